Background: an optimization exercise with open tools, aiming at small area, a short achievable clock period and few clock cycles. Do not read the settings as production practice.
Function was checked by simulation only, so behaviour that the tests miss may differ from the original.
Runs are listed by start time; runs that overlapped did not see each other's results, and the first one shown may already differ from the original design.
Some runs may be left out. An edit can pass the tests and still lose a function that they never use.
Power is estimated from default activity; no workload was simulated.

File: design/flow/design.v
package alu_pkg;
	localparam int data_width = 8;
	typedef logic [data_width-1:0] alu_word_t;
	typedef logic [$clog2(data_width)-1:0] shamt_t;
	typedef logic [data_width/2-1:0] nibble_t;
	typedef enum logic [3:0] {
		op_nop0  = 4'd0,
		op_add   = 4'd1,
		op_sub   = 4'd2,
		op_rsb   = 4'd3,
		op_mulhi = 4'd4,
		op_nop5  = 4'd5,
		op_nop6  = 4'd6,
		op_nop7  = 4'd7,
		op_nor   = 4'd8,
		op_not   = 4'd9,
		op_nand  = 4'd10,
		op_xnor  = 4'd11,
		op_srl   = 4'd12,
		op_sll   = 4'd13,
		op_ror   = 4'd14,
		op_rol   = 4'd15
	} alu_op_t;
endpackage
package bus_map_pkg;
	localparam int apb_addr_width = 10;
	typedef logic [apb_addr_width-1:0] apb_addr_t;
	localparam int mem_depth = 512;
	localparam apb_addr_t addr_op_a    = 10'h200;
	localparam apb_addr_t addr_op_b    = 10'h201;
	localparam apb_addr_t addr_op_code = 10'h202;
	localparam apb_addr_t addr_result  = 10'h203;
	typedef enum logic [1:0] {
		st_idle,
		st_access,
		st_mem_wait
	} bus_state_t;
endpackage
`timescale 1ns/100ps
module word_ram #(
	parameter int mem_depth = bus_map_pkg::mem_depth
) (
	input  logic                   clk,
	input  logic                   mem_en,
	input  logic                   mem_we,
	input  bus_map_pkg::apb_addr_t mem_addr,
	input  alu_pkg::alu_word_t     mem_wdata,
	output alu_pkg::alu_word_t     mem_rdata
);
	localparam int index_width = $clog2(mem_depth);
	alu_pkg::alu_word_t mem [mem_depth];
	logic [index_width-1:0] word_idx;
	assign word_idx = mem_addr[index_width-1:0];
	always_ff @(posedge clk) begin
		if (mem_en) begin
			if (mem_we) begin
				mem[word_idx] <= mem_wdata;
			end else begin
				mem_rdata <= mem[word_idx];
			end
		end
	end
endmodule
`timescale 1ns/100ps
module array_multiplier #(
	parameter int nibble_width = alu_pkg::data_width / 2
) (
	input  alu_pkg::nibble_t   mcand,
	input  alu_pkg::nibble_t   mplier,
	output alu_pkg::alu_word_t product
);
	logic [nibble_width-1:0] rows [nibble_width];
	for (genvar i = 0; i < nibble_width; i++) begin : g_row
		assign rows[i] = mcand & {nibble_width{mplier[i]}};
	end
	always_comb begin
		logic [nibble_width-1:0] pp;
		logic [nibble_width-1:0] sum;
		logic carry;
		product[0] = rows[0][0];
		pp = {1'b0, rows[0][nibble_width-1:1]};
		for (int i = 1; i < nibble_width; i++) begin
			carry = 1'b0;
			for (int j = 0; j < nibble_width; j++) begin
				sum[j] = rows[i][j] ^ pp[j] ^ carry;
				carry = (rows[i][j] & pp[j]) | (carry & (rows[i][j] ^ pp[j]));
			end
			product[i] = sum[0];
			pp = {carry, sum[nibble_width-1:1]};
		end
		product[2*nibble_width-1:nibble_width] = pp;
	end
endmodule
`timescale 1ns/100ps
module shift_rotate #(
	parameter int data_width = alu_pkg::data_width
) (
	input  alu_pkg::alu_word_t value,
	input  alu_pkg::shamt_t    amount,
	input  logic               to_right,
	input  logic               rotate,
	output alu_pkg::alu_word_t shifted
);
	always_comb begin
		logic [data_width-1:0] stage;
		logic [data_width-1:0] wrap;
		stage = value;
		wrap = '0;
		for (int k = 0; k < $clog2(data_width); k++) begin
			if (amount[k]) begin
				if (to_right) begin
					wrap = stage << (data_width - (1 << k));
					stage = stage >> (1 << k);
				end else begin
					wrap = stage >> (data_width - (1 << k));
					stage = stage << (1 << k);
				end
				if (rotate) begin
					stage = stage | wrap;
				end
			end
		end
		shifted = stage;
	end
endmodule
`timescale 1ns/100ps
module alu_core #(
	parameter int data_width = alu_pkg::data_width
) (
	input  alu_pkg::alu_word_t op_a,
	input  alu_pkg::alu_word_t op_b,
	input  alu_pkg::alu_op_t   op_code,
	output alu_pkg::alu_word_t result
);
	localparam int half_width = data_width / 2;
	alu_pkg::alu_word_t add_x;
	alu_pkg::alu_word_t add_y;
	logic      add_cin;
	alu_pkg::alu_word_t sum;
	alu_pkg::alu_word_t product;
	alu_pkg::alu_word_t shifted;
	logic      to_right;
	logic      rotate;
	always_comb begin
		add_x = op_a;
		add_y = op_b;
		add_cin = 1'b0;
		if (op_code == alu_pkg::op_sub) begin
			add_y = ~op_b;
			add_cin = 1'b1;
		end else if (op_code == alu_pkg::op_rsb) begin
			add_x = ~op_a;
			add_cin = 1'b1;
		end
	end
	assign sum = add_x + add_y + {{(data_width-1){1'b0}}, add_cin};
	array_multiplier #(
		.nibble_width(half_width)
	) i_mul (
		.mcand  (op_a[data_width-1 -: half_width]),
		.mplier (op_b[data_width-1 -: half_width]),
		.product(product)
	);
	assign to_right = (op_code == alu_pkg::op_srl) || (op_code == alu_pkg::op_ror);
	assign rotate   = (op_code == alu_pkg::op_ror) || (op_code == alu_pkg::op_rol);
	shift_rotate #(
		.data_width(data_width)
	) i_shift (
		.value   (op_a),
		.amount  (op_b[$clog2(data_width)-1:0]),
		.to_right(to_right),
		.rotate  (rotate),
		.shifted (shifted)
	);
	always_comb begin
		case (op_code)
			alu_pkg::op_add, alu_pkg::op_sub, alu_pkg::op_rsb: result = sum;
			alu_pkg::op_mulhi:               result = product;
			alu_pkg::op_nor:                 result = ~(op_a | op_b);
			alu_pkg::op_not:                 result = ~op_b;
			alu_pkg::op_nand:                result = ~(op_a & op_b);
			alu_pkg::op_xnor:                result = op_a ~^ op_b;
			alu_pkg::op_srl, alu_pkg::op_sll:         result = shifted;
			alu_pkg::op_ror, alu_pkg::op_rol:         result = shifted;
			alu_pkg::op_nop0, alu_pkg::op_nop5:       result = '0;
			alu_pkg::op_nop6, alu_pkg::op_nop7:       result = '0;
		endcase
	end
endmodule
`timescale 1ns/100ps
module apb_regs (
	input  logic                   clk,
	input  logic                   rst_n,
	input  logic                   psel,
	input  logic                   penable,
	input  logic                   pwrite,
	input  bus_map_pkg::apb_addr_t paddr,
	input  alu_pkg::alu_word_t     pwdata,
	output alu_pkg::alu_word_t     prdata,
	output logic                   pready,
	output logic                   pslverr,
	input  alu_pkg::alu_word_t     alu_result,
	output alu_pkg::alu_word_t     op_a,
	output alu_pkg::alu_word_t     op_b,
	output alu_pkg::alu_op_t       op_code,
	output logic                   mem_en,
	output logic                   mem_we,
	output bus_map_pkg::apb_addr_t mem_addr,
	output alu_pkg::alu_word_t     mem_wdata,
	input  alu_pkg::alu_word_t     mem_rdata
);
	bus_map_pkg::bus_state_t state;
	logic      hit_mem;
	logic      hit_a;
	logic      hit_b;
	logic      hit_code;
	logic      hit_result;
	logic      addr_err;
	alu_pkg::alu_word_t reg_rdata;
	alu_pkg::alu_word_t rd_data_q;
	logic      rd_from_mem;
	logic      setup;
	logic      done;
	assign setup = psel && !penable;
	assign done  = psel && penable && pready;
	assign hit_mem    = paddr < bus_map_pkg::mem_depth;
	assign hit_a      = (paddr == bus_map_pkg::addr_op_a);
	assign hit_b      = (paddr == bus_map_pkg::addr_op_b);
	assign hit_code   = (paddr == bus_map_pkg::addr_op_code);
	assign hit_result = (paddr == bus_map_pkg::addr_result);
	assign addr_err = !(hit_mem || hit_a || hit_b || hit_code || hit_result)
		|| (pwrite && hit_result);
	always_comb begin
		case (paddr)
			bus_map_pkg::addr_op_a:    reg_rdata = op_a;
			bus_map_pkg::addr_op_b:    reg_rdata = op_b;
			bus_map_pkg::addr_op_code: reg_rdata = {4'b0, op_code};
			bus_map_pkg::addr_result:  reg_rdata = alu_result;
			default:      reg_rdata = '0;
		endcase
	end
	always_ff @(posedge clk) begin
		if (!rst_n) begin
			state <= bus_map_pkg::st_idle;
			pready <= 1'b0;
			pslverr <= 1'b0;
			rd_data_q <= '0;
			rd_from_mem <= 1'b0;
			mem_en <= 1'b0;
			mem_we <= 1'b0;
			op_a <= '0;
			op_b <= '0;
			op_code <= alu_pkg::op_nop0;
		end else begin
			case (state)
				bus_map_pkg::st_idle: begin
					if (setup) begin
						if (hit_mem) begin
							mem_en <= 1'b1;
							mem_we <= pwrite;
						end
						if (hit_mem && !pwrite) begin
							rd_from_mem <= 1'b1;
							state <= bus_map_pkg::st_mem_wait;
						end else begin
							pready <= 1'b1;
							pslverr <= addr_err;
							rd_data_q <= pwrite ? '0 : reg_rdata;
							state <= bus_map_pkg::st_access;
						end
					end
				end
				bus_map_pkg::st_mem_wait: begin
					mem_en <= 1'b0;
					pready <= 1'b1;
					state <= bus_map_pkg::st_access;
				end
				bus_map_pkg::st_access: begin
					if (done) begin
						if (pwrite && hit_a) begin
							op_a <= pwdata;
						end
						if (pwrite && hit_b) begin
							op_b <= pwdata;
						end
						if (pwrite && hit_code) begin
							op_code <= alu_pkg::alu_op_t'(pwdata[3:0]);
						end
						mem_en <= 1'b0;
						mem_we <= 1'b0;
						pready <= 1'b0;
						pslverr <= 1'b0;
						rd_from_mem <= 1'b0;
						state <= bus_map_pkg::st_idle;
					end
				end
				default: state <= bus_map_pkg::st_idle;
			endcase
		end
	end
	always_ff @(posedge clk) begin
		if (state == bus_map_pkg::st_idle && setup) begin
			mem_addr <= paddr;
			mem_wdata <= pwdata;
		end
	end
	assign prdata = rd_from_mem ? mem_rdata : rd_data_q;
endmodule
`timescale 1ns/100ps
module alu_apb_top #(
	parameter int data_width = alu_pkg::data_width,
	parameter int mem_depth  = bus_map_pkg::mem_depth
) (
	input  logic                   clk,
	input  logic                   rst_n,
	input  logic                   psel,
	input  logic                   penable,
	input  logic                   pwrite,
	input  bus_map_pkg::apb_addr_t paddr,
	input  alu_pkg::alu_word_t     pwdata,
	output alu_pkg::alu_word_t     prdata,
	output logic                   pready,
	output logic                   pslverr
);
	alu_pkg::alu_word_t op_a;
	alu_pkg::alu_word_t op_b;
	alu_pkg::alu_op_t   op_code;
	alu_pkg::alu_word_t alu_result;
	logic      mem_en;
	logic      mem_we;
	bus_map_pkg::apb_addr_t mem_addr;
	alu_pkg::alu_word_t mem_wdata;
	alu_pkg::alu_word_t mem_rdata;
	apb_regs i_regs (
		.clk       (clk),
		.rst_n     (rst_n),
		.psel      (psel),
		.penable   (penable),
		.pwrite    (pwrite),
		.paddr     (paddr),
		.pwdata    (pwdata),
		.prdata    (prdata),
		.pready    (pready),
		.pslverr   (pslverr),
		.alu_result(alu_result),
		.op_a      (op_a),
		.op_b      (op_b),
		.op_code   (op_code),
		.mem_en    (mem_en),
		.mem_we    (mem_we),
		.mem_addr  (mem_addr),
		.mem_wdata (mem_wdata),
		.mem_rdata (mem_rdata)
	);
	word_ram #(
		.mem_depth(mem_depth)
	) i_ram (
		.clk      (clk),
		.mem_en   (mem_en),
		.mem_we   (mem_we),
		.mem_addr (mem_addr),
		.mem_wdata(mem_wdata),
		.mem_rdata(mem_rdata)
	);
	alu_core #(
		.data_width(data_width)
	) i_alu (
		.op_a   (op_a),
		.op_b   (op_b),
		.op_code(op_code),
		.result (alu_result)
	);
endmodule
File: design/flow/run.sh
#!/bin/bash
# synth_recipe.tcl (not shown) runs the flow's synth.tcl, then flattens the netlist and writes it again
# the make line also repeats each setting of config.mk as NAME=value (left out here)
make -C /OpenROAD-flow-scripts/flow DESIGN_CONFIG=/design/flow/config.mk WORK_HOME=/design/flow/orfs CLKGATE_MAP_FILE= SYNTH_SCRIPT=/design/flow/synth_recipe.tcl finish
File: design/flow/config.mk
export PLATFORM = sky130hd
export DESIGN_NAME = alu_apb_top
export DESIGN_NICKNAME = alu_apb_top
export VERILOG_FILES = /design/flow/design.v
export SDC_FILE = /design/flow/constraint.sdc
export NUM_CORES = 4
export LEC_CHECK = 0
export CAP_MARGIN = 20
export CORE_MARGIN = 2
export CORE_UTILIZATION = 40
export SLEW_MARGIN = 20
File: design/flow/constraint.sdc
create_clock -name core_clock -period 8.0 [get_ports {clk}]
set_input_delay 1.6000 -clock core_clock [delete_from_list [all_inputs] [get_ports {clk}]]
set_output_delay 1.6000 -clock core_clock [all_outputs]
set_load 0.01 [all_outputs]
==> results.tsv, run 1 <==
stage	metric	value	unit
final_layout	final_area	184000	sq um
floorplan	start_util	0.401	
status	status	no timing/DRC/antenna violations	
timing	worst_slack	2280	ps
placement	gp_congestion	0.893	
synthesis	syn_nets	7937	
synthesis	ys_types	84	
global_routing	overflow	0	
global_routing	grt_pass1_wl	682	mm
global_routing	grt_util_all_layers	0.235	
timing	max_slew_margin	0.107	
final_layout	area_growth	13.0	%
synthesis	avgSynthCellArea	20.7	sq um
setup_path	cp-end-kind	register	
synthesis	synth_edf_count	4121	
clock_tree	cts_resized	0	
global_routing	first_global_vias	83200	
clock_tree	cts_max_level	5	
floorplan	core	406000	sq um
placement	dp_hpwl	303	mm
global_routing	antenna_found_initial	27	
timing	whs	494	ps
setup_path	cp.arrival	6440	ps
timing	grt_setup_unrepaired	false	
placement	postPlaceCellArea	170000	sq um
synthesis	synth_cells	7874	
global_routing	grt-busiest-layer	met2	
synthesis	ys_top_cells_by_area	edfxtp_1 76%, mux4_2 14%, nor2_1 1.4%	
setup_path	crit_chain	buf_12 -> buf_12 -> buf_4 -> mux4_2 -> a22oi_1 -> a21oi_1 -> a211oi_1 -> nand4_1 -> a211oi_1 -> o211ai_1	
synthesis	yosysTopAreaCellShare	0.759	
detailed_routing	vias	85300	
clock_tree	cts_made_buffers	421	
clock_tree	clk_pin_slew	60	ps
detailed_routing	drt-wirelength-per-cell	35.7	microns
synthesis	synth-async-reset-ratio	0	
detailed_routing	first_iter_violations	12800	
detailed_routing	vias_per_cell	6.15	
setup_path	start_kind	register	
floorplan	io_pins	33	
synthesis	synth_most_common_cell	edfxtp_1	
min_path	hold_class	reg -> reg	
synthesis	yosys.area.top_type	edfxtp_1	
clock_tree	max-clock-path-buffers	4	
global_routing	grt_max_degree	211	
timing	max_freq	175	MHz
detailed_routing	first_pass_iters	6	
timing	maxSlewViolCount	0	
power_and_ir_drop	power_density	266	nW/um^2
synthesis	synth_ff_type	edfxtp_1	
timing	totalNegativeSetupSlack	0	ps
timing	fin_crit_sh	0.715	
final_layout	drive_gt1_frac	0.232	
setup_path	cpPeakStageDelay	890	ps
setup_path	crit_type	reg -> reg	
clock_tree	cts_hold_buffers	0	
synthesis	ys_ff_latch	4156	
setup_path	path_delay_family	compound AO/OA/AOI/OAI gates	
synthesis	synthesis.area	163000	sq um
global_routing	grt_use_met1	0.323	
final_layout	nNetsFinal	8134	
run	cap_viol_max_count	0	
final_layout	final_util	0.454	
setup_path	path_buf_inv	3	
detailed_routing	wirelength	495	mm
global_routing	grt_use_met2	0.356	
setup_path	cp_slowest_cell	a211oi_1	
timing	setup_viol	0	
placement	portBuffers	32	
timing	worst_clock_skew	75.7	ps
synthesis	ys_warn_count	6	
placement	pre_cts_slack	2340	ps
detailed_routing	ant_nets	0	
setup_path	cp_max_fo	56	
clock_tree	postCtsSetupBuffers	0	
power_and_ir_drop	p_leak	56.4	nW
timing	layout_min_cycle_time	5720	ps
floorplan	die_y	642	microns
clock_tree	cts_tree	built	
floorplan	die_area	413000	sq um
floorplan	row_count	234	
clock_tree	clkLatencyLatePin	1020	ps
clock_tree	root_buffer	clkbuf_16	
power_and_ir_drop	irDropWorstVdd	0.180	mV
global_routing	grt.met3_usage	0.0607	
clock_tree	clkSinkCount	4156	
synthesis	seq_area_frac_synth	0.763	
floorplan	fp.dieW	642	microns
detailed_routing	drc	0	
timing	worstMarginPinSlew	1340	ps
timing	hold_violations	0	
synthesis	synthTopCellsByCount	4121 x edfxtp_1, 980 x mux4_2, 618 x nor2_1, 229 x mux2i_1, 207 x clkbuf_1	
setup_path	cp.required	8720	ps
## flip-flops by register name, indices dropped and copies added (netlist names), 2 cells and up
name	cells
i_regs.op_code	4
i_ram.mem_rdata	8
i_regs.op_b	8
i_regs.state	2
i_regs.op_a	8
i_ram.mem	4096
i_regs.mem_wdata	8
i_regs.mem_addr	9
i_regs.rd_data_q	8
## power breakdown
part	switching (mW)	internal (mW)
sequential	0.0762	24.4
clock	8.53	11.3
combinational	3.18	1.44
total	11.8	37.1
## cells in the final DEF (no fill, tap or decap), types with 41 or more instances in the layout
| cell | n |
|---|---|
| bufinv_16 | 49 |
| a22oi_1 | 202 |
| clkinv_2 | 79 |
| nand3_1 | 77 |
| clkbuf_16 | 424 |
| o21ai_0 | 68 |
| a221oi_1 | 43 |
| clkinv_1 | 97 |
| clkbuf_1 | 77 |
| mux4_2 | 980 |
| a21oi_1 | 150 |
| nand2_1 | 171 |
| edfxtp_1 | 4121 |
| buf_12 | 41 |
| nor2_1 | 613 |
| mux2_2 | 54 |
| buf_4 | 194 |
| mux2i_1 | 228 |
| nand4_1 | 43 |
## stage by stage
stage,instances,total power [mW]
2_1_floorplan,7874,27.7
3_3_place_gp,13100,29.3
3_5_place_dp,13100,29.4
4_1_cts,13900,49.0
5_1_grt,13900,50.0
6_report,13900,48.9
## cell families after synthesis
kind of cell,count (synthesis),synth area share
mux,1265,0.153
simple gates,1103,0.0296
buf+inv,547,0.0171
fa+ha+maj,40,0.00348
compound gates,745,0.0320
xor+xnor,18,0.000967
flops,4156,0.763
## per-layer routing
layer / wire (microns) / up-vias / share of wire
li1: - / 33300 / -
met1: 189000 / 45600 / 0.38
met2: 225000 / 5420 / 0.45
met3: 57200 / 982 / 0.12
met4: 24800 / 8 / 0.050
met5: 56 / - / 0.00011
## worst paths after layout
kind	startpoint	to	slack, ps	cells after the start
setup / recovery	i_regs.mem_addr[0]	i_ram.mem_rdata[2]	2280	10
hold / removal	i_regs.pslverr	i_regs.pslverr	490	2
setup reg to reg	i_regs.mem_addr[0]	i_ram.mem_rdata[2]	2280	10
hold reg to reg	i_regs.pslverr	i_regs.pslverr	490	2
## area by class of cell
type	count	area, sq um
inverters	45	179
clock buffers	501	10900
well taps	5428	6790
diodes	23	57.6
multi-input cells	3171	36100
clock inverters	278	2950
fillers	33700	222000
flip-flops and latches	4156	124000
repair buffers	276	2730
## worst min-delay path: cells and delay by family, from the launching register on
family,cells,cell delay [ps]
AO/OA/AOI/OAI,2,130
flip-flops,1,310
Testbench counts, summed over its fixed seeds: cycles 57,540.
==> inputs of run 2 (changes only) <==
--- a/design/flow/design.v
+++ b/design/flow/design.v
@@ -43,21 +43,14 @@
 	input  logic                   clk,
-	input  logic                   mem_en,
-	input  logic                   mem_we,
-	input  bus_map_pkg::apb_addr_t mem_addr,
-	input  alu_pkg::alu_word_t     mem_wdata,
-	output alu_pkg::alu_word_t     mem_rdata
+	input  logic [$clog2(mem_depth)-1:0] addr,
+	input  logic                   wr_en,
+	input  alu_pkg::alu_word_t     wdata,
+	output alu_pkg::alu_word_t     rdata
 );
-	localparam int index_width = $clog2(mem_depth);
 	alu_pkg::alu_word_t mem [mem_depth];
-	logic [index_width-1:0] word_idx;
-	assign word_idx = mem_addr[index_width-1:0];
 	always_ff @(posedge clk) begin
-		if (mem_en) begin
-			if (mem_we) begin
-				mem[word_idx] <= mem_wdata;
-			end else begin
-				mem_rdata <= mem[word_idx];
-			end
+		if (wr_en) begin
+			mem[addr] <= wdata;
 		end
 	end
+	assign rdata = mem[addr];
 endmodule
@@ -201,3 +194,2 @@
 	output logic                   pslverr,
-	input  alu_pkg::alu_word_t     alu_result,
 	output alu_pkg::alu_word_t     op_a,
@@ -205,37 +197,28 @@
 	output alu_pkg::alu_op_t       op_code,
-	output logic                   mem_en,
-	output logic                   mem_we,
-	output bus_map_pkg::apb_addr_t mem_addr,
-	output alu_pkg::alu_word_t     mem_wdata,
+	input  alu_pkg::alu_word_t     alu_result,
+	output logic                   mem_wr,
 	input  alu_pkg::alu_word_t     mem_rdata
 );
-	bus_map_pkg::bus_state_t state;
 	logic      hit_mem;
-	logic      hit_a;
-	logic      hit_b;
-	logic      hit_code;
-	logic      hit_result;
+	logic      hit_reg;
 	logic      addr_err;
 	alu_pkg::alu_word_t reg_rdata;
-	alu_pkg::alu_word_t rd_data_q;
-	logic      rd_from_mem;
-	logic      setup;
-	logic      done;
-	assign setup = psel && !penable;
-	assign done  = psel && penable && pready;
-	assign hit_mem    = paddr < bus_map_pkg::mem_depth;
-	assign hit_a      = (paddr == bus_map_pkg::addr_op_a);
-	assign hit_b      = (paddr == bus_map_pkg::addr_op_b);
-	assign hit_code   = (paddr == bus_map_pkg::addr_op_code);
-	assign hit_result = (paddr == bus_map_pkg::addr_result);
-	assign addr_err = !(hit_mem || hit_a || hit_b || hit_code || hit_result)
-		|| (pwrite && hit_result);
+	alu_pkg::alu_word_t result_q;
+	assign hit_mem  = !paddr[9];
+	assign hit_reg  = paddr[9] && (paddr[8:2] == '0);
+	assign addr_err = paddr[9] && (!hit_reg || (pwrite && paddr[1:0] == 2'd3));
+	assign mem_wr = psel && pwrite && hit_mem;
 	always_comb begin
-		case (paddr)
-			bus_map_pkg::addr_op_a:    reg_rdata = op_a;
-			bus_map_pkg::addr_op_b:    reg_rdata = op_b;
-			bus_map_pkg::addr_op_code: reg_rdata = {4'b0, op_code};
-			bus_map_pkg::addr_result:  reg_rdata = alu_result;
-			default:      reg_rdata = '0;
+		case (paddr[1:0])
+			2'd0: reg_rdata = op_a;
+			2'd1: reg_rdata = op_b;
+			2'd2: reg_rdata = {4'b0, op_code};
+			default: reg_rdata = result_q;
 		endcase
+		if (!hit_reg) reg_rdata = '0;
+	end
+	assign pready = 1'b1;
+	always_ff @(posedge clk) begin
+		prdata  <= hit_mem ? mem_rdata : reg_rdata;
+		pslverr <= addr_err;
 	end
@@ -243,9 +226,2 @@
 		if (!rst_n) begin
-			state <= bus_map_pkg::st_idle;
-			pready <= 1'b0;
-			pslverr <= 1'b0;
-			rd_data_q <= '0;
-			rd_from_mem <= 1'b0;
-			mem_en <= 1'b0;
-			mem_we <= 1'b0;
 			op_a <= '0;
@@ -253,56 +229,16 @@
 			op_code <= alu_pkg::op_nop0;
+			result_q <= '0;
 		end else begin
-			case (state)
-				bus_map_pkg::st_idle: begin
-					if (setup) begin
-						if (hit_mem) begin
-							mem_en <= 1'b1;
-							mem_we <= pwrite;
-						end
-						if (hit_mem && !pwrite) begin
-							rd_from_mem <= 1'b1;
-							state <= bus_map_pkg::st_mem_wait;
-						end else begin
-							pready <= 1'b1;
-							pslverr <= addr_err;
-							rd_data_q <= pwrite ? '0 : reg_rdata;
-							state <= bus_map_pkg::st_access;
-						end
-					end
-				end
-				bus_map_pkg::st_mem_wait: begin
-					mem_en <= 1'b0;
-					pready <= 1'b1;
-					state <= bus_map_pkg::st_access;
-				end
-				bus_map_pkg::st_access: begin
-					if (done) begin
-						if (pwrite && hit_a) begin
-							op_a <= pwdata;
-						end
-						if (pwrite && hit_b) begin
-							op_b <= pwdata;
-						end
-						if (pwrite && hit_code) begin
-							op_code <= alu_pkg::alu_op_t'(pwdata[3:0]);
-						end
-						mem_en <= 1'b0;
-						mem_we <= 1'b0;
-						pready <= 1'b0;
-						pslverr <= 1'b0;
-						rd_from_mem <= 1'b0;
-						state <= bus_map_pkg::st_idle;
-					end
-				end
-				default: state <= bus_map_pkg::st_idle;
-			endcase
-		end
-	end
-	always_ff @(posedge clk) begin
-		if (state == bus_map_pkg::st_idle && setup) begin
-			mem_addr <= paddr;
-			mem_wdata <= pwdata;
+			if (psel && pwrite && hit_reg && paddr[1:0] == 2'd0) begin
+				op_a <= pwdata;
+			end
+			if (psel && pwrite && hit_reg && paddr[1:0] == 2'd1) begin
+				op_b <= pwdata;
+			end
+			if (psel && pwrite && hit_reg && paddr[1:0] == 2'd2) begin
+				op_code <= alu_pkg::alu_op_t'(pwdata[3:0]);
+			end
+			result_q <= alu_result;
 		end
 	end
-	assign prdata = rd_from_mem ? mem_rdata : rd_data_q;
 endmodule
@@ -328,7 +264,4 @@
 	alu_pkg::alu_word_t alu_result;
-	logic      mem_en;
-	logic      mem_we;
-	bus_map_pkg::apb_addr_t mem_addr;
-	alu_pkg::alu_word_t mem_wdata;
-	alu_pkg::alu_word_t mem_rdata;
+	logic                 mem_wr;
+	alu_pkg::alu_word_t   mem_rdata;
 	apb_regs i_regs (
@@ -344,3 +277,2 @@
 		.pslverr   (pslverr),
-		.alu_result(alu_result),
 		.op_a      (op_a),
@@ -348,6 +280,4 @@
 		.op_code   (op_code),
-		.mem_en    (mem_en),
-		.mem_we    (mem_we),
-		.mem_addr  (mem_addr),
-		.mem_wdata (mem_wdata),
+		.alu_result(alu_result),
+		.mem_wr    (mem_wr),
 		.mem_rdata (mem_rdata)
@@ -357,8 +287,7 @@
 	) i_ram (
-		.clk      (clk),
-		.mem_en   (mem_en),
-		.mem_we   (mem_we),
-		.mem_addr (mem_addr),
-		.mem_wdata(mem_wdata),
-		.mem_rdata(mem_rdata)
+		.clk     (clk),
+		.addr    (paddr[8:0]),
+		.wr_en   (mem_wr),
+		.wdata   (pwdata),
+		.rdata   (mem_rdata)
 	);
--- a/design/flow/config.mk
+++ b/design/flow/config.mk
@@ -9,3 +9,5 @@
 export CORE_MARGIN = 2
-export CORE_UTILIZATION = 40
+export CORE_UTILIZATION = 55
+export SETUP_SLACK_MARGIN = 5
 export SLEW_MARGIN = 20
+export TNS_END_PERCENT = 100
==> run 2 against run 1 <==
  * First-iteration DRC count up 9.5%
  * Critical path depth up 8
  * Sequential cell count down 23
  * Clock power about the same
  * Register-to-register slack better by 1500 ps
  * Synthesized cell count up 1.1%
  * Routed wire length up 8.5%
  * Synthesized area down 0.52%
  * Count of clock-buffer cells in the layout up 6
  * Global-route usage up 12 points
  * Largest power group unchanged
==> results.tsv, run 2 <==
stage	metric	value	unit	change
synthesis	seq_area_frac_synth	0.763		about the same
min_path	min_from	i_regs.op_a[1]		
timing	totalNegativeSetupSlack	0	ps	unchanged
clock_tree	cts_tree	built		
clock_tree	clkSinkCount	4133		-0.55%
synthesis	synthTopCellsByCount	4096 x edfxtp_1, 892 x mux4_2, 624 x nor2_1, 399 x mux2i_1, 214 x nand2_1		
setup_path	start_kind	register		
timing	maxSlewViolCount	0		unchanged
synthesis	synthesis.area	162000	sq um	-0.52%
final_layout	layout_commonest_cell	edfxtp_1		
placement	portBuffers	30		-6.3%
global_routing	grt_util_all_layers	0.358		+0.123
timing	fin_crit_sh	0.524		-0.190
floorplan	die_area	299000	sq um	-27%
setup_path	cp-end-kind	register		
timing	grt_setup_unrepaired	true		
detailed_routing	first_pass_iters	6		unchanged
setup_path	cp.required	8820	ps	+100 ps
setup_path	crit_type	reg -> reg		
floorplan	die_y	547	microns	-15%
status	status	no timing/DRC/antenna violations		
clock_tree	root_buffer	clkbuf_16		
setup_path	rr_startpoint	i_regs.op_a[5]		
final_layout	top_register	i_ram.mem		
clock_tree	cts_made_buffers	422		+0.24%
synthesis	synth_most_common_cell	edfxtp_1		
synthesis	avgSynthCellArea	20.4	sq um	-1.6%
global_routing	grt.met3_usage	0.0875		+0.0268
final_layout	layout_common_cells	4096 x edfxtp_1, 892 x mux4_2, 523 x nor2_4		
synthesis	synth-async-reset-ratio	0		unchanged
detailed_routing	ant_nets	0		unchanged
floorplan	io_pins	33		unchanged
setup_path	cp.arrival	5020	ps	-1420 ps
final_layout	final_area	198000	sq um	+7.2%
floorplan	row_count	199		-15%
final_layout	largest_register_ffs	4096		unchanged
detailed_routing	vias	89700		+5.1%
synthesis	ys_types	88		+4.8%
floorplan	fp.dieW	547	microns	-15%
synthesis	synth_edf_count	4096		-0.61%
placement	dp_hpwl	303	mm	-0.16%
detailed_routing	drc	0		unchanged
final_layout	drive_gt1_frac	0.360		+0.128
final_layout	final_util	0.673		+0.219
global_routing	grt_use_met1	0.516		+0.193
clock_tree	max-clock-path-buffers	4		unchanged
timing	setup_viol	0		unchanged
global_routing	grt-busiest-layer	met2		
floorplan	core	294000	sq um	-28%
timing	max_freq	238	MHz	+36%
synthesis	ys_top_cells_by_area	edfxtp_1 76%, mux4_2 12%, mux2i_1 2.5%		
detailed_routing	wirelength	537	mm	+8.5%
synthesis	ys_warn_count	6		unchanged
setup_path	critPathLaunch	i_regs.op_a[5]		
detailed_routing	drt-wirelength-per-cell	41.1	microns	+15%
run	cap_viol_max_count	0		unchanged
clock_tree	cts_hold_buffers	0		unchanged
power_and_ir_drop	p_total	46.5	mW	-4.9%
global_routing	grt_max_degree	193		-8.5%
clock_tree	clk_pin_slew	60	ps	about the same
timing	worstMarginPinSlew	1330	ps	-5.71 ps
global_routing	first_global_vias	86300		+3.7%
global_routing	grt_pass1_wl	728	mm	+6.7%
synthesis	yosys.area.top_type	edfxtp_1		
clock_tree	clkLatencyLatePin	1000	ps	-20 ps
power_and_ir_drop	power_density	236	nW/um^2	-11%
placement	gp_congestion	0.910		+1.9%
timing	hold_violations	0		unchanged
detailed_routing	first_iter_violations	14100		+9.5%
timing	max_slew_margin	0.111		+0.00381
final_layout	nNetsFinal	8836		+8.6%
power_and_ir_drop	p_leak	62.3	nW	+11%
synthesis	yosysTopAreaCellShare	0.758		about the same
synthesis	synth_cells	7958		+1.1%
detailed_routing	vias_per_cell	6.87		+12%
placement	postPlaceCellArea	172000	sq um	+0.99%
global_routing	overflow	0		unchanged
global_routing	antenna_found_initial	28		+3.7%
final_layout	area_growth	21.8	%	
synthesis	syn_nets	8017		+1.0%
floorplan	start_util	0.552		+0.151
synthesis	ys_ff_latch	4133		-0.55%
setup_path	cp_max_fo	4		-93%
timing	worst_clock_skew	60.5	ps	-15.1 ps
min_path	hold_class	reg -> reg		
power_and_ir_drop	irDropWorstVdd	0.221	mV	+23%
timing	layout_min_cycle_time	4200	ps	-1520 ps
synthesis	synth_ff_type	edfxtp_1		
global_routing	grt_use_met2	0.531		+0.175
clock_tree	cts_max_level	5		unchanged
## run 2: metal layers
metal	routed length, microns	vias to the layer above
met1	203000	48200
li1	-	34900
met5	69	-
met4	26800	10
met2	243000	5593
met3	64700	1008
## run 2: path summary, 6_finish.rpt
kind | end | slack [ps] | depth (start not counted)
worst max-delay path | i_regs.result_q[6] | 3800 | 18
worst min-delay path | i_regs.op_a[1] | 590 | 2
worst max register to register | i_regs.result_q[6] | 3800 | 18
worst min register to register | i_regs.op_a[1] | 590 | 2
## run 2: metrics by stage
step / worst slack [ps] / std cells / hold slack (ps)
2_1_floorplan: 3980 / 7958 / 495
3_3_place_gp: 1280 / 11700 / 536
3_5_place_dp: 1240 / 11700 / 557
4_1_cts: 3750 / 12900 / 571
5_1_grt: 3720 / 13100 / 621
6_report: 3800 / 13100 / 593
## run 2: cell type report
type                            instances  area (sq um)
Fill cell                           18800         96000
Tap cell                             3919          4900
Clock inverter                        275          2830
Timing Repair Buffer                  898         12900
Multi-Input combinational cell       3287         41900
Clock buffer                          507         11000
Inverter                               35           174
Sequential cell                      4133        124000
Antenna cell                           16          40.0
## run 2: timing repair
action / CTS / global route
pin swaps: 213 / 120
setup buffers: 391 / 138
setup endpoints to repair: 4141 / 1807
cloned: 69 / 8
resized for setup: 587 / 115
## run 2: cell families (layout without fill, tap and decap cells)
kind of cell / count (synthesis) / after routing / share of synthesized area
flip-flops: 4133 / 4133 / 0.763
other: 1 / 17 / 0.0000231
AND/OR/NAND/NOR: 1104 / 1116 / 0.0294
multiplexers: 1321 / 1321 / 0.151
adder cells (fa/ha/maj): 36 / 36 / 0.00319
AO/OA/AOI/OAI: 792 / 792 / 0.0344
buffers and inverters: 550 / 1715 / 0.0183
XOR/XNOR: 21 / 21 / 0.00113
## run 2: power breakdown
part	leakage (nW)	internal, mW	switching, mW	total [mW]
combinational	18.4	0.977	1.81	2.79
clock	6.80	11.5	8.41	19.9
sequential	37.1	23.8	0.0132	23.8
total	62.3	36.3	10.2	46.5
## run 2: worst max-delay path, cell delays in order (launching register included)
cell	delay [ps]
dfxtp_4	380
inv_4	40
nor2_4	120
ha_4	140
fa_2	190
inv_2	40
fa_1	480
inv_2	40
fa_2	350
fa_2	360
inv_2	60
fa_1	420
fa_2	350
inv_2	70
fa_2	450
a31oi_1	150
o31ai_1	100
a22oi_1	250
nor2b_1	90
Testbench counts for the RTL of run 2, summed over its fixed seeds: cycles 48,000.
==> inputs of run 3 (changes only) <==
--- a/design/flow/design.v
+++ b/design/flow/design.v
@@ -46,11 +46,23 @@
 	input  alu_pkg::alu_word_t     wdata,
-	output alu_pkg::alu_word_t     rdata
+	output alu_pkg::alu_word_t     rdata_lo,
+	output alu_pkg::alu_word_t     rdata_hi
 );
-	alu_pkg::alu_word_t mem [mem_depth];
+	localparam int half_depth = mem_depth / 2;
+	localparam int half_width = $clog2(half_depth);
+	alu_pkg::alu_word_t mem_lo [half_depth];
+	alu_pkg::alu_word_t mem_hi [half_depth];
+	logic [half_width-1:0] idx;
+	assign idx = addr[half_width-1:0];
 	always_ff @(posedge clk) begin
-		if (wr_en) begin
-			mem[addr] <= wdata;
+		if (wr_en && !addr[half_width]) begin
+			mem_lo[idx] <= wdata;
 		end
 	end
-	assign rdata = mem[addr];
+	always_ff @(posedge clk) begin
+		if (wr_en && addr[half_width]) begin
+			mem_hi[idx] <= wdata;
+		end
+	end
+	assign rdata_lo = mem_lo[idx];
+	assign rdata_hi = mem_hi[idx];
 endmodule
@@ -64,23 +76,3 @@
 );
-	logic [nibble_width-1:0] rows [nibble_width];
-	for (genvar i = 0; i < nibble_width; i++) begin : g_row
-		assign rows[i] = mcand & {nibble_width{mplier[i]}};
-	end
-	always_comb begin
-		logic [nibble_width-1:0] pp;
-		logic [nibble_width-1:0] sum;
-		logic carry;
-		product[0] = rows[0][0];
-		pp = {1'b0, rows[0][nibble_width-1:1]};
-		for (int i = 1; i < nibble_width; i++) begin
-			carry = 1'b0;
-			for (int j = 0; j < nibble_width; j++) begin
-				sum[j] = rows[i][j] ^ pp[j] ^ carry;
-				carry = (rows[i][j] & pp[j]) | (carry & (rows[i][j] ^ pp[j]));
-			end
-			product[i] = sum[0];
-			pp = {carry, sum[nibble_width-1:1]};
-		end
-		product[2*nibble_width-1:nibble_width] = pp;
-	end
+	assign product = {{nibble_width{1'b0}}, mcand} * {{nibble_width{1'b0}}, mplier};
 endmodule
@@ -96,22 +88,13 @@
 );
+	logic [2*data_width-1:0] dbl_r;
+	logic [2*data_width-1:0] dbl_l;
+	assign dbl_r = {value, value} >> amount;
+	assign dbl_l = {value, value} << amount;
 	always_comb begin
-		logic [data_width-1:0] stage;
-		logic [data_width-1:0] wrap;
-		stage = value;
-		wrap = '0;
-		for (int k = 0; k < $clog2(data_width); k++) begin
-			if (amount[k]) begin
-				if (to_right) begin
-					wrap = stage << (data_width - (1 << k));
-					stage = stage >> (1 << k);
-				end else begin
-					wrap = stage >> (data_width - (1 << k));
-					stage = stage << (1 << k);
-				end
-				if (rotate) begin
-					stage = stage | wrap;
-				end
-			end
-		end
-		shifted = stage;
+		case ({to_right, rotate})
+			2'b10:   shifted = value >> amount;
+			2'b00:   shifted = value << amount;
+			2'b11:   shifted = dbl_r[data_width-1:0];
+			default: shifted = dbl_l[2*data_width-1:data_width];
+		endcase
 	end
@@ -125,26 +108,14 @@
 	input  alu_pkg::alu_op_t   op_code,
-	output alu_pkg::alu_word_t result
+	output alu_pkg::alu_word_t product,
+	output alu_pkg::alu_word_t other,
+	output logic               is_mul
 );
 	localparam int half_width = data_width / 2;
-	alu_pkg::alu_word_t add_x;
-	alu_pkg::alu_word_t add_y;
-	logic      add_cin;
 	alu_pkg::alu_word_t sum;
-	alu_pkg::alu_word_t product;
+	alu_pkg::alu_word_t diff;
+	alu_pkg::alu_word_t rdiff;
 	alu_pkg::alu_word_t shifted;
-	logic      to_right;
-	logic      rotate;
-	always_comb begin
-		add_x = op_a;
-		add_y = op_b;
-		add_cin = 1'b0;
-		if (op_code == alu_pkg::op_sub) begin
-			add_y = ~op_b;
-			add_cin = 1'b1;
-		end else if (op_code == alu_pkg::op_rsb) begin
-			add_x = ~op_a;
-			add_cin = 1'b1;
-		end
-	end
-	assign sum = add_x + add_y + {{(data_width-1){1'b0}}, add_cin};
+	assign sum   = op_a + op_b;
+	assign diff  = op_a - op_b;
+	assign rdiff = op_b - op_a;
 	array_multiplier #(
@@ -156,4 +127,2 @@
 	);
-	assign to_right = (op_code == alu_pkg::op_srl) || (op_code == alu_pkg::op_ror);
-	assign rotate   = (op_code == alu_pkg::op_ror) || (op_code == alu_pkg::op_rol);
 	shift_rotate #(
@@ -163,18 +132,19 @@
 		.amount  (op_b[$clog2(data_width)-1:0]),
-		.to_right(to_right),
-		.rotate  (rotate),
+		.to_right(op_code == alu_pkg::op_srl || op_code == alu_pkg::op_ror),
+		.rotate  (op_code[1]),
 		.shifted (shifted)
 	);
+	assign is_mul = (op_code == alu_pkg::op_mulhi);
 	always_comb begin
 		case (op_code)
-			alu_pkg::op_add, alu_pkg::op_sub, alu_pkg::op_rsb: result = sum;
-			alu_pkg::op_mulhi:               result = product;
-			alu_pkg::op_nor:                 result = ~(op_a | op_b);
-			alu_pkg::op_not:                 result = ~op_b;
-			alu_pkg::op_nand:                result = ~(op_a & op_b);
-			alu_pkg::op_xnor:                result = op_a ~^ op_b;
-			alu_pkg::op_srl, alu_pkg::op_sll:         result = shifted;
-			alu_pkg::op_ror, alu_pkg::op_rol:         result = shifted;
-			alu_pkg::op_nop0, alu_pkg::op_nop5:       result = '0;
-			alu_pkg::op_nop6, alu_pkg::op_nop7:       result = '0;
+			alu_pkg::op_add:                 other = sum;
+			alu_pkg::op_sub:                 other = diff;
+			alu_pkg::op_rsb:                 other = rdiff;
+			alu_pkg::op_nor:                 other = ~(op_a | op_b);
+			alu_pkg::op_not:                 other = ~op_b;
+			alu_pkg::op_nand:                other = ~(op_a & op_b);
+			alu_pkg::op_xnor:                other = op_a ~^ op_b;
+			alu_pkg::op_srl, alu_pkg::op_sll,
+			alu_pkg::op_ror, alu_pkg::op_rol: other = shifted;
+			default:                         other = '0;
 		endcase
@@ -197,5 +167,8 @@
 	output alu_pkg::alu_op_t       op_code,
-	input  alu_pkg::alu_word_t     alu_result,
+	input  alu_pkg::alu_word_t     alu_product,
+	input  alu_pkg::alu_word_t     alu_other,
+	input  logic                   alu_is_mul,
 	output logic                   mem_wr,
-	input  alu_pkg::alu_word_t     mem_rdata
+	input  alu_pkg::alu_word_t     mem_rdata_lo,
+	input  alu_pkg::alu_word_t     mem_rdata_hi
 );
@@ -205,3 +178,9 @@
 	alu_pkg::alu_word_t reg_rdata;
-	alu_pkg::alu_word_t result_q;
+	alu_pkg::alu_word_t product_q;
+	alu_pkg::alu_word_t other_q;
+	logic      is_mul_q;
+	alu_pkg::alu_word_t result;
+	alu_pkg::alu_word_t rd_lo_q;
+	alu_pkg::alu_word_t rd_hi_q;
+	alu_pkg::alu_word_t rd_reg_q;
 	assign hit_mem  = !paddr[9];
@@ -210,2 +189,3 @@
 	assign mem_wr = psel && pwrite && hit_mem;
+	assign result = is_mul_q ? product_q : other_q;
 	always_comb begin
@@ -215,3 +195,3 @@
 			2'd2: reg_rdata = {4'b0, op_code};
-			default: reg_rdata = result_q;
+			default: reg_rdata = result;
 		endcase
@@ -221,5 +201,8 @@
 	always_ff @(posedge clk) begin
-		prdata  <= hit_mem ? mem_rdata : reg_rdata;
-		pslverr <= addr_err;
+		rd_lo_q    <= (hit_mem && !paddr[8]) ? mem_rdata_lo : '0;
+		rd_hi_q    <= (hit_mem && paddr[8]) ? mem_rdata_hi : '0;
+		rd_reg_q   <= hit_mem ? '0 : reg_rdata;
+		pslverr    <= addr_err;
 	end
+	assign prdata = rd_lo_q | rd_hi_q | rd_reg_q;
 	always_ff @(posedge clk) begin
@@ -229,3 +212,5 @@
 			op_code <= alu_pkg::op_nop0;
-			result_q <= '0;
+			product_q <= '0;
+			other_q <= '0;
+			is_mul_q <= 1'b0;
 		end else begin
@@ -240,3 +225,5 @@
 			end
-			result_q <= alu_result;
+			product_q <= alu_product;
+			other_q <= alu_other;
+			is_mul_q <= alu_is_mul;
 		end
@@ -263,5 +250,8 @@
 	alu_pkg::alu_op_t   op_code;
-	alu_pkg::alu_word_t alu_result;
+	alu_pkg::alu_word_t alu_product;
+	alu_pkg::alu_word_t alu_other;
+	logic               alu_is_mul;
 	logic                 mem_wr;
-	alu_pkg::alu_word_t   mem_rdata;
+	alu_pkg::alu_word_t   mem_rdata_lo;
+	alu_pkg::alu_word_t   mem_rdata_hi;
 	apb_regs i_regs (
@@ -280,5 +270,8 @@
 		.op_code   (op_code),
-		.alu_result(alu_result),
+		.alu_product(alu_product),
+		.alu_other (alu_other),
+		.alu_is_mul(alu_is_mul),
 		.mem_wr    (mem_wr),
-		.mem_rdata (mem_rdata)
+		.mem_rdata_lo(mem_rdata_lo),
+		.mem_rdata_hi(mem_rdata_hi)
 	);
@@ -291,3 +284,4 @@
 		.wdata   (pwdata),
-		.rdata   (mem_rdata)
+		.rdata_lo(mem_rdata_lo),
+		.rdata_hi(mem_rdata_hi)
 	);
@@ -299,3 +293,5 @@
 		.op_code(op_code),
-		.result (alu_result)
+		.product(alu_product),
+		.other  (alu_other),
+		.is_mul (alu_is_mul)
 	);
--- a/design/flow/config.mk
+++ b/design/flow/config.mk
@@ -10,4 +10,3 @@
 export CORE_UTILIZATION = 55
-export SETUP_SLACK_MARGIN = 5
+export SETUP_SLACK_MARGIN = 4.6
 export SLEW_MARGIN = 20
-export TNS_END_PERCENT = 100
==> run 3 against run 2 <==
  * Synthesized cell count down 4.5%
  * Sequential cell count up 25
  * Final area down 3.3%
  * Global-route usage down 1.8 points
  * Synthesized area up 0.49%
==> results.tsv, run 3 <==
stage	metric	value	unit	change
detailed_routing	first_iter_violations	13600		-3.2%
status	status	no timing/DRC/antenna violations		
synthesis	synthTopCellsByCount	4096 x edfxtp_1, 1115 x mux4_2, 596 x nor2_1, 208 x nand2_1, 187 x mux2i_1		
detailed_routing	drc	0		unchanged
timing	max_slew_margin	0.125		+0.0141
detailed_routing	first_pass_iters	8		+2
power_and_ir_drop	power_frac_comb	0.060		about the same
final_layout	nNetsFinal	8072		-8.6%
clock_tree	clk_pin_slew	60	ps	about the same
clock_tree	max-clock-path-buffers	4		unchanged
run	cap_viol_max_count	0		unchanged
power_and_ir_drop	power.internal	36.1	mW	-0.67%
synthesis	syn_nets	7671		-4.3%
power_and_ir_drop	irDropWorstVdd	0.255	mV	+15%
power_and_ir_drop	p_seq_frac	0.520		+0.008
timing	totalNegativeSetupSlack	0	ps	unchanged
synthesis	ys_warn_count	4		-2
timing	worstMarginPinSlew	1310	ps	-27.1 ps
power_and_ir_drop	p_sw	10.0	mW	-2.1%
setup_path	crit_type	in -> reg		
timing	hold_violations	0		unchanged
setup_path	cp_max_fo	20		+16
timing	fin_crit_sh	0.455		-0.0692
synthesis	yosysTopAreaCellShare	0.755		-0.00370
global_routing	grt_util_all_layers	0.340		-0.0177
timing	worst_clock_skew	48.9	ps	-11.6 ps
clock_tree	clkLatencyLatePin	980	ps	-20 ps
power_and_ir_drop	p_leak	58.6	nW	-6.0%
setup_path	cp-end-kind	register		
synthesis	ys_ff_latch	4158		+0.60%
clock_tree	clkSinkCount	4158		+0.60%
timing	grt_setup_unrepaired	true		
synthesis	yosys.area.top_type	edfxtp_1		
floorplan	fp.dieW	548	microns	+0.24%
floorplan	io_pins	33		unchanged
timing	setup_viol	0		unchanged
floorplan	row_count	199		unchanged
global_routing	antenna_found_initial	17		-39%
synthesis	synth_edf_count	4096		unchanged
detailed_routing	vias	85000		-5.3%
placement	gp_congestion	0.936		+2.8%
global_routing	grt_pass1_wl	693	mm	-4.8%
setup_path	cp.arrival	4430	ps	-590 ps
final_layout	final_area	191000	sq um	-3.3%
detailed_routing	vias_per_cell	6.93		+0.88%
synthesis	ys_types	81		-8.0%
synthesis	synth_cells	7599		-4.5%
detailed_routing	drt-wirelength-per-cell	41.7	microns	+1.4%
min_path	hold_class	reg -> reg		
power_and_ir_drop	power_density	241	nW/um^2	+2.4%
final_layout	layout_commonest_cell	edfxtp_1		
setup_path	start_kind	input pin		
final_layout	layout_common_cells	4096 x edfxtp_1, 1115 x mux4_2, 500 x nor2_4		
timing	layout_min_cycle_time	3640	ps	-553 ps
clock_tree	cts_tree	built		
detailed_routing	ant_nets	0		unchanged
clock_tree	cts_made_buffers	419		-0.71%
power_and_ir_drop	pwr-share-clk	0.421		-0.007
synthesis	synth-async-reset-ratio	0		unchanged
synthesis	synth_ff_type	edfxtp_1		
floorplan	die_area	301000	sq um	+0.49%
final_layout	fill_cells	19500		+3.4%
synthesis	synthesis.area	163000	sq um	+0.49%
setup_path	cp.required	8790	ps	-30 ps
synthesis	synth_most_common_cell	edfxtp_1		
global_routing	first_global_vias	81900		-5.1%
floorplan	start_util	0.554		+0.00130
clock_tree	root_buffer	clkbuf_16		
placement	postPlaceCellArea	172000	sq um	-0.14%
timing	max_freq	275	MHz	+15%
final_layout	drive_gt1_frac	0.348		-0.0124
placement	portBuffers	30		unchanged
clock_tree	cts_hold_buffers	0		unchanged
placement	dp_hpwl	296	mm	-2.3%
synthesis	seq_area_frac_synth	0.762		about the same
detailed_routing	wirelength	511	mm	-4.8%
final_layout	area_growth	17.2	%	
synthesis	ys_top_cells_by_area	edfxtp_1 75%, mux4_2 15%, nor2_1 1.4%		
floorplan	core	294000	sq um	+0.25%
global_routing	overflow	0		unchanged
clock_tree	cts_max_level	5		unchanged
final_layout	largestRegisters	i_ram.mem_hi (2048), i_ram.mem_lo (2048)		
power_and_ir_drop	p_sw_frac	0.218		-0.00239
global_routing	grt_max_degree	193		unchanged
synthesis	avgSynthCellArea	21.4	sq um	+5.2%
floorplan	die_y	548	microns	+0.24%
timing	maxSlewViolCount	0		unchanged
==> run 3: timing repair <==
item,4_1_cts,5_1_grt
setup endpoints to repair,4146,116
cloned,52,9
setup buffers,121,25
pin swaps,63,17
resized for setup,528,78
==> run 3: layout make-up <==
cell class,count,area (sq um),area share
diodes,6,15.0,0.0000786
clock buffers,558,11400,0.0600
clock inverters,209,1940,0.0101
inverters,45,216,0.00113
multi-input cells,2929,41600,0.218
flip-flops and latches,4158,124000,0.651
well taps,3919,4900,0.0257
repair buffers,445,6540,0.0342
repair inverters,2,17.5,0.0000917
==> run 3: critical path, stage by stage <==
cell and delay (ps):
buf_16 290, buf_16 250, nor2b_4 520, a22oi_1 340, nand3_2 250, nor2b_1 80, a2111oi_1 350, buf_4 220
and4_1 290, a31oi_1 120
==> run 3: worst paths after layout <==
kind / endpoint / from / slack, ps / depth (start not counted)
min reg2reg: i_regs.op_a[0] / i_regs.op_a[0] / 590 / 2
max reg2reg: i_regs.other_q[7] / i_regs.op_b[2] / 4750 / 9
max: i_regs.rd_lo_q[1] / paddr[3] / 4360 / 10
min: i_regs.op_a[0] / i_regs.op_a[0] / 590 / 2
==> run 3: routing by layer <==
metal	routed length, microns	vias up	global-route usage
met5	58	-	0.000475
met4	22200	8	0.119
met3	58900	881	0.0813
met2	228000	5172	0.497
met1	202000	46200	0.510
li1	-	32800	-
==> run 3: cells by family (layout without fill, tap and decap cells) <==
group	after synthesis	in the layout	share of synthesized area
compound gates	522	522	0.0221
xor+xnor	17	17	0.000914
fa+ha+maj	49	49	0.00404
buf+inv	514	1259	0.0173
flops	4158	4158	0.762
mux	1316	1316	0.167
other cells	1	7	0.0000230
simple gates	1022	1024	0.0267
==> run 3: metrics by stage <==
stage	setup WS (ps)	power (mW)	hold slack, ps	instances	utilization
floorplan	4150	25.6	495	7599	-
global placement	2230	26.7	592	11300	0.583
detailed placement	2230	26.7	602	11300	0.583
CTS	4400	46.1	610	12200	0.646
global route	4410	47.1	616	12300	0.649
finish	4360	46.1	594	12300	0.649
==> run 3: power by group through the flow <==
stage                     logic, mW  clock network, mW  registers, mW
after floorplan                1.20                  0           24.4
after detailed placement       2.33                  0           24.4
after global placement         2.30                  0           24.4
after global routing           2.79               20.4           23.9
after CTS                      2.66               19.5           23.9
final                          2.75               19.4           23.9
Testbench counts for the RTL of run 3, summed over its fixed seeds: cycles 48,000.
==> inputs of run 4 (changes only) <==
--- a/design/flow/design.v
+++ b/design/flow/design.v
@@ -44,25 +44,22 @@
 	input  logic [$clog2(mem_depth)-1:0] addr,
+	input  logic [$clog2(mem_depth)-1:0] wr_addr,
 	input  logic                   wr_en,
 	input  alu_pkg::alu_word_t     wdata,
-	output alu_pkg::alu_word_t     rdata_lo,
-	output alu_pkg::alu_word_t     rdata_hi
+	output logic [3:0][7:0]       rdata
 );
-	localparam int half_depth = mem_depth / 2;
-	localparam int half_width = $clog2(half_depth);
-	alu_pkg::alu_word_t mem_lo [half_depth];
-	alu_pkg::alu_word_t mem_hi [half_depth];
-	logic [half_width-1:0] idx;
-	assign idx = addr[half_width-1:0];
-	always_ff @(posedge clk) begin
-		if (wr_en && !addr[half_width]) begin
-			mem_lo[idx] <= wdata;
-		end
-	end
-	always_ff @(posedge clk) begin
-		if (wr_en && addr[half_width]) begin
-			mem_hi[idx] <= wdata;
+	localparam int part_depth = mem_depth / 4;
+	localparam int part_width = $clog2(part_depth);
+	logic [part_width-1:0] idx;
+	logic [part_width-1:0] wr_idx;
+	assign idx = addr[part_width-1:0];
+	assign wr_idx = wr_addr[part_width-1:0];
+	for (genvar p = 0; p < 4; p++) begin : g_part
+		alu_pkg::alu_word_t mem [part_depth];
+		always_ff @(posedge clk) begin
+			if (wr_en && wr_addr[part_width +: 2] == p) begin
+				mem[wr_idx] <= wdata;
+			end
 		end
+		assign rdata[p] = mem[idx];
 	end
-	assign rdata_lo = mem_lo[idx];
-	assign rdata_hi = mem_hi[idx];
 endmodule
@@ -171,4 +168,5 @@
 	output logic                   mem_wr,
-	input  alu_pkg::alu_word_t     mem_rdata_lo,
-	input  alu_pkg::alu_word_t     mem_rdata_hi
+	output logic [8:0]             mem_waddr,
+	output alu_pkg::alu_word_t     mem_wdata,
+	input  logic [3:0][7:0]       mem_rdata
 );
@@ -182,4 +180,3 @@
 	alu_pkg::alu_word_t result;
-	alu_pkg::alu_word_t rd_lo_q;
-	alu_pkg::alu_word_t rd_hi_q;
+	logic [3:0][7:0] rd_mem_q;
 	alu_pkg::alu_word_t rd_reg_q;
@@ -188,3 +185,7 @@
 	assign addr_err = paddr[9] && (!hit_reg || (pwrite && paddr[1:0] == 2'd3));
-	assign mem_wr = psel && pwrite && hit_mem;
+	always_ff @(posedge clk) begin
+		mem_wr    <= psel && pwrite && hit_mem;
+		mem_waddr <= paddr[8:0];
+		mem_wdata <= pwdata;
+	end
 	assign result = is_mul_q ? product_q : other_q;
@@ -201,4 +202,5 @@
 	always_ff @(posedge clk) begin
-		rd_lo_q    <= (hit_mem && !paddr[8]) ? mem_rdata_lo : '0;
-		rd_hi_q    <= (hit_mem && paddr[8]) ? mem_rdata_hi : '0;
+		for (int p = 0; p < 4; p++) begin
+			rd_mem_q[p] <= (hit_mem && paddr[8:7] == p) ? mem_rdata[p] : '0;
+		end
 		rd_reg_q   <= hit_mem ? '0 : reg_rdata;
@@ -206,3 +208,8 @@
 	end
-	assign prdata = rd_lo_q | rd_hi_q | rd_reg_q;
+	always_comb begin
+		prdata = rd_reg_q;
+		for (int p = 0; p < 4; p++) begin
+			prdata = prdata | rd_mem_q[p];
+		end
+	end
 	always_ff @(posedge clk) begin
@@ -254,4 +261,5 @@
 	logic                 mem_wr;
-	alu_pkg::alu_word_t   mem_rdata_lo;
-	alu_pkg::alu_word_t   mem_rdata_hi;
+	logic [8:0]           mem_waddr;
+	alu_pkg::alu_word_t   mem_wdata;
+	logic [3:0][7:0]      mem_rdata;
 	apb_regs i_regs (
@@ -274,4 +282,5 @@
 		.mem_wr    (mem_wr),
-		.mem_rdata_lo(mem_rdata_lo),
-		.mem_rdata_hi(mem_rdata_hi)
+		.mem_waddr (mem_waddr),
+		.mem_wdata (mem_wdata),
+		.mem_rdata (mem_rdata)
 	);
@@ -282,6 +291,6 @@
 		.addr    (paddr[8:0]),
+		.wr_addr (mem_waddr),
 		.wr_en   (mem_wr),
-		.wdata   (pwdata),
-		.rdata_lo(mem_rdata_lo),
-		.rdata_hi(mem_rdata_hi)
+		.wdata   (mem_wdata),
+		.rdata   (mem_rdata)
 	);
==> run 4 against run 3 <==
  * Register-to-register slack worse by 290 ps
  * Count of clock-buffer cells in the layout down 20
  * Final area down 2.5%
  * Critical endpoint is now i_regs.rd_mem_q[18]
  * Still clean on timing, DRC and antenna
  * Maximum frequency is 0.66% lower
  * Die area rose by 1.4%
  * Via count up 0.57%
==> results.tsv, run 4 <==
stage	metric	value	unit	change
timing	setup_viol	0		unchanged
placement	pre_cts_slack	2310	ps	+72.7 ps
detailed_routing	first_pass_iters	6		-2
setup_path	cpPeakStageDelay	690	ps	+170 ps
setup_path	cp.arrival	4460	ps	+30 ps
timing	max_freq	273	MHz	-0.66%
detailed_routing	first_iter_violations	12500		-8.2%
final_layout	top_register	i_ram.g_part.mem		
synthesis	seq_area_frac_synth	0.756		-0.00629
setup_path	worstRegToRegCells	3		-6
setup_path	path_buf_inv	3		unchanged
final_layout	largest_register_ffs	4096		
synthesis	syn_nets	8283		+8.0%
global_routing	grt_pass1_wl	668	mm	-3.6%
synthesis	ys_types	73		-9.9%
clock_tree	cts_tree	built		
run	cap_viol_max_count	0		unchanged
global_routing	first_global_vias	83100		+1.4%
synthesis	avgSynthCellArea	20.1	sq um	-6.2%
floorplan	die_y	552	microns	+0.68%
timing	maxSlewViolCount	0		unchanged
global_routing	grt_util_all_layers	0.317		-0.0236
detailed_routing	vias	85500		+0.57%
timing	worstMarginPinSlew	1320	ps	+15.9 ps
clock_tree	clkLatencyLatePin	990	ps	about the same
setup_path	crit_type	in -> reg		
power_and_ir_drop	power_density	249	nW/um^2	+3.1%
final_layout	drive_gt1_frac	0.236		-0.112
synthesis	ys_ff_latch	4192		+0.82%
synthesis	synth_ff_type	edfxtp_1		
timing	totalNegativeSetupSlack	0	ps	unchanged
setup_path	cp-end-kind	register		
detailed_routing	vias_per_cell	6.68		-3.5%
floorplan	fp.dieW	552	microns	+0.68%
synthesis	ys_warn_count	4		unchanged
clock_tree	cts_max_level	5		unchanged
clock_tree	root_buffer	clkbuf_16		
clock_tree	clkSinkCount	4192		+0.82%
placement	dp_hpwl	297	mm	+0.45%
synthesis	yosysTopAreaCellShare	0.744		-0.0103
final_layout	layout_commonest_cell	edfxtp_1		
min_path	hold_class	reg -> reg		
synthesis	synth_edf_count	4096		unchanged
floorplan	start_util	0.552		-0.00166
floorplan	row_count	201		+1.0%
power_and_ir_drop	irDropWorstVdd	0.193	mV	-24%
setup_path	crit_chain	clkbuf_8 -> buf_16 -> nor2b_2 -> buf_4 -> a22oi_1 -> a21oi_2 -> o22ai_1		
synthesis	synth_cells	8211		+8.1%
final_layout	layout_common_cells	4096 x edfxtp_1, 880 x mux4_2, 551 x mux2i_1		
setup_path	cp.required	8800	ps	about the same
status	status	no timing/DRC/antenna violations		
synthesis	synth-async-reset-ratio	0		unchanged
power_and_ir_drop	p_leak	58.7	nW	+0.15%
setup_path	r2r_slack	4460	ps	-290 ps
synthesis	yosys.area.top_type	edfxtp_1		
timing	whs	594	ps	+0.732 ps
final_layout	largestRegisters	i_ram.g_part.mem (4096), i_regs.rd_mem_q (32), i_regs.mem_waddr (9)		
synthesis	ys_top_cells_by_area	edfxtp_1 74%, mux4_2 12%, mux2i_1 3.5%		
setup_path	rr_startpoint	i_regs.mem_waddr[1]		
placement	portBuffers	30		unchanged
timing	worst_clock_skew	56.3	ps	+7.37 ps
synthesis	synthTopCellsByCount	4096 x edfxtp_1, 880 x mux4_2, 639 x nor2_1, 570 x mux2i_1, 300 x nand2_1		
synthesis	synth_most_common_cell	edfxtp_1		
setup_path	r2r_end	i_ram.g_part[3].mem[67][7]		
setup_path	path_delay_family	compound AO/OA/AOI/OAI gates		
timing	grt_setup_unrepaired	true		
global_routing	antenna_found_initial	30		+13
clock_tree	clk_pin_slew	60	ps	about the same
timing	hold_violations	0		unchanged
floorplan	core	299000	sq um	+1.7%
detailed_routing	wirelength	487	mm	-4.8%
detailed_routing	ant_nets	0		unchanged
detailed_routing	drt-wirelength-per-cell	38.1	microns	-8.6%
placement	gp_congestion	0.922		-1.5%
final_layout	fill_cells	20900		+7.4%
timing	layout_min_cycle_time	3670	ps	+24.3 ps
synthesis	synthesis.area	165000	sq um	+1.4%
min_path	min_from	i_regs.mem_wdata[3]		
timing	worst_slack	4330	ps	-24.3 ps
clock_tree	max-clock-path-buffers	4		unchanged
final_layout	fin_cells	12800		+4.2%
global_routing	grt_max_degree	196		+1.6%
setup_path	cp_slowest_cell	nor2b_2		
timing	max_slew_margin	0.118		-0.00667
power_and_ir_drop	p_total	46.3	mW	+0.51%
setup_path	start_kind	input pin		
timing	fin_crit_sh	0.458		+0.00304
clock_tree	cts_made_buffers	426		+1.7%
min_path	hold_end	i_ram.g_part[3].mem[49][3]		
placement	dp_cells	11900		+5.5%
global_routing	overflow	0		unchanged
final_layout	area_growth	12.6	%	
final_layout	nNetsFinal	8526		+5.6%
floorplan	io_pins	33		unchanged
detailed_routing	drc	0		unchanged
clock_tree	cts_hold_buffers	0		unchanged
setup_path	cp_max_fo	64		+220%
min_path	worstHoldPathCells	0		-2
floorplan	die_area	305000	sq um	+1.4%
run 4: cell types whose count changed in the layout (fill, tap and decap cells not counted), moves of 42 or more:
cell	before	now
nor2_4	500	17
nor2_1	73	512
mux2i_1	132	551
mux4_2	1115	880
nand2_1	154	285
nor2_2	24	113
buf_4	209	158
buf_12	77	33
a21oi_1	92	134
run 4: area by class of cell:
cell class,count,area (sq um),share of cell area
sequential,4192,125000,0.672
inverter,37,144,0.000773
multi-input combinational,3498,38400,0.206
clock inverter,246,2380,0.0128
antenna,18,45.0,0.000242
tap,3958,4950,0.0266
timing repair buffer,299,4020,0.0216
clock buffer,538,11200,0.0603
run 4: where the power goes:
part           internal, mW  switching [mW]
clock                  11.2            8.43
combinational         0.838            1.74
sequential             24.1          0.0451
total                  36.1            10.2
run 4: logic make-up (layout without fill, tap and decap cells):
kind of cell | count (synthesis) | in the layout | synth area share
multiplexers | 1486 | 1486 | 0.158
AO/OA/AOI/OAI | 762 | 762 | 0.0304
flip-flops | 4192 | 4192 | 0.756
XOR/XNOR | 23 | 23 | 0.00122
AND/OR/NAND/NOR | 1175 | 1177 | 0.0298
adder cells (fa/ha/maj) | 49 | 49 | 0.00398
other | 1 | 19 | 0.0000227
buffers and inverters | 523 | 1120 | 0.0203
run 4: per-layer routing:
layer,part of all wire,track usage,routed length (microns)
met1,0.38,0.446,187000
met2,0.46,0.484,225000
met3,0.11,0.0726,51400
met4,0.047,0.128,22700
met5,0.00015,0,72
run 4: repair_timing:
item | 4_1_cts | 5_1_grt
pin swaps | 26 | 7
cloned | 28 | 1
setup endpoints to repair | 511 | 395
resized for setup | 352 | 106
endpoints found under the hold margin | 0 | 0
setup buffers | 26 | 7
run 4: worst max path at each step:
stage | from | to | slack [ps] | cells past startpoint
final | paddr[4] | i_regs.rd_mem_q[18] | 4330 | 7
after global routing | paddr[0] | i_regs.rd_mem_q[20] | 4460 | 9
after CTS | paddr[0] | i_regs.rd_mem_q[11] | 4380 | 7
after detailed placement | paddr[0] | i_regs.rd_mem_q[11] | 2310 | 7
after global placement | paddr[0] | i_regs.rd_mem_q[7] | 2370 | 8
after floorplan | paddr[0] | i_regs.rd_mem_q[25] | 4550 | 9
run 4: stage by stage:
| stage | area [sq um] | utilization |
|---|---|---|
| detailed placement | 170000 | 0.566 |
| CTS | 186000 | 0.620 |
| finish | 186000 | 0.622 |
| global route | 186000 | 0.622 |
| global placement | 169000 | 0.566 |
| floorplan | 165000 | - |
Testbench counts for the RTL of run 4, summed over its fixed seeds: cycles 48,000.
==> inputs of run 5 (changes only) <==
--- a/design/flow/config.mk
+++ b/design/flow/config.mk
@@ -10,2 +10,4 @@
 export CORE_UTILIZATION = 55
+export CTS_CLUSTER_DIAMETER = 80
+export CTS_CLUSTER_SIZE = 22
 export SETUP_SLACK_MARGIN = 4.6
==> run 5 against run 4 <==
  * Core utilization fell by 2.4 points
  * Synthesized area stayed put
  * Sequential share of layout area grew 2.6 points
  * Critical path type is now reg -> reg
  * Largest cell class unchanged
  * Largest power group unchanged
==> results.tsv, run 5 <==
stage	metric	value	unit	change
status	status	no timing/DRC/antenna violations		
final_layout	largest_register_ffs	4096		unchanged
min_path	hold_class	reg -> reg		
timing	worst_clock_skew	64.4	ps	+8.07 ps
setup_path	critPathLaunch	i_regs.mem_waddr[4]		
setup_path	cp.arrival	4120	ps	-340 ps
detailed_routing	drc	0		unchanged
min_path	min_from	i_regs.mem_wdata[3]		
floorplan	io_pins	33		unchanged
final_layout	final_area	179000	sq um	-3.8%
setup_path	start_kind	register		
setup_path	cp.required	8570	ps	-230 ps
synthesis	yosys.area.top_type	edfxtp_1		
placement	gp_congestion	0.922		unchanged
power_and_ir_drop	p_total	38.7	mW	-16%
detailed_routing	wl_met3	48.3	mm	-6.1%
timing	layout_min_cycle_time	3550	ps	-119 ps
detailed_routing	maxUsedRoutingLayer	met5		
detailed_routing	vias	83900		-1.8%
global_routing	grt_max_degree	196		unchanged
detailed_routing	vias_per_cell	6.81		+1.9%
floorplan	row_count	201		unchanged
floorplan	die_area	305000	sq um	unchanged
synthesis	ys_ff_latch	4192		unchanged
final_layout	nNetsFinal	8348		-2.1%
clock_tree	max-clock-path-buffers	4		unchanged
placement	pre_cts_slack	2310	ps	unchanged
global_routing	overflow	0		unchanged
synthesis	ys_types	73		unchanged
setup_path	rr_startpoint	i_regs.mem_waddr[4]		
global_routing	antenna_found_initial	21		-30%
clock_tree	clk_pin_slew	90	ps	+30 ps
detailed_routing	first_pass_iters	6		unchanged
detailed_routing	ant_nets	0		unchanged
run	cap_viol_max_count	0		unchanged
detailed_routing	drt-wirelength-per-cell	39.1	microns	+2.8%
timing	grt_setup_unrepaired	true		
synthesis	yosys.area_share.simple	0.0298		unchanged
floorplan	start_util	0.552		unchanged
synthesis	synth_fa_ha_area_frac	0.00398		unchanged
synthesis	synthesis.area	165000	sq um	unchanged
timing	totalNegativeSetupSlack	0	ps	unchanged
timing	maxSlewViolCount	0		unchanged
global_routing	grt_util_all_layers	0.313		-0.00372
clock_tree	cts_max_level	4		-1
clock_tree	cts_tree	built		
floorplan	die_y	552	microns	unchanged
placement	portBuffers	30		unchanged
synthesis	synth_comb_area_leader	multiplexers		
synthesis	ys_warn_count	4		unchanged
synthesis	seq_area_frac_synth	0.756		unchanged
final_layout	layout_commonest_cell	edfxtp_1		
clock_tree	clkSinkCount	4192		unchanged
placement	dp_cells	11900		unchanged
clock_tree	clkLatencyLatePin	960	ps	-30 ps
synthesis	muxShareOfSynthArea	0.158		unchanged
global_routing	grt_pass1_wl	659	mm	-1.3%
global_routing	first_global_vias	81000		-2.5%
timing	fin_crit_sh	0.443		-0.0148
synthesis	synth_cells	8211		unchanged
synthesis	syn_nets	8283		unchanged
synthesis	synth_edf_count	4096		unchanged
detailed_routing	wl_met2	224	mm	-0.39%
setup_path	crit_type	reg -> reg		
clock_tree	cts_made_buffers	218		-49%
final_layout	drive_gt1_frac	0.211		-0.0250
timing	whs	581	ps	-13.9 ps
detailed_routing	wl_met1	189	mm	+0.73%
synthesis	synth-xor-area-share	0.00122		unchanged
placement	postPlaceCellArea	170000	sq um	unchanged
final_layout	top_register	i_ram.g_part.mem		
floorplan	fp.dieW	552	microns	unchanged
timing	worstMarginPinSlew	1240	ps	-82.3 ps
synthesis	synth_ff_type	edfxtp_1		
synthesis	yosysTopAreaCellShare	0.744		unchanged
detailed_routing	wirelength	482	mm	-0.86%
setup_path	cp-end-kind	register		
power_and_ir_drop	irDropWorstVdd	0.205	mV	+5.9%
power_and_ir_drop	p_leak	55.3	nW	-5.8%
synthesis	synth-async-reset-ratio	0		unchanged
timing	setup_viol	0		unchanged
setup_path	cp_max_fo	8		-88%
synthesis	synth_compound_area_frac	0.0304		unchanged
timing	max_freq	282	MHz	+3.3%
final_layout	final_util	0.598		-0.0235
power_and_ir_drop	power_density	216	nW/um^2	-13%
timing	max_slew_margin	0.173		+0.0549
synthesis	synthTopCellsByCount	4096 x edfxtp_1, 880 x mux4_2, 639 x nor2_1, 570 x mux2i_1, 300 x nand2_1		
synthesis	ys_top_cells_by_area	edfxtp_1 74%, mux4_2 12%, mux2i_1 3.5%		
floorplan	core	299000	sq um	unchanged
placement	dp_hpwl	297	mm	unchanged
final_layout	area_growth	8.36	%	
detailed_routing	first_iter_violations	12500		+0.024%
final_layout	fin_cells	12300		-3.6%
timing	worst_slack	4450	ps	+119 ps
clock_tree	cts_hold_buffers	0		unchanged
final_layout	fill_cells	21500		+2.9%
clock_tree	root_buffer	clkbuf_16		
final_layout	largestRegisters	i_ram.g_part.mem (4096), i_regs.rd_mem_q (32), i_regs.mem_waddr (9)		
synthesis	synth_most_common_cell	edfxtp_1		
synthesis	avgSynthCellArea	20.1	sq um	unchanged
final_layout	layout_common_cells	4096 x edfxtp_1, 880 x mux4_2, 550 x mux2i_1		
timing	hold_violations	0		unchanged
run 5: area by class of cell:
class,count,area (sq um),area share
diodes,10,25.0,0.000140
clock buffers,281,5840,0.0326
clock inverters,20,209,0.00117
inverters,37,144,0.000804
multi-input cells,3498,38400,0.214
flip-flops and latches,4192,125000,0.698
well taps,3958,4950,0.0277
repair buffers,329,4520,0.0252
run 5: routing by layer:
metal | global-route usage | vias to the layer above
met5 | 0 | -
met4 | 0.120 | 8
met3 | 0.0639 | 712
met2 | 0.481 | 4429
met1 | 0.447 | 45300
li1 | - | 33500
run 5: critical path, cell delays in order (launching register included):
cell and delay, ps:
dfxtp_1 480, nand2b_1 360, nor2_1 770, nand2_1 690
nor2_1 870
run 5: cell families (layout without fill, tap and decap cells):
group	after synthesis	after routing
xor+xnor	23	23
simple gates	1175	1177
other cells	1	11
compound gates	762	762
fa+ha+maj	49	49
buf+inv	523	667
mux	1486	1486
flops	4192	4192
run 5: what timing repair did:
| action | 4_1_cts | 5_1_grt |
|---|---|---|
| pin swaps | 30 | 14 |
| resized for setup | 368 | 106 |
| setup buffers | 27 | 26 |
| setup endpoints to repair | 493 | 341 |
| cloned | 28 | 7 |
run 5: final timing paths:
kind / end / slack [ps] / cells after the start
worst max register to register: i_ram.g_part[3].mem[84][0] / 4450 / 4
worst min-delay path: i_ram.g_part[3].mem[49][3] / 580 / 0
worst min register to register: i_ram.g_part[3].mem[49][3] / 580 / 0
worst max-delay path: i_ram.g_part[3].mem[84][0] / 4450 / 4
run 5: report_power, final:
| group | switching (mW) | internal, mW | total, mW |
|---|---|---|---|
| Sequential | 0.0452 | 24.1 | 24.1 |
| Combinational | 1.75 | 0.863 | 2.61 |
| Clock | 6.87 | 5.15 | 12.0 |
| Total | 8.66 | 30.1 | 38.7 |
==> inputs of run 6 (changes only) <==
--- a/design/flow/config.mk
+++ b/design/flow/config.mk
@@ -9,3 +9,3 @@
 export CORE_MARGIN = 2
-export CORE_UTILIZATION = 55
+export CORE_UTILIZATION = 62
 export CTS_CLUSTER_DIAMETER = 80
==> run 6 against run 5 <==
  * Still clean on timing, DRC and antenna
  * Non-clock buffer count grew 5
  * Sequential power is essentially flat
  * Routed wire length down 0.49%
  * Sequential cell count unchanged
  * Via count is 1.2% higher
  * Synthesized cell count stayed put
  * Clock skew fell by 15 ps
  * Total power is 0.27% lower
  * Critical endpoint is now i_ram.g_part[3].mem[83][0]
  * Highest routed layer unchanged
==> results.tsv, run 6 <==
stage	metric	value	unit	change
run	cap_viol_max_count	0		unchanged
detailed_routing	first_iter_violations	13300		+6.5%
floorplan	start_util	0.623		+0.0712
timing	max_freq	275	MHz	-2.3%
setup_path	cp_slowest_cell	nor2_1		
global_routing	first_global_vias	81400		+0.46%
setup_path	cp.required	8560	ps	about the same
detailed_routing	first_pass_iters	5		-1
floorplan	io_pins	33		unchanged
clock_tree	cts_made_buffers	218		unchanged
global_routing	antenna_found_initial	31		+48%
power_and_ir_drop	p_seq_frac	0.624		+0.002
setup_path	cp_max_fo	10		+2
final_layout	nNetsFinal	8352		+0.048%
timing	grt_setup_unrepaired	true		
setup_path	rr_startpoint	i_regs.mem_waddr[1]		
synthesis	avgSynthCellArea	20.1	sq um	unchanged
synthesis	synthesis.area	165000	sq um	unchanged
floorplan	row_count	189		-6.0%
timing	maxSlewViolCount	0		unchanged
detailed_routing	wirelength	480	mm	-0.49%
synthesis	ys_types	73		unchanged
timing	worst_clock_skew	49.2	ps	-15.1 ps
min_path	hold_class	reg -> reg		
synthesis	synth_most_common_cell	edfxtp_1		
synthesis	synth-xor-area-share	0.00122		unchanged
power_and_ir_drop	power_density	217	nW/um^2	+0.14%
status	status	no timing/DRC/antenna violations		
final_layout	drive_gt1_frac	0.207		-0.00418
clock_tree	clkSinkCount	4192		unchanged
detailed_routing	vias	85000		+1.2%
floorplan	die_area	271000	sq um	-11%
global_routing	grt_pass1_wl	656	mm	-0.45%
global_routing	overflow	0		unchanged
setup_path	cpPeakStageDelay	990	ps	+120 ps
synthesis	seq_area_frac_synth	0.756		unchanged
detailed_routing	drc	0		unchanged
placement	gp_congestion	0.922		about the same
setup_path	start_kind	register		
clock_tree	cts_max_level	4		unchanged
power_and_ir_drop	power_frac_comb	0.068		about the same
setup_path	cp.arrival	4190	ps	+70 ps
global_routing	grt_max_degree	214		+9.2%
synthesis	yosys.area_share.simple	0.0298		unchanged
timing	setup_viol	0		unchanged
timing	layout_min_cycle_time	3630	ps	+84.7 ps
synthesis	yosysTopAreaCellShare	0.744		unchanged
synthesis	synth_fa_ha_area_frac	0.00398		unchanged
clock_tree	max-clock-path-buffers	4		unchanged
synthesis	ys_warn_count	4		unchanged
timing	hold_violations	0		unchanged
synthesis	synth_edf_count	4096		unchanged
timing	totalNegativeSetupSlack	0	ps	unchanged
synthesis	synth-async-reset-ratio	0		unchanged
detailed_routing	drt-wirelength-per-cell	40.3	microns	+2.9%
setup_path	r2r_slack	4370	ps	-80 ps
synthesis	yosys.area.top_type	edfxtp_1		
synthesis	synthTopCellsByCount	4096 x edfxtp_1, 880 x mux4_2, 639 x nor2_1, 570 x mux2i_1, 300 x nand2_1		
power_and_ir_drop	power.internal	30.1	mW	about the same
final_layout	largest_register_ffs	4096		unchanged
placement	portBuffers	30		unchanged
synthesis	synth_ff_type	edfxtp_1		
timing	whs	552	ps	-28.6 ps
power_and_ir_drop	irDropWorstVdd	0.232	mV	+13%
placement	dp_hpwl	298	mm	+0.25%
detailed_routing	ant_nets	0		unchanged
power_and_ir_drop	p_leak	55.1	nW	-0.25%
timing	max_slew_margin	0.0857		-0.0873
setup_path	crit_chain	and3b_2 -> buf_4 -> nand2_1 -> nor2_1		
clock_tree	clkLatencyLatePin	940	ps	-20 ps
synthesis	ys_ff_latch	4192		unchanged
synthesis	synth_cells	8211		unchanged
global_routing	grt_util_all_layers	0.355		+0.0415
final_layout	top_register	i_ram.g_part.mem		
final_layout	fill_cells	17200		-20%
timing	fin_crit_sh	0.454		+0.0106
synthesis	synth_comb_area_leader	multiplexers		
final_layout	layout_common_cells	4096 x edfxtp_1, 880 x mux4_2, 577 x nor2_1		
clock_tree	clk_pin_slew	90	ps	about the same
clock_tree	root_buffer	clkbuf_16		
clock_tree	cts_tree	built		
power_and_ir_drop	p_sw_frac	0.221		-0.00272
floorplan	core	265000	sq um	-11%
final_layout	final_util	0.673		+0.0743
setup_path	critPathLaunch	i_regs.mem_waddr[1]		
final_layout	largestRegisters	i_ram.g_part.mem (4096), i_regs.rd_mem_q (32), i_regs.mem_waddr (9)		
floorplan	die_y	520	microns	-5.8%
setup_path	crit_type	reg -> reg		
final_layout	area_growth	7.91	%	
synthesis	syn_nets	8283		unchanged
detailed_routing	vias_per_cell	7.13		+4.7%
setup_path	cp-end-kind	register		
synthesis	muxShareOfSynthArea	0.158		unchanged
clock_tree	cts_hold_buffers	0		unchanged
min_path	min_from	i_regs.mem_wdata[4]		
synthesis	ys_top_cells_by_area	edfxtp_1 74%, mux4_2 12%, mux2i_1 3.5%		
power_and_ir_drop	pwr-share-clk	0.308		-0.002
floorplan	fp.dieW	520	microns	-5.8%
final_layout	layout_commonest_cell	edfxtp_1		
synthesis	synth_compound_area_frac	0.0304		unchanged
timing	worstMarginPinSlew	1370	ps	+131 ps
power_and_ir_drop	p_sw	8.53	mW	-1.5%
run 6: cell types whose count changed in the layout (fill, tap and decap cells not counted), moves of 9 or more:
cell      change
nor2_1       +55
nor2_2       -49
clkbuf_1     +19
buf_4         +9
mux2i_1       -9
o21ai_2       +9
run 6: stage by stage:
step	total power, mW	area [sq um]	std cells	setup WS [ps]
after floorplan	25.9	165000	8211	4550
after global placement	26.9	169000	11500	2210
after detailed placement	27.0	169000	11500	2170
after CTS	38.6	178000	11900	4470
after global routing	39.4	178000	11900	4480
final	38.6	178000	11900	4370
run 6: routing by layer:
layer / part of all wire / up-vias / GRT usage
met5: 0.00050 / - / 0
met4: 0.046 / 18 / 0.143
met3: 0.12 / 825 / 0.0874
met2: 0.45 / 5165 / 0.523
met1: 0.38 / 45400 / 0.518
li1: - / 33600 / -
run 6: path summary, 6_finish.rpt:
check / to / cells past startpoint
min reg2reg: i_ram.g_part[0].mem[59][4] / 0
max reg2reg: i_ram.g_part[3].mem[83][0] / 4
min: i_ram.g_part[0].mem[59][4] / 0
max: i_ram.g_part[3].mem[83][0] / 4
run 6: cells by family (layout without fill, tap and decap cells):
group           count (synthesis)  after routing
flops                        4192           4192
compound gates                762            762
xor+xnor                       23             23
buf+inv                       523            682
fa+ha+maj                      49             49
other cells                     1             17
mux                          1486           1486
simple gates                 1175           1176
run 6: power by group through the flow:
| stage | registers (mW) | clock network [mW] | logic [mW] |
|---|---|---|---|
| floorplan | 24.8 | 0 | 1.17 |
| global placement | 24.6 | 0 | 2.30 |
| detailed placement | 24.6 | 0 | 2.34 |
| CTS | 24.1 | 11.9 | 2.54 |
| global route | 24.1 | 12.6 | 2.67 |
| finish | 24.1 | 11.9 | 2.63 |
run 6: repair_timing:
action,4_1_cts,5_1_grt
setup buffers,29,20
setup endpoints to repair,670,332
resized for setup,387,100
gates cloned,24,3
pin swaps,25,7
endpoints found under the hold margin,0,0
run 6: worst max-delay path: cells and delay by family, from the launching register on:
family | cells | cell delay, ps
buf+inv | 1 | 410
flops | 1 | 610
simple gates | 3 | 2210
run 6: cell type report:
| class | count | area [sq um] | share of cell area |
|---|---|---|---|
| antenna | 16 | 40.0 | 0.000225 |
| clock buffer | 296 | 5860 | 0.0329 |
| clock inverter | 15 | 139 | 0.000779 |
| inverter | 37 | 141 | 0.000793 |
| multi-input combinational | 3497 | 38400 | 0.215 |
| sequential | 4192 | 125000 | 0.701 |
| tap | 3533 | 4420 | 0.0248 |
| timing repair buffer | 334 | 4320 | 0.0242 |
==> inputs of run 7 (changes only) <==
--- a/design/flow/config.mk
+++ b/design/flow/config.mk
@@ -9,5 +9,5 @@
 export CORE_MARGIN = 2
-export CORE_UTILIZATION = 62
-export CTS_CLUSTER_DIAMETER = 80
-export CTS_CLUSTER_SIZE = 22
+export CORE_UTILIZATION = 55
+export CTS_CLUSTER_DIAMETER = 90
+export CTS_CLUSTER_SIZE = 26
 export SETUP_SLACK_MARGIN = 4.6
==> run 7 against run 6 <==
  * Sequential share of layout area grew 0.23 points
  * Global-route usage shrank 4.4 points
  * Critical path depth grew 5
  * Final area shrank 0.33%
  * Maximum frequency shrank 1.3%
  * Critical endpoint is now i_regs.rd_mem_q[18]
==> results.tsv, run 7 <==
stage	metric	value	unit	change
timing	fin_crit_sh	0.460		+0.00598
final_layout	largest_register_ffs	4096		unchanged
synthesis	synth_most_common_cell	edfxtp_1		
setup_path	crit_chain	buf_12 -> buf_8 -> mux4_2 -> mux2i_2 -> a21oi_1 -> o21ai_0 -> nor3_1 -> a21oi_1 -> o22ai_1		
min_path	hold_end	i_ram.g_part[3].mem[52][3]		
global_routing	grt_util_all_layers	0.311		-0.0437
synthesis	ys_types	73		unchanged
detailed_routing	vias_per_cell	6.81		-4.5%
setup_path	cp_max_fo	36		+26
synthesis	synth-async-reset-ratio	0		unchanged
power_and_ir_drop	power.internal	29.4	mW	-2.5%
synthesis	synth_cells	8211		unchanged
final_layout	drive_gt1_frac	0.208		+0.00135
clock_tree	cts_max_level	4		unchanged
setup_path	cp_slowest_cell	mux2i_2		
power_and_ir_drop	power_density	213	nW/um^2	-1.8%
synthesis	synth_ff_type	edfxtp_1		
clock_tree	clk_pin_slew	100	ps	about the same
floorplan	start_util	0.552		-0.0712
timing	max_freq	272	MHz	-1.3%
floorplan	die_y	552	microns	+6.1%
final_layout	largestRegisters	i_ram.g_part.mem (4096), i_regs.rd_mem_q (32), i_regs.mem_waddr (9)		
detailed_routing	first_pass_iters	9		+4
placement	dp_hpwl	297	mm	-0.25%
synthesis	yosys.area.top_type	edfxtp_1		
clock_tree	cts_made_buffers	187		-14%
final_layout	top_register	i_ram.g_part.mem		
floorplan	core	299000	sq um	+13%
setup_path	crit_type	in -> reg		
clock_tree	max-clock-path-buffers	4		unchanged
setup_path	r2r_end	i_ram.g_part[0].mem[4][7]		
synthesis	synthTopCellsByCount	4096 x edfxtp_1, 880 x mux4_2, 639 x nor2_1, 570 x mux2i_1, 300 x nand2_1		
detailed_routing	drc	0		unchanged
placement	gp_congestion	0.922		about the same
timing	hold_violations	0		unchanged
setup_path	cp.arrival	4460	ps	+270 ps
power_and_ir_drop	irDropWorstVdd	0.222	mV	-4.3%
synthesis	synth_edf_count	4096		unchanged
global_routing	grt_max_degree	196		-8.4%
timing	grt_setup_unrepaired	true		
final_layout	layout_common_cells	4096 x edfxtp_1, 880 x mux4_2, 550 x mux2i_1		
final_layout	layout_commonest_cell	edfxtp_1		
power_and_ir_drop	p_sw_frac	0.224		+0.00269
setup_path	r2r_slack	4460	ps	+90 ps
power_and_ir_drop	p_leak	54.6	nW	-0.97%
timing	layout_min_cycle_time	3680	ps	+47.9 ps
setup_path	cpPeakStageDelay	560	ps	-430 ps
power_and_ir_drop	p_total	37.8	mW	-2.1%
power_and_ir_drop	p_sw	8.45	mW	-0.95%
status	status	no timing/DRC/antenna violations		
detailed_routing	wirelength	480	mm	about the same
synthesis	syn_nets	8283		unchanged
final_layout	nNetsFinal	8298		-0.65%
clock_tree	clkSinkCount	4192		unchanged
setup_path	rr_startpoint	i_regs.mem_waddr[2]		
detailed_routing	vias	83400		-1.8%
synthesis	ys_warn_count	4		unchanged
min_path	hold_class	reg -> reg		
setup_path	cp-end-kind	register		
synthesis	ys_top_cells_by_area	edfxtp_1 74%, mux4_2 12%, mux2i_1 3.5%		
detailed_routing	drt-wirelength-per-cell	39.2	microns	-2.8%
timing	worstMarginPinSlew	1240	ps	-133 ps
power_and_ir_drop	power_frac_comb	0.068		about the same
synthesis	yosysTopAreaCellShare	0.744		unchanged
synthesis	synthesis.area	165000	sq um	unchanged
global_routing	overflow	0		unchanged
detailed_routing	first_iter_violations	12400		-6.6%
global_routing	grt_pass1_wl	655	mm	-0.27%
setup_path	crit_path_frequent_cell	a21oi_1		
setup_path	worstRegToRegCells	4		unchanged
final_layout	area_growth	7.56	%	
setup_path	cp.required	8780	ps	+220 ps
min_path	min_from	i_regs.mem_wdata[3]		
synthesis	seq_area_frac_synth	0.756		unchanged
setup_path	start_kind	input pin		
placement	dp_cells	11900		+3.5%
global_routing	antenna_found_initial	21		-32%
run	cap_viol_max_count	0		unchanged
global_routing	first_global_vias	80500		-1.1%
floorplan	fp.dieW	552	microns	+6.1%
clock_tree	clkLatencyLatePin	940	ps	about the same
synthesis	ys_ff_latch	4192		unchanged
clock_tree	root_buffer	clkbuf_16		
timing	max_slew_margin	0.174		+0.0884
placement	portBuffers	30		unchanged
timing	setup_viol	0		unchanged
timing	totalNegativeSetupSlack	0	ps	unchanged
floorplan	die_area	305000	sq um	+13%
timing	maxSlewViolCount	0		unchanged
power_and_ir_drop	p_seq_frac	0.638		+0.014
min_path	worstHoldPathCells	0		unchanged
power_and_ir_drop	pwr-share-clk	0.294		-0.014
floorplan	io_pins	33		unchanged
detailed_routing	ant_nets	0		unchanged
timing	worst_clock_skew	51.5	ps	+2.30 ps
clock_tree	cts_tree	built		
final_layout	fin_cells	12300		+2.8%
final_layout	final_util	0.594		-0.0788
floorplan	row_count	201		+6.3%
synthesis	avgSynthCellArea	20.1	sq um	unchanged
## run 7: changes by cell type in the layout (fill, tap and decap cells not counted), sizes merged
| cell | before | now |
|---|---|---|
| or2 | 5 | 6 |
| nor2b | 42 | 43 |
| diode | 16 | 11 |
| inv | 39 | 45 |
| bufinv | 2 | 1 |
| buf | 299 | 266 |
| bufbuf | 17 | 18 |
| clkinvlp | 1 | 2 |
| clkbuf | 299 | 240 |
## run 7: logic make-up (layout without fill, tap and decap cells)
kind of cell / count (synthesis) / in the layout / synth area share
other cells: 1 / 12 / 0.0000227
fa+ha+maj: 49 / 49 / 0.00398
compound gates: 762 / 762 / 0.0304
simple gates: 1175 / 1178 / 0.0298
mux: 1486 / 1486 / 0.158
xor+xnor: 23 / 23 / 0.00122
flops: 4192 / 4192 / 0.756
buf+inv: 523 / 597 / 0.0203
## run 7: what timing repair did
| action | CTS | global route |
|---|---|---|
| resized for setup | 339 | 122 |
| setup buffers | 16 | 26 |
| hold buffers | 0 | 0 |
| cloned | 21 | 8 |
| setup endpoints to repair | 508 | 437 |
| pin swaps | 23 | 9 |
## run 7: per-stage QoR
step / instance area [sq um] / hold slack [ps] / setup slack, ps
floorplan: 165000 / 522 / 4550
global placement: 169000 / 579 / 2370
detailed placement: 170000 / 586 / 2310
CTS: 177000 / 590 / 4310
global route: 178000 / 596 / 4460
finish: 178000 / 585 / 4320
## run 7: power groups by stage
| stage | Sequential (mW) | Clock (mW) | Combinational, mW |
|---|---|---|---|
| global placement | 24.6 | 0 | 2.29 |
| detailed placement | 24.6 | 0 | 2.32 |
| global route | 24.1 | 11.9 | 2.63 |
| floorplan | 24.8 | 0 | 1.17 |
| finish | 24.1 | 11.1 | 2.57 |
| CTS | 24.1 | 11.2 | 2.48 |
## run 7: layer usage
| metal | GRT usage | wire (microns) |
|---|---|---|
| met5 | 0 | 31 |
| met4 | 0.115 | 20900 |
| met3 | 0.0648 | 48800 |
| met2 | 0.480 | 223000 |
| met1 | 0.442 | 187000 |
## run 7: critical path: cells and delay by family
| kind | cells | cell delay, ps |
|---|---|---|
| compound gates | 4 | 900 |
| buf+inv | 2 | 660 |
| mux | 2 | 950 |
| simple gates | 1 | 130 |
## run 7: how the worst max path moves through the flow
stage / start / end / depth (start not counted)
2_1_floorplan: paddr[0] / i_regs.rd_mem_q[25] / 9
3_3_place_gp: paddr[0] / i_regs.rd_mem_q[7] / 8
3_5_place_dp: paddr[0] / i_regs.rd_mem_q[11] / 7
4_1_cts: paddr[0] / i_regs.rd_mem_q[11] / 7
5_1_grt: paddr[5] / i_regs.rd_mem_q[20] / 9
6_report: paddr[2] / i_regs.rd_mem_q[18] / 9
## run 7: final cells by class
| type | instances | area (sq um) |
|---|---|---|
| Antenna cell | 11 | 27.5 |
| Clock buffer | 230 | 4930 |
| Clock inverter | 21 | 229 |
| Fill cell | 21600 | 122000 |
| Inverter | 37 | 144 |
| Multi-Input combinational cell | 3499 | 38400 |
| Sequential cell | 4192 | 125000 |
| Tap cell | 3958 | 4950 |
| Timing Repair Buffer | 309 | 4090 |

what the ideal ports hide:
The flow's constraints put no driver on any port. The routed layouts listed below were extracted and timed again, unchanged, in two steps. Step 1 (the two cells are an assumption about what drives the block):
set clk [get_ports {clk}]
set_driving_cell -lib_cell sky130_fd_sc_hd__clkbuf_16 $clk
set_driving_cell -lib_cell sky130_fd_sc_hd__buf_2 [delete_from_list [all_inputs] $clk]
Step 2 times the ports against the registers' clock, not the clock port: input delays grow and output delays shrink by t, the midpoint of the rising clock arrivals with the driver on. Slacks: ideal ports / drivers / drivers and shift; pairs: ideal ports / drivers.
| run | shift t [ns] | setup slack, ns | hold slack, ns | worst setup path after step 2 | latest minus earliest clock arrival (ns) |
|---|---|---|---|---|---|
| run 1 | 1.096 | 2.281 / 2.281 / 2.281 | 0.494 / 0.494 / 0.494 | register to register | 0.078 / 0.078 |
| run 2 | 1.073 | 3.805 / 3.440 / 2.367 | 0.593 / 0.593 / 0.593 | input to register | 0.061 / 0.061 |
| run 3 | 1.054 | 4.358 / 3.833 / 2.779 | 0.594 / 0.594 / 0.594 | input to register | 0.052 / 0.052 |
| run 4 | 1.060 | 4.334 / 4.114 / 3.054 | 0.594 / 0.594 / 0.594 | input to register | 0.056 / 0.056 |
| run 5 | 1.034 | 4.452 / 4.231 / 3.196 | 0.581 / 0.581 / 0.581 | input to register | 0.066 / 0.065 |
| run 6 | 1.019 | 4.367 / 4.195 / 3.176 | 0.552 / 0.552 / 0.552 | input to register | 0.049 / 0.050 |
| run 7 | 1.012 | 4.320 / 4.155 / 3.143 | 0.585 / 0.585 / 0.585 | input to register | 0.058 / 0.058 |
After both steps setup and hold are still met in every run listed. For run 3, which loses most, drivers alone change the setup slack by -0.525 ns; drivers and shift together by -1.579 ns.
